From an optimization exercise on the open Yosys and OpenROAD flow, aimed at small area, a short achievable clock period and few clock cycles per item; shortcuts taken in it are not production practice. In this exercise RTL edits were held to simulation tests only and were not proved equivalent to the original. Runs are listed by start time; runs that overlapped did not see each other's results, and the first one shown may already differ from the original design. Not every run is shown, and edits may drop behaviour that the tests do not exercise. No activity file was given, so power comes from the tool's default toggle rates.

==> flow/design.v <==
package rvx_pkg;
	localparam int NUM_REGS_DEF  = 16;
	localparam int MEM_WORDS_DEF = 256;
	localparam int WORD_W     = 16;
	localparam int CMD_W      = 3;
	localparam int REG_FLD_W  = 4;
	localparam int ADDR_FLD_W = 8;
	localparam int STATUS_W   = 2;
	localparam logic [CMD_W-1:0] CMD_ADD      = 3'd0;
	localparam logic [CMD_W-1:0] CMD_MOVE_REG = 3'd1;
	localparam logic [CMD_W-1:0] CMD_MOVE_IMM = 3'd2;
	localparam logic [CMD_W-1:0] CMD_LOAD     = 3'd3;
	localparam logic [CMD_W-1:0] CMD_STORE    = 3'd4;
	localparam logic [CMD_W-1:0] CMD_READ_REG = 3'd5;
	localparam logic [CMD_W-1:0] CMD_READ_MEM = 3'd6;
	localparam logic [STATUS_W-1:0] ST_SILENT   = 2'd0;
	localparam logic [STATUS_W-1:0] ST_VALID    = 2'd1;
	localparam logic [STATUS_W-1:0] ST_OVERFLOW = 2'd2;
	typedef logic [WORD_W-1:0] word_t;
	typedef struct packed {
		logic  reg_we;
		word_t reg_wdata;
		logic  mem_we;
		word_t mem_wdata;
	} wb_t;
endpackage
module rvx_exec (
	input  logic [rvx_pkg::CMD_W-1:0]    cmd,
	input  rvx_pkg::word_t               immediate,
	input  rvx_pkg::word_t               reg_d,
	input  rvx_pkg::word_t               reg_s,
	input  rvx_pkg::word_t               mem_rd,
	output rvx_pkg::word_t               value,
	output logic [rvx_pkg::STATUS_W-1:0] status,
	output rvx_pkg::wb_t                 wb
);
	logic [rvx_pkg::WORD_W:0] sum;
	assign sum = {1'b0, reg_d} + {1'b0, reg_s};
	always_comb begin
		value         = '0;
		status        = rvx_pkg::ST_SILENT;
		wb.reg_we     = 1'b0;
		wb.reg_wdata  = reg_s;
		wb.mem_we     = 1'b0;
		wb.mem_wdata  = reg_s;
		unique case (cmd)
			rvx_pkg::CMD_ADD: begin
				if (sum[rvx_pkg::WORD_W]) begin
					status = rvx_pkg::ST_OVERFLOW;
				end else begin
					wb.reg_we    = 1'b1;
					wb.reg_wdata = sum[rvx_pkg::WORD_W-1:0];
					value        = sum[rvx_pkg::WORD_W-1:0];
					status       = rvx_pkg::ST_VALID;
				end
			end
			rvx_pkg::CMD_MOVE_REG: begin
				wb.reg_we    = 1'b1;
				wb.reg_wdata = reg_s;
			end
			rvx_pkg::CMD_MOVE_IMM: begin
				wb.reg_we    = 1'b1;
				wb.reg_wdata = immediate;
			end
			rvx_pkg::CMD_LOAD: begin
				wb.reg_we    = 1'b1;
				wb.reg_wdata = mem_rd;
			end
			rvx_pkg::CMD_STORE: begin
				wb.mem_we    = 1'b1;
				wb.mem_wdata = reg_s;
			end
			rvx_pkg::CMD_READ_REG: begin
				value  = reg_d;
				status = rvx_pkg::ST_VALID;
			end
			rvx_pkg::CMD_READ_MEM: begin
				value  = mem_rd;
				status = rvx_pkg::ST_VALID;
			end
			default: begin
				value  = '0;
				status = rvx_pkg::ST_SILENT;
			end
		endcase
	end
endmodule
module register_vm_execute_unit #(
	parameter int NUM_REGS  = rvx_pkg::NUM_REGS_DEF,
	parameter int MEM_WORDS = rvx_pkg::MEM_WORDS_DEF
) (
	input  logic                           clk,
	input  logic                           arst_n,
	input  logic                           start,
	output logic                           busy,
	input  logic [rvx_pkg::CMD_W-1:0]      cmd,
	input  logic [rvx_pkg::REG_FLD_W-1:0]  dest_reg,
	input  logic [rvx_pkg::REG_FLD_W-1:0]  src_reg,
	input  logic [rvx_pkg::ADDR_FLD_W-1:0] mem_addr,
	input  logic [rvx_pkg::WORD_W-1:0]     immediate,
	output logic                           strobe,
	output logic [rvx_pkg::WORD_W-1:0]     value,
	output logic [rvx_pkg::STATUS_W-1:0]   status
);
	localparam int RW        = $clog2(NUM_REGS);
	localparam int MW        = $clog2(MEM_WORDS);
	localparam int CLR_DEPTH = (NUM_REGS > MEM_WORDS) ? NUM_REGS : MEM_WORDS;
	localparam int CW        = $clog2(CLR_DEPTH);
	localparam int REG_CODES = 2 ** rvx_pkg::REG_FLD_W;
	localparam int MEM_CODES = 2 ** rvx_pkg::ADDR_FLD_W;
	logic [RW-1:0] reg_wrap [REG_CODES];
	logic [MW-1:0] mem_wrap [MEM_CODES];
	genvar gi;
	generate
		for (gi = 0; gi < REG_CODES; gi++) begin : g_reg_wrap
			localparam int RIDX = gi % NUM_REGS;
			assign reg_wrap[gi] = RW'(RIDX);
		end
		for (gi = 0; gi < MEM_CODES; gi++) begin : g_mem_wrap
			localparam int MIDX = gi % MEM_WORDS;
			assign mem_wrap[gi] = MW'(MIDX);
		end
	endgenerate
	logic          clearing_q;
	logic [CW-1:0] clr_q;
	logic          accept;
	logic                         valid_s1;
	logic [rvx_pkg::CMD_W-1:0]    cmd_s1;
	logic [RW-1:0]                d_idx_s1;
	logic [MW-1:0]                a_idx_s1;
	rvx_pkg::word_t               imm_s1;
	rvx_pkg::word_t               rd_d_s1;
	rvx_pkg::word_t               rd_s_s1;
	rvx_pkg::word_t               mrd_s1;
	logic [RW-1:0] d_idx;
	logic [RW-1:0] s_idx;
	logic [MW-1:0] a_idx;
	rvx_pkg::word_t               ex_value;
	logic [rvx_pkg::STATUS_W-1:0] ex_status;
	rvx_pkg::wb_t                 wb;
	logic           reg_we;
	logic [RW-1:0]  reg_waddr;
	rvx_pkg::word_t reg_wdata;
	logic           mem_we;
	logic [MW-1:0]  mem_waddr;
	rvx_pkg::word_t mem_wdata;
	rvx_pkg::word_t regs [NUM_REGS];
	rvx_pkg::word_t mem  [MEM_WORDS];
	logic           strobe_q;
	rvx_pkg::word_t value_q;
	logic [rvx_pkg::STATUS_W-1:0] status_q;
	assign busy   = clearing_q;
	assign accept = start & ~clearing_q;
	assign d_idx = reg_wrap[dest_reg];
	assign s_idx = reg_wrap[src_reg];
	assign a_idx = mem_wrap[mem_addr];
	always_ff @(posedge clk or negedge arst_n) begin
		if (!arst_n) begin
			clearing_q <= 1'b1;
			clr_q      <= '0;
		end else if (clearing_q) begin
			if (clr_q == CW'(CLR_DEPTH - 1)) begin
				clearing_q <= 1'b0;
			end
			clr_q <= clr_q + 1'b1;
		end
	end
	always_ff @(posedge clk or negedge arst_n) begin
		if (!arst_n) begin
			valid_s1 <= 1'b0;
		end else begin
			valid_s1 <= accept;
		end
	end
	always_ff @(posedge clk) begin
		if (accept) begin
			cmd_s1   <= cmd;
			d_idx_s1 <= d_idx;
			a_idx_s1 <= a_idx;
			imm_s1   <= immediate;
		end
	end
	rvx_exec u_exec (
		.cmd       (cmd_s1),
		.immediate (imm_s1),
		.reg_d     (rd_d_s1),
		.reg_s     (rd_s_s1),
		.mem_rd    (mrd_s1),
		.value     (ex_value),
		.status    (ex_status),
		.wb        (wb)
	);
	always_comb begin
		if (clearing_q) begin
			reg_we    = 1'b1;
			reg_waddr = clr_q[RW-1:0];
			reg_wdata = '0;
			mem_we    = 1'b1;
			mem_waddr = clr_q[MW-1:0];
			mem_wdata = '0;
		end else begin
			reg_we    = valid_s1 & wb.reg_we;
			reg_waddr = d_idx_s1;
			reg_wdata = wb.reg_wdata;
			mem_we    = valid_s1 & wb.mem_we;
			mem_waddr = a_idx_s1;
			mem_wdata = wb.mem_wdata;
		end
	end
	always_ff @(posedge clk) begin
		if (reg_we) begin
			regs[reg_waddr] <= reg_wdata;
		end
		rd_d_s1 <= (reg_we && (reg_waddr == d_idx)) ? reg_wdata : regs[d_idx];
		rd_s_s1 <= (reg_we && (reg_waddr == s_idx)) ? reg_wdata : regs[s_idx];
	end
	always_ff @(posedge clk) begin
		if (mem_we) begin
			mem[mem_waddr] <= mem_wdata;
		end
		mrd_s1 <= (mem_we && (mem_waddr == a_idx)) ? mem_wdata : mem[a_idx];
	end
	always_ff @(posedge clk or negedge arst_n) begin
		if (!arst_n) begin
			strobe_q <= 1'b0;
		end else begin
			strobe_q <= valid_s1;
		end
	end
	always_ff @(posedge clk) begin
		if (valid_s1) begin
			value_q  <= ex_value;
			status_q <= ex_status;
		end
	end
	assign strobe = strobe_q;
	assign value  = value_q;
	assign status = status_q;
endmodule
==> flow/run.sh <==
#!/bin/bash
# synth_recipe.tcl (not shown) runs the flow's synth.tcl, then flattens the netlist and writes it again
# the make line also repeats each setting of config.mk as NAME=value (left out here)
make -C /OpenROAD-flow-scripts/flow DESIGN_CONFIG=/design/flow/config.mk WORK_HOME=/design/flow/orfs CLKGATE_MAP_FILE= SYNTH_SCRIPT=/design/flow/synth_recipe.tcl finish
==> flow/config.mk <==
export PLATFORM = sky130hd
export DESIGN_NAME = register_vm_execute_unit
export DESIGN_NICKNAME = register_vm_execute_unit
export VERILOG_FILES = /design/flow/design.v
export SDC_FILE = /design/flow/constraint.sdc
export NUM_CORES = 4
export LEC_CHECK = 0
export CAP_MARGIN = 20
export CORE_MARGIN = 2
export CORE_UTILIZATION = 40
export SLEW_MARGIN = 20
==> flow/constraint.sdc <==
create_clock -name core_clock -period 5.2 [get_ports {clk}]
set_input_delay 1.0400 -clock core_clock [delete_from_list [all_inputs] [get_ports {clk}]]
set_output_delay 1.0400 -clock core_clock [all_outputs]
set_load 0.01 [all_outputs]
==> key figures, run 1 <==
Synthesis
  • Post-synth net total: 7856
  • Avg Inst Size Synth: 22.24 µm²
  • Cell count after synthesis: 7800
  • Ys flop type: edfxtp_1
  • EDFF count, synth: 4401
  • Ys Warns: 4
  • Seq cells post-synth: 4428
  • Post-synthesis sequential area ratio: 76.52%
  • Cell variety after synth: 89
  • Synthesized area: 0.1735 mm²
  • FFs w/ async S/R, synth: 0.2484%

Finish
  • Fin util: 46.19%
  • Proportion of layout cells with a drive suffix above 1: 29.43%
  • Final Net Count: 8597
  • Layout Area Growth over Synthesis: 14.90%
  • Final instance area: 0.1993 mm²
  • Filler Cell Count: 35303

Clocking
  • Clock transition at path regs: 0.06 ns
  • Clk sinks: 4428
  • CTS max path bufs: 4
  • CTS Root Cell: clkbuf_16
  • TritonCTS clock tree: done
  • Clock latency on the worst-skew pair: 1.02 ns
  • Hold-fix buffers, CTS: 0
  • CTS H-tree depth: 5
  • Number of CTS-inserted buffers: 444

Power
  • Sequential power share: 52.4%
  • Clock Power Share: 40.8%
  • Logic gate share of total power: 6.9%
  • Design Power: 76.68 mW
  • Internal power: 59.39 mW
  • Maximum resistive drop on vdd: 0.0003227 V
  • Leakage power: 62.44 nW
  • Psw: 17.28 mW
  • Sw Share: 22.54%
  • Pwr dens: 384.7 mW/mm²

Die
  • Core Region: 0.4315 mm²
  • Die area: 0.4390 mm²
  • Die W: 662.6 µm
  • Io pins: 58
  • Starting Density: 40.20%
  • Cell Rows: 241
  • Die Y: 662.6 µm

Detailed routing
  • Drt first pass iters: 6
  • Wire length per cell: 33.60 µm
  • DRT antenna net count: 0
  • Via density: 6.013
  • Total Routed Length: 491800 µm
  • Total number of vias: 88007
  • Drt initial violations: 12901
  • DRC: 0

STA
  • RSZ-0062 raised after global routing: false
  • Slew of the pin with the lowest slew margin: 1.121 ns
  • Rel. slew slack: 25.24%
  • Slew Viols, Final: 0
  • Final period util: 96.69%
  • Final hold violations: 0
  • Setup violations, final: 0
  • Setup ws final: 0.1723 ns
  • Setup_tns: 0 ns
  • Max Clock Freq: 198.9 MHz
  • Min Tclk post-route: 5.028 ns
  • Setup Skew: 0.08716 ns

Placed design
  • Placed wire-length estimate: 309900 µm
  • Dpl cell area: 0.1849 mm²
  • Placement Setup Slack: 0.2669 ns
  • IO buf count: 57
  • Gpl congestion: 0.8990

Flow run
  • Maxcap violations: 0

Global route
  • Largest net degree at the start of global routing: 176
  • Initial antenna violation count: 28
  • Global-route wire length before repair: 686700 µm
  • Residual overflow from global routing: 0
  • Vias in the first global route: 86979
  • GRT Resource Usage Total: 21.99%

Hold path
  • Class of the worst hold path: input pin to flip-flop
  • Hold-critical path depth: 1

Critical path
  • Critical path required time: 5.87 ns
  • CP startpoint kind: flip-flop
  • Setup CP Type: flip-flop to flip-flop
  • Worst-path maximum fanout: 55
  • FF-to-FF path depth: 10
  • CP arrival: 5.70 ns
  • Critical Path Sink Type: flip-flop

Outcome
  • Outcome: no timing/DRC/antenna violations
-- worst max-delay path, stage by stage, from the launching register on --
cell     delay [ns]
dfxtp_4        0.74
buf_12         0.38
buf_4          0.38
mux4_2         0.36
a22oi_1        0.28
a21oi_1        0.24
or4_1          0.83
nand4_1        0.55
a31oi_1        0.18
buf_4          0.18
o31a_1         0.42
-- cells by family after synthesis --
logic type	after synthesis	share of synthesized area (%)
AOI/OAI and AO/OA	707	2.924
xor gates and xnor gates	16	0.08077
adders and majority gates	18	0.1341
buffers and inverters	485	1.892
DFF	4428	76.52
muxes	1372	16.44
and+or+nand+nor	774	2.008
-- sequential cells by signal (all words and copies together) (netlist names), 3 cells and up, named ones only --
| signal | cells |
|---|---|
| a_idx_s1 | 8 |
| clr_q | 8 |
| cmd_s1 | 3 |
| d_idx_s1 | 4 |
| imm_s1 | 16 |
| mem | 4096 |
| regs | 256 |
| value_q | 16 |
-- layout make-up --
cell class                 count  area [µm²]  area share, %
timing repair buffer         757        7176          3.600
clock inverter               280        2599          1.304
tap                         5710        7144          3.584
sequential                  4428      132800          66.62
multi-input combinational   2887       37950          19.04
antenna                       10       25.02        0.01255
clock buffer                 541       11560          5.799
inverter                      23       92.59        0.04645
-- path summary, 6_finish.rpt --
path / end / from / slack (ns)
hold reg to reg: clr_q[5]$_DFFE_PN0P_ / clr_q[5]$_DFFE_PN0P_ / 0.56
min in group asynchronous: strobe_q$_DFF_PN0_ / arst_n / 0.49
max in group asynchronous: clr_q[7]$_DFFE_PN0P_ / arst_n / 4.18
hold / removal: flip-flop / src_reg[1] / 0.47
setup reg to reg: regs[9][9]$_DFFE_PP_ / flip-flop / 0.17
setup / recovery: regs[9][9]$_DFFE_PP_ / flip-flop / 0.17
-- through the flow --
stage | hold slack, ns | std cells
detailed placement | 0.5418 | 13800
CTS | 0.4144 | 14621
global placement | 0.5143 | 13797
floorplan | 0.4966 | 7800
finish | 0.4722 | 14636
global route | 0.4506 | 14630
-- power by group through the flow --
stage	Sequential [mW]	Clock [mW]	Combinational [mW]
2_1_floorplan	41.0	0	2.82
3_3_place_gp	40.9	0	5.09
3_5_place_dp	40.9	0	5.22
4_1_cts	40.1	31.7	5.23
5_1_grt	40.1	33.1	5.49
6_report	40.1	31.3	5.27
-- layer usage --
layer  GRT usage [%]  vias up  wire, µm
met2           34.32     4991    229000
met1           30.82    47248    192800
li1                -    34848         -
met4           8.209       20     21150
met3           4.306      900     48670
met5               0        -       155
-- cell usage after synthesis, types with 65 or more instances --
master	n	area [µm²]
buf_4	68	510.5
o21ai_0	65	325.3
nand2_1	175	656.9
a22oi_1	203	1524
mux2i_1	177	1772
nor2_1	349	1310
buf_6	81	912.1
mux4_2	1115	25110
a221oi_1	81	709.4
edfxtp_1	4401	132200
buf_2	113	565.5
a21oi_1	118	590.6
clkbuf_1	142	533.0
-- cell usage in the layout, fill, tap and decap left out, drive strengths merged, types with 12 or more instances in the layout --
| cell type | n |
|---|---|
| or4 | 14 |
| inv | 33 |
| clkdlybuf4s50 | 57 |
| nand2b | 20 |
| o21ai | 69 |
| a211oi | 18 |
| nand2 | 175 |
| nor3 | 35 |
| o211ai | 18 |
| xnor2 | 12 |
| a31oi | 16 |
| nand3 | 61 |
| and2 | 21 |
| nor2b | 14 |
| mux2 | 31 |
| ha | 17 |
| a21oi | 118 |
| nor2 | 351 |
| or3 | 12 |
| dfxtp | 16 |
| nand4 | 25 |
| bufinv | 37 |
| mux4 | 1164 |
| buf | 700 |
| clkinv | 225 |
| o22ai | 41 |
| a22oi | 203 |
| edfxtp | 4401 |
| mux2i | 177 |
| a221oi | 81 |
| clkbuf | 541 |
| a22o | 54 |
-- what timing repair did --
item / CTS / global route
setup buffers: 0 / 0
setup endpoints to repair: 0 / 16
gates resized for setup: 0 / 1
Testbench counts, summed over its fixed seeds: cycles 24,008, items 24,000.
==> inputs of run 2 (changes only) <==
==> flow/design.v (replaced) <==
package rvx_pkg;
	localparam int NUM_REGS_DEF  = 16;
	localparam int MEM_WORDS_DEF = 256;
	localparam int WORD_W     = 16;
	localparam int CMD_W      = 3;
	localparam int REG_FLD_W  = 4;
	localparam int ADDR_FLD_W = 8;
	localparam int STATUS_W   = 2;
	localparam logic [CMD_W-1:0] CMD_ADD      = 3'd0;
	localparam logic [CMD_W-1:0] CMD_MOVE_REG = 3'd1;
	localparam logic [CMD_W-1:0] CMD_MOVE_IMM = 3'd2;
	localparam logic [CMD_W-1:0] CMD_LOAD     = 3'd3;
	localparam logic [CMD_W-1:0] CMD_STORE    = 3'd4;
	localparam logic [CMD_W-1:0] CMD_READ_REG = 3'd5;
	localparam logic [CMD_W-1:0] CMD_READ_MEM = 3'd6;
	localparam logic [STATUS_W-1:0] ST_SILENT   = 2'd0;
	localparam logic [STATUS_W-1:0] ST_VALID    = 2'd1;
	localparam logic [STATUS_W-1:0] ST_OVERFLOW = 2'd2;
	typedef logic [WORD_W-1:0] word_t;
	function automatic logic writes_reg_other(input logic [CMD_W-1:0] c);
		writes_reg_other = (c == CMD_MOVE_REG) || (c == CMD_MOVE_IMM) || (c == CMD_LOAD);
	endfunction
	function automatic logic may_write_reg(input logic [CMD_W-1:0] c);
		may_write_reg = (c == CMD_ADD) || writes_reg_other(c);
	endfunction
endpackage
module rvx_exec (
	input  logic [rvx_pkg::CMD_W-1:0]    cmd,
	input  rvx_pkg::word_t               op_a,
	input  rvx_pkg::word_t               op_b,
	output rvx_pkg::word_t               value,
	output logic [rvx_pkg::STATUS_W-1:0] status,
	output rvx_pkg::word_t               wdata,
	output logic                         reg_we,
	output logic                         mem_we
);
	logic [rvx_pkg::WORD_W:0] sum;
	logic                     is_add;
	logic                     carry;
	assign sum    = {1'b0, op_a} + {1'b0, op_b};
	assign is_add = (cmd == rvx_pkg::CMD_ADD);
	assign carry  = sum[rvx_pkg::WORD_W];
	assign wdata  = is_add ? sum[rvx_pkg::WORD_W-1:0] : op_b;
	assign reg_we = (is_add & ~carry) | rvx_pkg::writes_reg_other(cmd);
	assign mem_we = (cmd == rvx_pkg::CMD_STORE);
	always_comb begin
		value  = '0;
		status = rvx_pkg::ST_SILENT;
		case (cmd)
			rvx_pkg::CMD_ADD: begin
				if (carry) begin
					status = rvx_pkg::ST_OVERFLOW;
				end else begin
					value  = sum[rvx_pkg::WORD_W-1:0];
					status = rvx_pkg::ST_VALID;
				end
			end
			rvx_pkg::CMD_READ_REG: begin
				value  = op_a;
				status = rvx_pkg::ST_VALID;
			end
			rvx_pkg::CMD_READ_MEM: begin
				value  = op_b;
				status = rvx_pkg::ST_VALID;
			end
			default: begin
				value  = '0;
				status = rvx_pkg::ST_SILENT;
			end
		endcase
	end
endmodule
module register_vm_execute_unit #(
	parameter int NUM_REGS  = rvx_pkg::NUM_REGS_DEF,
	parameter int MEM_WORDS = rvx_pkg::MEM_WORDS_DEF
) (
	input  logic                           clk,
	input  logic                           arst_n,
	input  logic                           start,
	output logic                           busy,
	input  logic [rvx_pkg::CMD_W-1:0]      cmd,
	input  logic [rvx_pkg::REG_FLD_W-1:0]  dest_reg,
	input  logic [rvx_pkg::REG_FLD_W-1:0]  src_reg,
	input  logic [rvx_pkg::ADDR_FLD_W-1:0] mem_addr,
	input  logic [rvx_pkg::WORD_W-1:0]     immediate,
	output logic                           strobe,
	output logic [rvx_pkg::WORD_W-1:0]     value,
	output logic [rvx_pkg::STATUS_W-1:0]   status
);
	localparam int W  = rvx_pkg::WORD_W;
	localparam int NR = 2 ** rvx_pkg::REG_FLD_W;    
	localparam int NM = 2 ** rvx_pkg::ADDR_FLD_W;   
	localparam int NQ = 4;                          
	localparam int QW = NM / NQ;                    
	typedef logic [rvx_pkg::CMD_W-1:0]     cmd_t;
	typedef logic [rvx_pkg::REG_FLD_W-1:0] ridx_t;
	typedef logic [rvx_pkg::ADDR_FLD_W-1:0] maddr_t;
	logic [NR-1:0][W-1:0] regs;
	logic [NM-1:0][W-1:0] mem;
	logic clearing_q;
	logic accept;
	logic                    v1;
	cmd_t                    cmd1;
	ridx_t                   d1;
	ridx_t                   s1;
	maddr_t                  a1;
	rvx_pkg::word_t          imm1;
	logic [NQ-1:0][W-1:0]    mq1;     
	logic                    mf1;      
	logic                    mf2;      
	rvx_pkg::word_t          mf2_data;
	logic                    rf_a;     
	logic                    rf_b;     
	logic           v2;
	cmd_t           cmd2;
	ridx_t          d2;
	maddr_t         a2;
	rvx_pkg::word_t op_a2;
	rvx_pkg::word_t op_b2;
	rvx_pkg::word_t               ex_value;
	logic [rvx_pkg::STATUS_W-1:0] ex_status;
	rvx_pkg::word_t               ex_wdata;
	logic                         ex_reg_we;
	logic                         ex_mem_we;
	logic                         strobe_q;
	rvx_pkg::word_t               value_q;
	logic [rvx_pkg::STATUS_W-1:0] status_q;
	assign busy   = clearing_q;
	assign accept = start & ~clearing_q;
	always_ff @(posedge clk or negedge arst_n) begin
		if (!arst_n) begin
			clearing_q <= 1'b1;
			v1         <= 1'b0;
			v2         <= 1'b0;
			strobe_q   <= 1'b0;
		end else begin
			clearing_q <= 1'b0;
			v1         <= accept;
			v2         <= v1;
			strobe_q   <= v2;
		end
	end
	always_ff @(posedge clk) begin
		cmd1 <= cmd;
		d1   <= dest_reg;
		s1   <= src_reg;
		a1   <= mem_addr;
		imm1 <= immediate;
		for (int q = 0; q < NQ; q++) begin
			mq1[q] <= mem[q * QW + int'(mem_addr[5:0])];
		end
		mf1      <= v1 & (cmd1 == rvx_pkg::CMD_STORE) & (mem_addr == a1);
		mf2      <= v2 & (cmd2 == rvx_pkg::CMD_STORE) & (mem_addr == a2);
		mf2_data <= op_b2;
		rf_a     <= v1 & rvx_pkg::may_write_reg(cmd1) & (dest_reg == d1);
		rf_b     <= v1 & rvx_pkg::may_write_reg(cmd1) & (src_reg == d1);
	end
	rvx_pkg::word_t mem_rd1;
	rvx_pkg::word_t reg_a1;
	rvx_pkg::word_t reg_b1;
	rvx_pkg::word_t op_a1;
	rvx_pkg::word_t op_b1;
	logic           b_is_reg1;
	logic           b_is_imm1;
	always_comb begin
		if (mf1) begin
			mem_rd1 = op_b2;
		end else if (mf2) begin
			mem_rd1 = mf2_data;
		end else begin
			mem_rd1 = mq1[a1[7:6]];
		end
	end
	assign reg_a1 = regs[d1];
	assign reg_b1 = regs[s1];
	assign b_is_imm1 = (cmd1 == rvx_pkg::CMD_MOVE_IMM);
	assign b_is_reg1 = (cmd1 == rvx_pkg::CMD_ADD) || (cmd1 == rvx_pkg::CMD_MOVE_REG) ||
	                   (cmd1 == rvx_pkg::CMD_STORE);
	always_comb begin
		op_a1 = (rf_a & ex_reg_we) ? ex_wdata : reg_a1;
		if (b_is_reg1) begin
			op_b1 = (rf_b & ex_reg_we) ? ex_wdata : reg_b1;
		end else if (b_is_imm1) begin
			op_b1 = imm1;
		end else begin
			op_b1 = mem_rd1;
		end
	end
	always_ff @(posedge clk) begin
		cmd2  <= cmd1;
		d2    <= d1;
		a2    <= a1;
		op_a2 <= op_a1;
		op_b2 <= op_b1;
	end
	rvx_exec u_exec (
		.cmd    (cmd2),
		.op_a   (op_a2),
		.op_b   (op_b2),
		.value  (ex_value),
		.status (ex_status),
		.wdata  (ex_wdata),
		.reg_we (ex_reg_we),
		.mem_we (ex_mem_we)
	);
	rvx_pkg::word_t reg_wd;
	rvx_pkg::word_t mem_wd;
	logic [NR-1:0]  reg_wen;
	logic [15:0]    mem_hi;
	logic [15:0]    mem_lo;
	assign reg_wd = clearing_q ? '0 : ex_wdata;
	assign mem_wd = clearing_q ? '0 : op_b2;
	always_comb begin
		for (int i = 0; i < NR; i++) begin
			reg_wen[i] = clearing_q | (v2 & ex_reg_we & (d2 == ridx_t'(i)));
		end
		for (int i = 0; i < 16; i++) begin
			mem_hi[i] = clearing_q | (v2 & ex_mem_we & (a2[7:4] == 4'(i)));
			mem_lo[i] = clearing_q | (a2[3:0] == 4'(i));
		end
	end
	always_ff @(posedge clk) begin
		for (int i = 0; i < NR; i++) begin
			if (reg_wen[i]) begin
				regs[i] <= reg_wd;
			end
		end
	end
	always_ff @(posedge clk) begin
		for (int i = 0; i < NM; i++) begin
			if (mem_hi[i / 16] & mem_lo[i % 16]) begin
				mem[i] <= mem_wd;
			end
		end
	end
	always_ff @(posedge clk) begin
		value_q  <= ex_value;
		status_q <= ex_status;
	end
	assign strobe = strobe_q;
	assign value  = value_q;
	assign status = status_q;
endmodule
==> key figures, run 2 <==
Clocking
  • Clock latency on the worst-skew pair: 1.02 ns (about the same)
  • CTS max path bufs: 4 (unchanged)
  • Clk sinks: 4540 (was 4428)
  • CTS Root Cell: clkbuf_16 (unchanged)
  • Post-CTS Setup Bufs: 0 (unchanged)
  • Clock transition at path regs: 0.06 ns (about the same)
  • Post-CTS resize count: 0 (unchanged)
  • Hold-fix buffers, CTS: 0 (unchanged)
  • TritonCTS clock tree: done (unchanged)
  • Number of CTS-inserted buffers: 448 (was 444)
  • CTS H-tree depth: 5 (unchanged)

Synthesis
  • Ys Warns: 2 (was 4)
  • Synthesized area: 0.1748 mm² (was 0.1735 mm²)
  • EDFF count, synth: 4368 (was 4401)
  • FFs w/ async S/R, synth: 0.08811% (was 0.2484%)
  • Cell variety after synth: 71 (was 89)
  • Seq cells post-synth: 4540 (was 4428)
  • Post-synth net total: 7587 (was 7856)
  • Synth top cells by count: edfxtp_1, mux4_2, nor2_1 (unchanged)
  • Top-area cell type share of the netlist area: 75.05% (was 76.18%)
  • Avg Inst Size Synth: 23.20 µm² (was 22.24 µm²)
  • Ys flop type: edfxtp_1 (unchanged)
  • Post-synth top area cell: edfxtp_1 (unchanged)
  • Largest cells by area after synthesis: edfxtp_1, mux4_2, dfxtp_1 (was edfxtp_1, mux4_2, mux2i_1)
  • Post-synthesis sequential area ratio: 77.04% (was 76.52%)
  • Cell count after synthesis: 7532 (was 7800)
  • Top-count cell post-synth: edfxtp_1 (unchanged)

Critical path
  • RR Endpoint: regs[213]$_DFFE_PP_ (was regs[9][9]$_DFFE_PP_)
  • Worst-path maximum fanout: 18 (was 55)
  • Critical Path Sink Type: flip-flop (unchanged)
  • Critical path required time: 5.80 ns (was 5.87 ns)
  • CP startpoint kind: flip-flop (unchanged)
  • R2R Path Start: op_b2[0]$_DFFE_PP_
  • R2R Setup Slk: 1.16 ns (was 0.17 ns)
  • Setup CP Type: flip-flop to flip-flop (unchanged)
  • CP peak stage delay: 0.80 ns (was 0.83 ns)
  • Worst path cell trace: ha_1 -> inv_1 -> fa_1 -> nand2b_1 -> a211oi_2 -> o21ai_1 -> a31oi_4 -> nor2_1 -> a31o_2 (was buf_12 -> buf_4 -> mux4_2 -> a22oi_1 -> a21oi_1 -> or4_1 -> nand4_1 -> a31oi_1 -> buf_4 -> o31a_1)
  • Crit path max-delay cell type: nor2_1 (was or4_1)
  • CP arrival: 4.64 ns (was 5.70 ns)
  • FF-to-FF path depth: 9 (was 10)

STA
  • Setup Skew: 0.07976 ns (was 0.08716 ns)
  • Rel. slew slack: 21.37% (was 25.24%)
  • Final period util: 77.72% (was 96.69%)
  • Setup violations, final: 0 (unchanged)
  • Slew of the pin with the lowest slew margin: 1.179 ns (was 1.121 ns)
  • Min Tclk post-route: 4.041 ns (was 5.028 ns)
  • RSZ-0062 raised after global routing: false (unchanged)
  • Final hold violations: 0 (unchanged)
  • Setup ws final: 1.159 ns (was 0.1723 ns)
  • Slew Viols, Final: 0 (unchanged)
  • Max Clock Freq: 247.4 MHz (was 198.9 MHz)

Power
  • Leakage power: 65.53 nW (was 62.44 nW)
  • Pwr dens: 430.9 mW/mm² (was 384.7 mW/mm²)
  • Maximum resistive drop on vdd: 0.0003087 V (was 0.0003227 V)
  • Design Power: 86.18 mW (was 76.68 mW)

Finish
  • Proportion of layout cells with a drive suffix above 1: 31.21% (was 29.43%)
  • Final instance area: 0.2000 mm² (was 0.1993 mm²)
  • Largest Register: mem (unchanged)
  • Final Net Count: 8117 (was 8597)
  • Commonest non-fill, non-tap cell in the layout: edfxtp_1 (unchanged)
  • Most frequent cells in the layout: edfxtp_1, mux4_2, clkbuf_16 (was edfxtp_1, mux4_2, buf_4)
  • Max FFs per register: 4096 (unchanged)
  • Largest registers: mem x4096, regs x256, mq1 x64 (was mem x4096, regs x256)
  • Layout Area Growth over Synthesis: 14.44% (was 14.90%)
  • Filler Cell Count: 35483 (was 35303)

Detailed routing
  • Via density: 5.853 (was 6.013)
  • DRT antenna net count: 0 (unchanged)
  • Total number of vias: 83029 (was 88007)
  • DRC: 0 (unchanged)
  • Drt first pass iters: 6 (unchanged)
  • Total Routed Length: 452100 µm (was 491800 µm)
  • Wire length per cell: 31.87 µm (was 33.60 µm)
  • Drt initial violations: 10582 (was 12901)

Die
  • Starting Density: 40.19% (was 40.20%)
  • Core Region: 0.4348 mm² (was 0.4315 mm²)
  • Cell Rows: 242 (was 241)
  • Die area: 0.4422 mm² (was 0.4390 mm²)
  • Io pins: 58 (unchanged)
  • Die Y: 665.0 µm (was 662.6 µm)
  • Die W: 665.0 µm (was 662.6 µm)

Global route
  • Largest net degree at the start of global routing: 225 (was 176)
  • Residual overflow from global routing: 0 (unchanged)
  • Global-route wire length before repair: 639600 µm (was 686700 µm)
  • GRT Resource Usage Total: 20.14% (was 21.99%)
  • Vias in the first global route: 84187 (was 86979)
  • Initial antenna violation count: 13 (was 28)

Placed design
  • Placement Setup Slack: 0.8380 ns (was 0.2669 ns)
  • Placed wire-length estimate: 263500 µm (was 309900 µm)
  • Gpl congestion: 0.8422 (was 0.8990)
  • IO buf count: 57 (unchanged)
  • Dpl cell area: 0.1852 mm² (was 0.1849 mm²)

Outcome
  • Outcome: no timing/DRC/antenna violations (unchanged)

Flow run
  • Maxcap violations: 0 (unchanged)

Hold path
  • Class of the worst hold path: input pin to asynchronous set/reset pin (was input pin to flip-flop)
==> run 2: critical path, delay by kind of cell, from the launching register on <==
kind                       cells  cell delay, ns
AOI/OAI and AO/OA              4            1.65
and+or+nand+nor                2            0.96
adders and majority gates      2            0.48
buffers and inverters          1            0.10
DFF                            1            0.45
==> run 2: cell type report <==
class / instances / area (µm²) / share of cell area (%)
Tap cell: 5734 / 7174 / 3.587
Timing Repair Buffer: 519 / 4798 / 2.399
Clock buffer: 600 / 12250 / 6.124
Multi-Input combinational cell: 2525 / 38590 / 19.30
Antenna cell: 5 / 12.51 / 0.006256
Sequential cell: 4540 / 134600 / 67.33
Inverter: 28 / 105.1 / 0.05255
Clock inverter: 235 / 2415 / 1.207
==> run 2: logic make-up (layout without fill, tap and decap cells) <==
| family | after synthesis | count (layout) | share of synthesized area [%] |
|---|---|---|---|
| other cells | 1 | 6 | 0.002146 |
| mux | 1488 | 1488 | 18.41 |
| simple gates | 516 | 516 | 1.245 |
| xor+xnor | 35 | 35 | 0.1754 |
| buf+inv | 467 | 1382 | 1.183 |
| flops | 4540 | 4540 | 77.04 |
| fa+ha+maj | 17 | 17 | 0.1260 |
| compound gates | 468 | 468 | 1.820 |
==> run 2: metal layers <==
metal  share of wire, %  vias up  wire, µm  global-route usage (%)
li1                   -    33418         -                       -
met1                 40    45285    179400                   27.80
met2                 49     3625    220000                   32.77
met3                8.1      697     36490                   3.489
met4                3.6        4     16240                   6.416
met5             0.0040        -        18                       0
==> run 2: where the power goes <==
part / switching (mW) / internal, mW / total, mW
clock network: 13.9 / 18.4 / 32.2
logic: 5.45 / 3.14 / 8.60
registers: 1.12 / 44.2 / 45.3
==> run 2: worst max path at each step <==
| stage | from | to | slack [ns] |
|---|---|---|---|
| floorplan | clearing_q$_DFF_PN1_ | mem[1009]$_DFFE_PP_ | -0.62 |
| global placement | mem_addr[0] | mq1[49]$_DFF_P_ | 0.85 |
| global route | op_b2[0]$_DFFE_PP_ | regs[213]$_DFFE_PP_ | 0.92 |
| detailed placement | mem_addr[0] | mq1[49]$_DFF_P_ | 0.84 |
| CTS | op_b2[0]$_DFFE_PP_ | regs[214]$_DFFE_PP_ | 1.24 |
| finish | op_b2[0]$_DFFE_PP_ | regs[213]$_DFFE_PP_ | 1.16 |
==> run 2: stage by stage <==
step	hold slack [ns]	std cells	utilization [%]	setup TNS, ns
after global placement	0.3551	13340	42.59	0
after floorplan	0.3258	7532	-	-1500.45
final	0.2511	14186	46.00	0
after CTS	0.1996	14176	45.97	0
after global routing	0.2479	14182	45.99	0
after detailed placement	0.3566	13341	42.59	0
Testbench counts for the RTL of run 2, summed over its fixed seeds: cycles 24,016, items 24,000.
==> inputs of run 3 (changes only) <==
==> flow/design.v (replaced) <==
package rvx_pkg;
	localparam int NUM_REGS_DEF  = 16;
	localparam int MEM_WORDS_DEF = 256;
	localparam int WORD_W     = 16;
	localparam int CMD_W      = 3;
	localparam int REG_FLD_W  = 4;
	localparam int ADDR_FLD_W = 8;
	localparam int STATUS_W   = 2;
	localparam logic [CMD_W-1:0] CMD_ADD      = 3'd0;
	localparam logic [CMD_W-1:0] CMD_MOVE_REG = 3'd1;
	localparam logic [CMD_W-1:0] CMD_MOVE_IMM = 3'd2;
	localparam logic [CMD_W-1:0] CMD_LOAD     = 3'd3;
	localparam logic [CMD_W-1:0] CMD_STORE    = 3'd4;
	localparam logic [CMD_W-1:0] CMD_READ_REG = 3'd5;
	localparam logic [CMD_W-1:0] CMD_READ_MEM = 3'd6;
	localparam logic [STATUS_W-1:0] ST_SILENT   = 2'd0;
	localparam logic [STATUS_W-1:0] ST_VALID    = 2'd1;
	localparam logic [STATUS_W-1:0] ST_OVERFLOW = 2'd2;
	typedef logic [WORD_W-1:0] word_t;
	function automatic logic writes_reg_other(input logic [CMD_W-1:0] c);
		writes_reg_other = (c == CMD_MOVE_REG) || (c == CMD_MOVE_IMM) || (c == CMD_LOAD);
	endfunction
	function automatic logic may_write_reg(input logic [CMD_W-1:0] c);
		may_write_reg = (c == CMD_ADD) || writes_reg_other(c);
	endfunction
endpackage
module rvx_exec (
	input  logic [rvx_pkg::CMD_W-1:0]    cmd,
	input  rvx_pkg::word_t               op_a,
	input  rvx_pkg::word_t               op_b,
	output rvx_pkg::word_t               value,
	output logic [rvx_pkg::STATUS_W-1:0] status,
	output rvx_pkg::word_t               add_wdata
);
	localparam int W = rvx_pkg::WORD_W;
	logic [W:0] sum;
	logic       carry;
	logic [W-1:0]      g;
	logic [W-1:0]      t;
	logic [W-1:0]      p;
	logic [4:0][W-1:0] hh;    
	logic [4:0][W-1:0] uu;
	logic [W:0]        cin;   
	assign g = op_a & op_b;
	assign t = op_a | op_b;
	assign p = op_a ^ op_b;
	genvar gk, gi;
	generate
		for (gi = 0; gi < W; gi++) begin : g_lvl0
			assign hh[0][gi] = g[gi];
			if (gi > 0) begin : g_t
				assign uu[0][gi] = t[gi - 1];
			end else begin : g_t0
				assign uu[0][gi] = 1'b0;
			end
		end
		for (gk = 0; gk < 4; gk++) begin : g_lvl
			for (gi = 0; gi < W; gi++) begin : g_bit
				if (gi >= (1 << gk)) begin : g_op
					assign hh[gk + 1][gi] = hh[gk][gi] | (uu[gk][gi] & hh[gk][gi - (1 << gk)]);
					assign uu[gk + 1][gi] = uu[gk][gi] & uu[gk][gi - (1 << gk)];
				end else begin : g_pass
					assign hh[gk + 1][gi] = hh[gk][gi];
					assign uu[gk + 1][gi] = uu[gk][gi];
				end
			end
		end
		assign cin[0] = 1'b0;
		for (gi = 1; gi <= W; gi++) begin : g_cin
			assign cin[gi] = t[gi - 1] & hh[4][gi - 1];
		end
	endgenerate
	assign sum   = {cin[W], p ^ cin[W-1:0]};
	assign carry = cin[W];
	assign add_wdata = carry ? op_a : sum[W-1:0];
	always_comb begin
		value  = '0;
		status = rvx_pkg::ST_SILENT;
		case (cmd)
			rvx_pkg::CMD_ADD: begin
				if (carry) begin
					status = rvx_pkg::ST_OVERFLOW;
				end else begin
					value  = sum[rvx_pkg::WORD_W-1:0];
					status = rvx_pkg::ST_VALID;
				end
			end
			rvx_pkg::CMD_READ_REG: begin
				value  = op_a;
				status = rvx_pkg::ST_VALID;
			end
			rvx_pkg::CMD_READ_MEM: begin
				value  = op_b;
				status = rvx_pkg::ST_VALID;
			end
			default: begin
				value  = '0;
				status = rvx_pkg::ST_SILENT;
			end
		endcase
	end
endmodule
module register_vm_execute_unit #(
	parameter int NUM_REGS  = rvx_pkg::NUM_REGS_DEF,
	parameter int MEM_WORDS = rvx_pkg::MEM_WORDS_DEF
) (
	input  logic                           clk,
	input  logic                           arst_n,
	input  logic                           start,
	output logic                           busy,
	input  logic [rvx_pkg::CMD_W-1:0]      cmd,
	input  logic [rvx_pkg::REG_FLD_W-1:0]  dest_reg,
	input  logic [rvx_pkg::REG_FLD_W-1:0]  src_reg,
	input  logic [rvx_pkg::ADDR_FLD_W-1:0] mem_addr,
	input  logic [rvx_pkg::WORD_W-1:0]     immediate,
	output logic                           strobe,
	output logic [rvx_pkg::WORD_W-1:0]     value,
	output logic [rvx_pkg::STATUS_W-1:0]   status
);
	localparam int W  = rvx_pkg::WORD_W;
	localparam int NR = 2 ** rvx_pkg::REG_FLD_W;    
	localparam int NM = 2 ** rvx_pkg::ADDR_FLD_W;   
	localparam int NQ = 4;                          
	localparam int QW = NM / NQ;                    
	typedef logic [rvx_pkg::CMD_W-1:0]      cmd_t;
	typedef logic [rvx_pkg::REG_FLD_W-1:0]  ridx_t;
	typedef logic [rvx_pkg::ADDR_FLD_W-1:0] maddr_t;
	function automatic logic b_is_reg(input cmd_t c);
		b_is_reg = (c == rvx_pkg::CMD_ADD) || (c == rvx_pkg::CMD_MOVE_REG) ||
		           (c == rvx_pkg::CMD_STORE);
	endfunction
	logic [NR-1:0][W-1:0] regs;
	logic [NM-1:0][W-1:0] mem_q;    
	logic                 phase_q;
	logic clearing_q;
	logic accept;
	logic                 v1;
	cmd_t                 cmd1;
	ridx_t                d1;
	ridx_t                s1;
	maddr_t               a1;
	rvx_pkg::word_t       imm1;
	logic [NQ-1:0][W-1:0] mq1;        
	logic                 ph1;        
	logic                 mf1;        
	logic                 mf2;        
	rvx_pkg::word_t       mf2_data;
	logic                 fa_add;     
	logic                 fa_oth;     
	logic                 fb_add;     
	logic                 fb_oth;
	logic           v2;
	cmd_t           cmd2;
	maddr_t         a2;
	rvx_pkg::word_t op_a2;
	rvx_pkg::word_t op_b2;
	rvx_pkg::word_t               ex_value;
	logic [rvx_pkg::STATUS_W-1:0] ex_status;
	rvx_pkg::word_t               ex_add_wdata;
	logic                         strobe_q;
	rvx_pkg::word_t               value_q;
	logic [rvx_pkg::STATUS_W-1:0] status_q;
	assign busy   = clearing_q;
	assign accept = start & ~clearing_q;
	always_ff @(posedge clk or negedge arst_n) begin
		if (!arst_n) begin
			clearing_q <= 1'b1;
			phase_q    <= 1'b0;
			v1         <= 1'b0;
			v2         <= 1'b0;
			strobe_q   <= 1'b0;
		end else begin
			clearing_q <= 1'b0;
			phase_q    <= ~clearing_q & ~phase_q;
			v1         <= accept;
			v2         <= v1;
			strobe_q   <= v2;
		end
	end
	logic [NQ-1:0][W-1:0] mem_qrd0;
	always_comb begin
		for (int q = 0; q < NQ; q++) begin
			mem_qrd0[q] = mem_q[QW * q + int'(mem_addr[5:0])];
		end
	end
	always_ff @(posedge clk) begin
		cmd1 <= cmd;
		d1   <= dest_reg;
		s1   <= src_reg;
		a1   <= mem_addr;
		imm1 <= immediate;
		mq1  <= mem_qrd0;
		ph1  <= phase_q;
		mf1      <= v1 & (cmd1 == rvx_pkg::CMD_STORE) & (mem_addr == a1);
		mf2      <= v2 & (cmd2 == rvx_pkg::CMD_STORE) & (mem_addr == a2);
		mf2_data <= op_b2;
		fa_add   <= v1 & (cmd1 == rvx_pkg::CMD_ADD) & (dest_reg == d1);
		fa_oth   <= v1 & rvx_pkg::writes_reg_other(cmd1) & (dest_reg == d1);
		fb_add   <= v1 & (cmd1 == rvx_pkg::CMD_ADD) & b_is_reg(cmd) & (src_reg == d1);
		fb_oth   <= v1 & rvx_pkg::writes_reg_other(cmd1) & b_is_reg(cmd) & (src_reg == d1);
	end
	rvx_pkg::word_t mem_rd1;
	rvx_pkg::word_t base_a1;
	rvx_pkg::word_t base_b1;
	rvx_pkg::word_t op_a1;
	rvx_pkg::word_t op_b1;
	always_comb begin
		if (mf1) begin
			mem_rd1 = op_b2;
		end else if (mf2) begin
			mem_rd1 = mf2_data;
		end else begin
			mem_rd1 = mq1[a1[7:6]] ^ {W{ph1}};
		end
	end
	rvx_pkg::word_t reg_a1;
	rvx_pkg::word_t reg_b1;
	always_comb begin
		reg_a1 = '0;
		reg_b1 = '0;
		for (int i = 0; i < NR; i++) begin
			reg_a1 = reg_a1 | ({W{d1 == ridx_t'(i)}} & regs[i]);
			reg_b1 = reg_b1 | ({W{s1 == ridx_t'(i)}} & regs[i]);
		end
	end
	assign base_a1 = reg_a1;
	always_comb begin
		if (b_is_reg(cmd1)) begin
			base_b1 = reg_b1;
		end else if (cmd1 == rvx_pkg::CMD_MOVE_IMM) begin
			base_b1 = imm1;
		end else begin
			base_b1 = mem_rd1;
		end
	end
	assign op_a1 = fa_add ? ex_add_wdata : (fa_oth ? op_b2 : base_a1);
	assign op_b1 = fb_add ? ex_add_wdata : (fb_oth ? op_b2 : base_b1);
	always_ff @(posedge clk) begin
		cmd2  <= cmd1;
		a2    <= a1;
		op_a2 <= op_a1;
		op_b2 <= op_b1;
	end
	rvx_exec u_exec (
		.cmd       (cmd2),
		.op_a      (op_a2),
		.op_b      (op_b2),
		.value     (ex_value),
		.status    (ex_status),
		.add_wdata (ex_add_wdata)
	);
	logic [NR-1:0]  reg_wen_q;
	logic           wsrc_add_q;
	logic           wsrc_b_q;
	rvx_pkg::word_t reg_wd;
	always_ff @(posedge clk or negedge arst_n) begin
		if (!arst_n) begin
			reg_wen_q  <= '1;
			wsrc_add_q <= 1'b0;
			wsrc_b_q   <= 1'b0;
		end else begin
			for (int i = 0; i < NR; i++) begin
				reg_wen_q[i] <= v1 & rvx_pkg::may_write_reg(cmd1) & (d1 == ridx_t'(i));
			end
			wsrc_add_q <= v1 & (cmd1 == rvx_pkg::CMD_ADD);
			wsrc_b_q   <= v1 & rvx_pkg::writes_reg_other(cmd1);
		end
	end
	assign reg_wd = ({W{wsrc_add_q}} & ex_add_wdata) | ({W{wsrc_b_q}} & op_b2);
	always_ff @(posedge clk) begin
		for (int i = 0; i < NR; i++) begin
			if (reg_wen_q[i]) begin
				regs[i] <= reg_wd;
			end
		end
	end
	logic [15:0]    set_hi_q;
	logic [15:0]    set_lo_q;
	logic [15:0]    sel_hi_q;
	logic [15:0]    sel_lo_q;
	logic [15:0]    st_hi1;
	logic [15:0]    st_lo1;
	rvx_pkg::word_t mem_wx;
	logic [NM-1:0]  mem_set;
	logic [NM-1:0]  mem_keep;
	always_comb begin
		for (int i = 0; i < 16; i++) begin
			st_hi1[i] = v1 & (cmd1 == rvx_pkg::CMD_STORE) & (a1[7:4] == 4'(i));
			st_lo1[i] = (a1[3:0] == 4'(i));
		end
	end
	always_ff @(posedge clk or negedge arst_n) begin
		if (!arst_n) begin
			set_hi_q <= '1;
			set_lo_q <= '1;
		end else begin
			set_hi_q <= st_hi1;
			set_lo_q <= st_lo1;
		end
	end
	always_ff @(posedge clk or negedge arst_n) begin
		if (!arst_n) begin
			sel_hi_q <= '0;
			sel_lo_q <= '0;
		end else begin
			sel_hi_q <= st_hi1;
			sel_lo_q <= st_lo1;
		end
	end
	assign mem_wx = op_b2 ^ {W{phase_q}};
	always_comb begin
		for (int i = 0; i < NM; i++) begin
			mem_set[i]  = set_hi_q[i / 16] & set_lo_q[i % 16];
			mem_keep[i] = ~(sel_hi_q[i / 16] & sel_lo_q[i % 16]);
		end
	end
	always_ff @(posedge clk) begin
		for (int i = 0; i < NM; i++) begin
			mem_q[i] <= ~((mem_q[i] | {W{mem_set[i]}}) & (mem_wx | {W{mem_keep[i]}}));
		end
	end
	always_ff @(posedge clk) begin
		value_q  <= ex_value;
		status_q <= ex_status;
	end
	assign strobe = strobe_q;
	assign value  = value_q;
	assign status = status_q;
endmodule
--- a/flow/config.mk
+++ b/flow/config.mk
@@ -6,6 +6,11 @@
 export NUM_CORES = 4
 export LEC_CHECK = 0
+export ABC_CLOCK_PERIOD_IN_PS = 2200
 export CAP_MARGIN = 20
 export CORE_MARGIN = 2
 export CORE_UTILIZATION = 40
+export CTS_CLUSTER_DIAMETER = 100
+export CTS_CLUSTER_SIZE = 24
+export SETUP_SLACK_MARGIN = 2.6
 export SLEW_MARGIN = 20
+export TNS_END_PERCENT = 10
==> key figures, run 3 <==
STA
  • Final hold violations: 0 (unchanged)
  • Final period util: 58.44% (was 77.72%)
  • Setup ws final: 2.161 ns (was 1.159 ns)
  • Min Tclk post-route: 3.039 ns (was 4.041 ns)
  • Slew Viols, Final: 0 (unchanged)
  • Rel. slew slack: 9.321% (was 21.37%)
  • RSZ-0062 raised after global routing: true (was false)
  • Setup violations, final: 0 (unchanged)
  • Setup_tns: 0 ns (unchanged)
  • Fin Hold WS: 0.04149 ns (was 0.2511 ns)
  • Max Clock Freq: 329.1 MHz (was 247.4 MHz)
  • Slew of the pin with the lowest slew margin: 1.360 ns (was 1.179 ns)
  • Setup Skew: 0.08581 ns (was 0.07976 ns)

Synthesis
  • Seq cells post-synth: 4622 (was 4540)
  • Post-synth top area cell: dfxtp_1 (was edfxtp_1)
  • Cell variety after synth: 77 (was 71)
  • Post-synth net total: 13702 (was 7587)
  • Top-count cell post-synth: dfxtp_1 (was edfxtp_1)
  • Largest cells by area after synthesis: dfxtp_1, mux4_2, o22ai_1 (was edfxtp_1, mux4_2, dfxtp_1)
  • Top-area cell type share of the netlist area: 50.48% (was 75.05%)
  • Ys Warns: 2 (unchanged)
  • Synthesized area: 0.1691 mm² (was 0.1748 mm²)
  • Ys flop type: dfxtp_1 (was edfxtp_1)
  • Post-synthesis sequential area ratio: 56.64% (was 77.04%)
  • Avg Inst Size Synth: 12.41 µm² (was 23.20 µm²)
  • Cell count after synthesis: 13618 (was 7532)
  • Synth top cells by count: dfxtp_1, o22ai_1, clkbuf_1 (was edfxtp_1, mux4_2, nor2_1)
  • FFs w/ async S/R, synth: 1.882% (was 0.08811%)
  • EDFF count, synth: 272 (was 4368)

Critical path
  • Worst-path maximum fanout: 8 (was 18)
  • CP arrival: 3.87 ns (was 4.64 ns)
  • Critical Path Sink Type: flip-flop (unchanged)
  • CP startpoint kind: flip-flop (unchanged)
  • Setup CP Type: flip-flop to flip-flop (unchanged)
  • Critical path required time: 6.03 ns (was 5.80 ns)

Clocking
  • Clk sinks: 4622 (was 4540)
  • Clock latency on the worst-skew pair: 1.02 ns (about the same)
  • CTS H-tree depth: 4 (was 5)
  • CTS Root Cell: clkbuf_16 (unchanged)
  • TritonCTS clock tree: done (unchanged)
  • CTS max path bufs: 4 (unchanged)
  • Number of CTS-inserted buffers: 216 (was 448)
  • Clock transition at path regs: 0.10 ns (was 0.06 ns)

Die
  • Cell Rows: 238 (was 242)
  • Io pins: 58 (unchanged)
  • Core Region: 0.4205 mm² (was 0.4348 mm²)
  • Starting Density: 40.21% (was 40.19%)
  • Die area: 0.4279 mm² (was 0.4422 mm²)
  • Die Y: 654.1 µm (was 665.0 µm)
  • Die W: 654.1 µm (was 665.0 µm)

Hold path
  • Class of the worst hold path: input pin to asynchronous set/reset pin (unchanged)

Finish
  • Largest registers: mem_q x4096, regs x256, mq1 x64 (was mem x4096, regs x256, mq1 x64)
  • Layout Area Growth over Synthesis: 7.283% (was 14.44%)
  • Max FFs per register: 4096 (unchanged)
  • Final Net Count: 12569 (was 8117)
  • Final instance area: 0.1814 mm² (was 0.2000 mm²)
  • Proportion of layout cells with a drive suffix above 1: 17.17% (was 31.21%)
  • Most frequent cells in the layout: dfxtp_1, o22ai_1, mux4_2 (was edfxtp_1, mux4_2, clkbuf_16)
  • Largest Register: mem_q (was mem)
  • Commonest non-fill, non-tap cell in the layout: dfxtp_1 (was edfxtp_1)
  • Filler Cell Count: 38452 (was 35483)

Global route
  • Largest net degree at the start of global routing: 177 (was 225)
  • Vias in the first global route: 118792 (was 84187)
  • Residual overflow from global routing: 0 (unchanged)
  • Initial antenna violation count: 41 (was 13)
  • Global-route wire length before repair: 857100 µm (was 639600 µm)
  • GRT Resource Usage Total: 26.86% (was 20.14%)

Detailed routing
  • Via density: 6.834 (was 5.853)
  • Drt initial violations: 16719 (was 10582)
  • DRT antenna net count: 0 (unchanged)
  • Drt first pass iters: 7 (was 6)
  • Wire length per cell: 32.84 µm (was 31.87 µm)
  • Total number of vias: 124714 (was 83029)
  • Total Routed Length: 599300 µm (was 452100 µm)
  • DRC: 0 (unchanged)

Outcome
  • Outcome: no timing/DRC/antenna violations (unchanged)

Placed design
  • Dpl cell area: 0.1731 mm² (was 0.1852 mm²)
  • Placement Setup Slack: 0.9318 ns (was 0.8380 ns)
  • IO buf count: 57 (unchanged)
  • Gpl congestion: 0.9422 (was 0.8422)
  • Placed wire-length estimate: 353000 µm (was 263500 µm)

Flow run
  • Maxcap violations: 0 (unchanged)

Power
  • Maximum resistive drop on vdd: 0.0004196 V (was 0.0003087 V)
  • Leakage power: 62.11 nW (was 65.53 nW)
  • Pwr dens: 347.5 mW/mm² (was 430.9 mW/mm²)
[run 3: cell count changes after synthesis, moves of 369 or more]
cell	delta
clkbuf_1	+1277
dfxtp_1	+4095
edfxtp_1	-4096
nand2_1	+369
o22ai_1	+3985
[run 3: cells by family (layout without fill, tap and decap cells)]
group,count (synthesis),after routing,share of synthesized area (%)
buffers and inverters,1800,716,4.071
XOR/XNOR,62,62,0.3212
AND/OR/NAND/NOR,969,969,2.794
other,1,74,0.002218
multiplexers,1399,1399,17.99
AO/OA/AOI/OAI,4718,4719,17.84
flip-flops,4622,4622,56.64
adder cells (fa/ha/maj),47,47,0.3508
[run 3: area by class of cell]
class / count / area (µm²) / share of cell area [%]
repair buffers: 397 / 4797 / 2.645
flip-flops and latches: 4622 / 95820 / 52.83
multi-input cells: 7197 / 67490 / 37.21
clock buffers: 253 / 5608 / 3.092
diodes: 73 / 182.7 / 0.1007
well taps: 5640 / 7057 / 3.891
clock inverters: 15 / 222.7 / 0.1228
inverters: 51 / 191.4 / 0.1055
[run 3: per-layer routing]
| layer | GRT usage (%) | part of all wire, % | vias to the layer above | wire (µm) |
|---|---|---|---|---|
| met5 | 0 | 0.036 | - | 215 |
| met4 | 13.23 | 5.6 | 32 | 33570 |
| met3 | 6.551 | 11 | 1600 | 66210 |
| met2 | 40.76 | 44 | 7748 | 266700 |
| met1 | 35.87 | 39 | 63824 | 232600 |
| li1 | - | - | 51510 | - |
[run 3: worst paths after layout]
| check | startpoint | end | cells past startpoint | slack [ns] |
|---|---|---|---|---|
| max in group asynchronous | arst_n | sel_lo_q[4]$_DFF_PN0_ | 2 | 4.04 |
| min in group core_clock | v2$_DFF_PN0_ | strobe_q$_DFF_PN0_ | 0 | 0.38 |
| hold reg to reg | v2$_DFF_PN0_ | strobe_q$_DFF_PN0_ | 0 | 0.38 |
| setup / recovery | op_b2[14]$_DFFE_PP_ | regs[198]$_DFFE_PP_ | 11 | 2.16 |
| setup reg to reg | op_b2[14]$_DFFE_PP_ | regs[198]$_DFFE_PP_ | 11 | 2.16 |
| hold / removal | arst_n | v2$_DFF_PN0_ | 1 | 0.04 |
[run 3: critical path, cell delays in order, from the launching register on]
cell,delay (ns)
edfxtp_1,0.46
inv_2,0.07
ha_4,0.16
or3_4,0.38
or4_4,0.53
nor3_4,0.19
a211oi_4,0.09
buf_6,0.16
mux2_4,0.33
o21ai_4,0.17
buf_12,0.15
buf_12,0.13
[run 3: metrics by stage]
step                util [%]  std cells  power (mW)
floorplan                  -      13618       41.12
global placement       41.16      17787       43.73
detailed placement     41.17      17787       43.73
CTS                    42.82      18112       62.72
global route           43.10      18190       64.59
finish                 43.13      18248       63.02
[run 3: power breakdown]
group / total, mW / internal [mW] / switching [mW] / leakage (nW)
sequential: 36.4 / 36.1 / 0.377 / 39.5
combinational: 7.22 / 1.88 / 5.34 / 19.8
clock: 19.4 / 7.76 / 11.6 / 2.85
[run 3: timing repair]
action	in CTS	in global routing
pin swaps	12	10
endpoints found under the setup margin	1591	1368
setup buffers	49	52
cloned	8	10
resized for setup	109	91
hold buffers	0	0
Testbench counts for the RTL of run 3, summed over its fixed seeds: cycles 24,016, items 24,000.
==> inputs of run 4 (changes only) <==
--- a/flow/design.v
+++ b/flow/design.v
@@ -131,6 +131,5 @@
 	endfunction
 	logic [NR-1:0][W-1:0] regs;
-	logic [NM-1:0][W-1:0] mem_q;    
-	logic                 phase_q;
+	logic [NM-1:0][W-1:0] mem_q;
 	logic clearing_q;
 	logic accept;
@@ -142,5 +141,4 @@
 	rvx_pkg::word_t       imm1;
 	logic [NQ-1:0][W-1:0] mq1;        
-	logic                 ph1;        
 	logic                 mf1;        
 	logic                 mf2;        
@@ -166,5 +164,4 @@
 		if (!arst_n) begin
 			clearing_q <= 1'b1;
-			phase_q    <= 1'b0;
 			v1         <= 1'b0;
 			v2         <= 1'b0;
@@ -172,5 +169,4 @@
 		end else begin
 			clearing_q <= 1'b0;
-			phase_q    <= ~clearing_q & ~phase_q;
 			v1         <= accept;
 			v2         <= v1;
@@ -191,5 +187,4 @@
 		imm1 <= immediate;
 		mq1  <= mem_qrd0;
-		ph1  <= phase_q;
 		mf1      <= v1 & (cmd1 == rvx_pkg::CMD_STORE) & (mem_addr == a1);
 		mf2      <= v2 & (cmd2 == rvx_pkg::CMD_STORE) & (mem_addr == a2);
@@ -211,5 +206,5 @@
 			mem_rd1 = mf2_data;
 		end else begin
-			mem_rd1 = mq1[a1[7:6]] ^ {W{ph1}};
+			mem_rd1 = mq1[a1[7:6]];
 		end
 	end
@@ -277,11 +272,7 @@
 	logic [15:0]    set_hi_q;
 	logic [15:0]    set_lo_q;
-	logic [15:0]    sel_hi_q;
-	logic [15:0]    sel_lo_q;
 	logic [15:0]    st_hi1;
 	logic [15:0]    st_lo1;
-	rvx_pkg::word_t mem_wx;
-	logic [NM-1:0]  mem_set;
-	logic [NM-1:0]  mem_keep;
+	rvx_pkg::word_t mem_wd;
 	always_comb begin
 		for (int i = 0; i < 16; i++) begin
@@ -299,23 +290,10 @@
 		end
 	end
-	always_ff @(posedge clk or negedge arst_n) begin
-		if (!arst_n) begin
-			sel_hi_q <= '0;
-			sel_lo_q <= '0;
-		end else begin
-			sel_hi_q <= st_hi1;
-			sel_lo_q <= st_lo1;
-		end
-	end
-	assign mem_wx = op_b2 ^ {W{phase_q}};
-	always_comb begin
-		for (int i = 0; i < NM; i++) begin
-			mem_set[i]  = set_hi_q[i / 16] & set_lo_q[i % 16];
-			mem_keep[i] = ~(sel_hi_q[i / 16] & sel_lo_q[i % 16]);
-		end
-	end
+	assign mem_wd = op_b2 & {W{v2}};
 	always_ff @(posedge clk) begin
 		for (int i = 0; i < NM; i++) begin
-			mem_q[i] <= ~((mem_q[i] | {W{mem_set[i]}}) & (mem_wx | {W{mem_keep[i]}}));
+			if (set_hi_q[i / 16] & set_lo_q[i % 16]) begin
+				mem_q[i] <= mem_wd;
+			end
 		end
 	end
==> key figures, run 4 <==
Critical path
  • Worst-path maximum fanout: 8 (unchanged)
  • CP startpoint kind: flip-flop (unchanged)
  • CP arrival: 3.75 ns (was 3.87 ns)
  • Setup CP Type: flip-flop to flip-flop (unchanged)
  • Critical path required time: 5.85 ns (was 6.03 ns)
  • Critical Path Sink Type: flip-flop (unchanged)

Synthesis
  • EDFF count, synth: 4368 (was 272)
  • Top-count cell post-synth: edfxtp_1 (was dfxtp_1)
  • Seq cells post-synth: 4588 (was 4622)
  • Ys flop type: edfxtp_1 (was dfxtp_1)
  • Top-area cell type share of the netlist area: 73.94% (was 50.48%)
  • Synthesized area: 0.1774 mm² (was 0.1691 mm²)
  • Ys Warns: 2 (unchanged)
  • Post-synthesis sequential area ratio: 76.61% (was 56.64%)
  • Synth top cells by count: edfxtp_1, mux4_2, clkbuf_1 (was dfxtp_1, o22ai_1, clkbuf_1)
  • FFs w/ async S/R, synth: 1.177% (was 1.882%)
  • Post-synth top area cell: edfxtp_1 (was dfxtp_1)
  • Largest cells by area after synthesis: edfxtp_1, mux4_2, dfxtp_1 (was dfxtp_1, mux4_2, o22ai_1)
  • Avg Inst Size Synth: 22.50 µm² (was 12.41 µm²)
  • Cell count after synthesis: 7885 (was 13618)
  • Post-synth net total: 7966 (was 13702)
  • Cell variety after synth: 69 (was 77)

Power
  • Sw Share: 23.03% (was 27.47%)
  • Psw: 15.24 mW (was 17.31 mW)
  • Internal power: 50.93 mW (was 45.71 mW)
  • Clock Power Share: 29.7% (was 30.7%)
  • Logic gate share of total power: 8.0% (was 11.5%)
  • Maximum resistive drop on vdd: 0.0002966 V (was 0.0004196 V)
  • Pwr dens: 339.2 mW/mm² (was 347.5 mW/mm²)
  • Leakage power: 60.55 nW (was 62.11 nW)
  • Design Power: 66.17 mW (was 63.02 mW)
  • Sequential power share: 62.3% (was 57.8%)

Clocking
  • CTS Root Cell: clkbuf_16 (unchanged)
  • Number of CTS-inserted buffers: 217 (was 216)
  • TritonCTS clock tree: done (unchanged)
  • CTS H-tree depth: 4 (unchanged)
  • Hold-fix buffers, CTS: 0 (unchanged)
  • Clock transition at path regs: 0.11 ns (was 0.10 ns)
  • CTS max path bufs: 4 (unchanged)
  • Clock latency on the worst-skew pair: 1.01 ns (was 1.02 ns)
  • Clk sinks: 4588 (was 4622)

Global route
  • Residual overflow from global routing: 0 (unchanged)
  • Largest net degree at the start of global routing: 200 (was 177)
  • Vias in the first global route: 84842 (was 118792)
  • Global-route wire length before repair: 689800 µm (was 857100 µm)
  • GRT Resource Usage Total: 21.73% (was 26.86%)
  • Initial antenna violation count: 38 (was 41)

STA
  • Setup_tns: 0 ns (unchanged)
  • Setup violations, final: 0 (unchanged)
  • Min Tclk post-route: 3.106 ns (was 3.039 ns)
  • Setup ws final: 2.094 ns (was 2.161 ns)
  • RSZ-0062 raised after global routing: true (unchanged)
  • Final period util: 59.74% (was 58.44%)
  • Setup Skew: 0.1154 ns (was 0.08581 ns)
  • Final hold violations: 0 (unchanged)
  • Slew Viols, Final: 0 (unchanged)
  • Slew of the pin with the lowest slew margin: 1.207 ns (was 1.360 ns)
  • Rel. slew slack: 19.54% (was 9.321%)
  • Max Clock Freq: 321.9 MHz (was 329.1 MHz)

Placed design
  • Dpl cell area: 0.1869 mm² (was 0.1731 mm²)
  • Placed wire-length estimate: 294900 µm (was 353000 µm)
  • IO buf count: 57 (unchanged)
  • Gpl congestion: 0.9199 (was 0.9422)
  • Placement Setup Slack: 0.8694 ns (was 0.9318 ns)
  • DP Cell Count: 13712 (was 17787)

Detailed routing
  • Wire length per cell: 35.09 µm (was 32.84 µm)
  • Total Routed Length: 499100 µm (was 599300 µm)
  • Via density: 6.046 (was 6.834)
  • DRT antenna net count: 0 (unchanged)
  • Drt initial violations: 12925 (was 16719)
  • Total number of vias: 86007 (was 124714)
  • DRC: 0 (unchanged)
  • Drt first pass iters: 9 (was 7)

Die
  • Io pins: 58 (unchanged)
  • Die area: 0.4488 mm² (was 0.4279 mm²)
  • Core Region: 0.4418 mm² (was 0.4205 mm²)
  • Starting Density: 40.16% (was 40.21%)
  • Die Y: 669.9 µm (was 654.1 µm)
  • Cell Rows: 244 (was 238)
  • Die W: 669.9 µm (was 654.1 µm)

Finish
  • Final cell count without fillers: 14225 (was 18248)
  • Most frequent cells in the layout: edfxtp_1, mux4_2, buf_4 (was dfxtp_1, o22ai_1, mux4_2)
  • Final Net Count: 8203 (was 12569)
  • Largest Register: mem_q (unchanged)
  • Layout Area Growth over Synthesis: 9.968% (was 7.283%)
  • Commonest non-fill, non-tap cell in the layout: edfxtp_1 (was dfxtp_1)
  • Largest registers: mem_q x4096, regs x256, mq1 x64 (unchanged)
  • Proportion of layout cells with a drive suffix above 1: 26.81% (was 17.17%)
  • Final instance area: 0.1951 mm² (was 0.1814 mm²)
  • Filler Cell Count: 36856 (was 38452)
  • Max FFs per register: 4096 (unchanged)

Hold path
  • Class of the worst hold path: input pin to asynchronous set/reset pin (unchanged)

Flow run
  • Maxcap violations: 0 (unchanged)

Outcome
  • Outcome: no timing/DRC/antenna violations (unchanged)
-- run 4: cell type report --
class	count	area [µm²]	area share, %
antenna	30	75.07	0.03848
clock buffer	366	6031	3.091
clock inverter	22	297.8	0.1527
inverter	48	180.2	0.09236
multi-input combinational	2806	40280	20.65
sequential	4588	136000	69.69
tap	5904	7387	3.787
timing repair buffer	461	4880	2.501
-- run 4: cells by family after synthesis --
family                   count (synthesis)  synth area share, %
other                                    1             0.002114
multiplexers                          1424                17.24
adder cells (fa/ha/maj)                 43               0.3075
AND/OR/NAND/NOR                        708                2.081
XOR/XNOR                                35               0.1728
buffers and inverters                  500                1.132
AO/OA/AOI/OAI                          586                2.450
flip-flops                            4588                76.61
-- run 4: power by group through the flow --
stage / clock, mW / sequential (mW) / combinational, mW
after global routing: 21.1 / 41.2 / 5.51
after floorplan: 0 / 41.8 / 2.81
after CTS: 20.0 / 41.2 / 5.03
after global placement: 0 / 42.1 / 4.55
final: 19.7 / 41.2 / 5.29
after detailed placement: 0 / 42.1 / 4.64
-- run 4: routing by layer --
metal | global-route usage, % | wire [µm] | share of wire (%)
met5 | 0 | 105 | 0.021
met4 | 7.197 | 18730 | 3.8
met3 | 2.979 | 41040 | 8.2
met2 | 34.87 | 238200 | 48
met1 | 30.85 | 201000 | 40
-- run 4: repair_timing --
action | CTS | global route
setup endpoints to repair | 3815 | 2013
cloned | 15 | 4
gates resized for setup | 118 | 68
setup buffers | 48 | 20
pin swaps | 16 | 8
-- run 4: worst max-delay path: stages, from the launching register on --
cell	delay [ns]
edfxtp_1	0.40
inv_2	0.07
ha_4	0.16
or3_4	0.37
a211o_1	0.27
o21ba_4	0.22
a211o_4	0.39
nand2_8	0.14
mux2_4	0.39
a22o_4	0.31
-- run 4: metrics by stage --
step                      hold WS [ns]  utilization (%)
after floorplan                 0.3290                -
after global placement          0.4649            42.29
after detailed placement        0.4621            42.32
after CTS                       0.1294            44.00
after global routing            0.2268            44.15
final                           0.1847            44.16
-- run 4: path summary, 6_finish.rpt --
check,cells after the start,slack [ns],start,to
max in group asynchronous,2,4.31,arst_n,v2$_DFF_PN0_
setup reg to reg,9,2.09,op_b2[8]$_DFFE_PP_,regs[8]$_DFFE_PP_
setup / recovery,9,2.09,op_b2[8]$_DFFE_PP_,regs[8]$_DFFE_PP_
hold / removal,2,0.18,arst_n,v1$_DFF_PN0_
hold reg to reg,0,0.47,a1[1]$_DFF_P_,a2[1]$_DFF_P_
min in group core_clock,1,0.46,immediate[15],imm1[15]$_DFF_P_
Testbench counts for the RTL of run 4, summed over its fixed seeds: cycles 24,016, items 24,000.
==> inputs of run 5 (changes only) <==
--- a/flow/design.v
+++ b/flow/design.v
@@ -31,5 +31,6 @@
 	output rvx_pkg::word_t               value,
 	output logic [rvx_pkg::STATUS_W-1:0] status,
-	output rvx_pkg::word_t               add_wdata
+	output rvx_pkg::word_t               sum_out,
+	output logic                         carry_out
 );
 	localparam int W = rvx_pkg::WORD_W;
@@ -73,5 +74,6 @@
 	assign sum   = {cin[W], p ^ cin[W-1:0]};
 	assign carry = cin[W];
-	assign add_wdata = carry ? op_a : sum[W-1:0];
+	assign sum_out   = sum[W-1:0];
+	assign carry_out = carry;
 	always_comb begin
 		value  = '0;
@@ -131,5 +133,6 @@
 	endfunction
 	logic [NR-1:0][W-1:0] regs;
-	logic [NM-1:0][W-1:0] mem_q;
+	logic [NM-1:0][W-1:0] mem_q;    
+	logic                 phase_q;
 	logic clearing_q;
 	logic accept;
@@ -141,4 +144,5 @@
 	rvx_pkg::word_t       imm1;
 	logic [NQ-1:0][W-1:0] mq1;        
+	logic                 ph1;        
 	logic                 mf1;        
 	logic                 mf2;        
@@ -146,8 +150,11 @@
 	logic                 fa_add;     
 	logic                 fa_oth;     
+	logic                 fa_wb;      
 	logic                 fb_add;     
 	logic                 fb_oth;
+	logic                 fb_wb;
 	logic           v2;
 	cmd_t           cmd2;
+	ridx_t          d2;
 	maddr_t         a2;
 	rvx_pkg::word_t op_a2;
@@ -155,5 +162,8 @@
 	rvx_pkg::word_t               ex_value;
 	logic [rvx_pkg::STATUS_W-1:0] ex_status;
-	rvx_pkg::word_t               ex_add_wdata;
+	rvx_pkg::word_t               ex_sum;
+	logic                         ex_carry;
+	rvx_pkg::word_t wb_q;
+	logic [NR-1:0]  reg_wen_q;
 	logic                         strobe_q;
 	rvx_pkg::word_t               value_q;
@@ -164,4 +174,5 @@
 		if (!arst_n) begin
 			clearing_q <= 1'b1;
+			phase_q    <= 1'b0;
 			v1         <= 1'b0;
 			v2         <= 1'b0;
@@ -169,4 +180,5 @@
 		end else begin
 			clearing_q <= 1'b0;
+			phase_q    <= ~clearing_q & ~phase_q;
 			v1         <= accept;
 			v2         <= v1;
@@ -187,5 +199,7 @@
 		imm1 <= immediate;
 		mq1  <= mem_qrd0;
-		mf1      <= v1 & (cmd1 == rvx_pkg::CMD_STORE) & (mem_addr == a1);
+		ph1  <= phase_q;
+		mf1      <= v1 & (cmd1 == rvx_pkg::CMD_STORE) & (mem_addr == a1) & ~b_is_reg(cmd) &
+		            (cmd != rvx_pkg::CMD_MOVE_IMM);
 		mf2      <= v2 & (cmd2 == rvx_pkg::CMD_STORE) & (mem_addr == a2);
 		mf2_data <= op_b2;
@@ -194,4 +208,6 @@
 		fb_add   <= v1 & (cmd1 == rvx_pkg::CMD_ADD) & b_is_reg(cmd) & (src_reg == d1);
 		fb_oth   <= v1 & rvx_pkg::writes_reg_other(cmd1) & b_is_reg(cmd) & (src_reg == d1);
+		fa_wb    <= v2 & rvx_pkg::may_write_reg(cmd2) & (dest_reg == d2);
+		fb_wb    <= v2 & rvx_pkg::may_write_reg(cmd2) & b_is_reg(cmd) & (src_reg == d2);
 	end
 	rvx_pkg::word_t mem_rd1;
@@ -201,10 +217,8 @@
 	rvx_pkg::word_t op_b1;
 	always_comb begin
-		if (mf1) begin
-			mem_rd1 = op_b2;
-		end else if (mf2) begin
+		if (mf2) begin
 			mem_rd1 = mf2_data;
 		end else begin
-			mem_rd1 = mq1[a1[7:6]];
+			mem_rd1 = mq1[a1[7:6]] ^ {W{ph1}};
 		end
 	end
@@ -219,7 +233,9 @@
 		end
 	end
-	assign base_a1 = reg_a1;
+	assign base_a1 = fa_wb ? wb_q : reg_a1;
 	always_comb begin
-		if (b_is_reg(cmd1)) begin
+		if (fb_wb) begin
+			base_b1 = wb_q;
+		end else if (b_is_reg(cmd1)) begin
 			base_b1 = reg_b1;
 		end else if (cmd1 == rvx_pkg::CMD_MOVE_IMM) begin
@@ -229,8 +245,9 @@
 		end
 	end
-	assign op_a1 = fa_add ? ex_add_wdata : (fa_oth ? op_b2 : base_a1);
-	assign op_b1 = fb_add ? ex_add_wdata : (fb_oth ? op_b2 : base_b1);
+	assign op_a1 = (fa_add & ~ex_carry) ? ex_sum : (fa_oth ? op_b2 : base_a1);
+	assign op_b1 = (fb_oth | mf1) ? op_b2 : ((fb_add & ~ex_carry) ? ex_sum : base_b1);
 	always_ff @(posedge clk) begin
 		cmd2  <= cmd1;
+		d2    <= d1;
 		a2    <= a1;
 		op_a2 <= op_a1;
@@ -243,28 +260,25 @@
 		.value     (ex_value),
 		.status    (ex_status),
-		.add_wdata (ex_add_wdata)
+		.sum_out   (ex_sum),
+		.carry_out (ex_carry)
 	);
-	logic [NR-1:0]  reg_wen_q;
-	logic           wsrc_add_q;
-	logic           wsrc_b_q;
-	rvx_pkg::word_t reg_wd;
+	logic wsrc_add_q;
 	always_ff @(posedge clk or negedge arst_n) begin
 		if (!arst_n) begin
-			reg_wen_q  <= '1;
 			wsrc_add_q <= 1'b0;
-			wsrc_b_q   <= 1'b0;
+			reg_wen_q  <= '1;
+			wb_q       <= '0;
 		end else begin
+			wsrc_add_q <= v1 & (cmd1 == rvx_pkg::CMD_ADD);
 			for (int i = 0; i < NR; i++) begin
-				reg_wen_q[i] <= v1 & rvx_pkg::may_write_reg(cmd1) & (d1 == ridx_t'(i));
+				reg_wen_q[i] <= v2 & rvx_pkg::may_write_reg(cmd2) & (d2 == ridx_t'(i));
 			end
-			wsrc_add_q <= v1 & (cmd1 == rvx_pkg::CMD_ADD);
-			wsrc_b_q   <= v1 & rvx_pkg::writes_reg_other(cmd1);
+			wb_q <= (wsrc_add_q & ~ex_carry) ? ex_sum : (wsrc_add_q ? op_a2 : op_b2);
 		end
 	end
-	assign reg_wd = ({W{wsrc_add_q}} & ex_add_wdata) | ({W{wsrc_b_q}} & op_b2);
 	always_ff @(posedge clk) begin
 		for (int i = 0; i < NR; i++) begin
 			if (reg_wen_q[i]) begin
-				regs[i] <= reg_wd;
+				regs[i] <= wb_q;
 			end
 		end
@@ -272,7 +286,11 @@
 	logic [15:0]    set_hi_q;
 	logic [15:0]    set_lo_q;
+	logic [15:0]    sel_hi_q;
+	logic [15:0]    sel_lo_q;
 	logic [15:0]    st_hi1;
 	logic [15:0]    st_lo1;
-	rvx_pkg::word_t mem_wd;
+	rvx_pkg::word_t mem_wx;
+	logic [NM-1:0]  mem_set;
+	logic [NM-1:0]  mem_keep;
 	always_comb begin
 		for (int i = 0; i < 16; i++) begin
@@ -290,10 +308,23 @@
 		end
 	end
-	assign mem_wd = op_b2 & {W{v2}};
+	always_ff @(posedge clk or negedge arst_n) begin
+		if (!arst_n) begin
+			sel_hi_q <= '0;
+			sel_lo_q <= '0;
+		end else begin
+			sel_hi_q <= st_hi1;
+			sel_lo_q <= st_lo1;
+		end
+	end
+	assign mem_wx = op_b2 ^ {W{phase_q}};
+	always_comb begin
+		for (int i = 0; i < NM; i++) begin
+			mem_set[i]  = set_hi_q[i / 16] & set_lo_q[i % 16];
+			mem_keep[i] = ~(sel_hi_q[i / 16] & sel_lo_q[i % 16]);
+		end
+	end
 	always_ff @(posedge clk) begin
 		for (int i = 0; i < NM; i++) begin
-			if (set_hi_q[i / 16] & set_lo_q[i % 16]) begin
-				mem_q[i] <= mem_wd;
-			end
+			mem_q[i] <= ~((mem_q[i] | {W{mem_set[i]}}) & (mem_wx | {W{mem_keep[i]}}));
 		end
 	end
==> key figures, run 5 <==
Outcome
  • Outcome: no timing/DRC/antenna violations (unchanged)

STA
  • Slew Viols, Final: 0 (unchanged)
  • Final hold violations: 0 (unchanged)
  • Setup violations, final: 0 (unchanged)
  • Rel. slew slack: 15.25% (was 19.54%)
  • Setup_tns: 0 ns (unchanged)
  • Final period util: 55.74% (was 59.74%)
  • Min Tclk post-route: 2.899 ns (was 3.106 ns)
  • RSZ-0062 raised after global routing: true (unchanged)
  • Slew of the pin with the lowest slew margin: 1.271 ns (was 1.207 ns)
  • Setup ws final: 2.301 ns (was 2.094 ns)
  • Setup Skew: 0.05096 ns (was 0.1154 ns)
  • Max Clock Freq: 345.0 MHz (was 321.9 MHz)

Synthesis
  • Synthesized area: 0.1702 mm² (was 0.1774 mm²)
  • Post-synth top area cell: dfxtp_1 (was edfxtp_1)
  • Post-synthesis sequential area ratio: 56.53% (was 76.61%)
  • Ys flop type: dfxtp_1 (was edfxtp_1)
  • Synth top cells by count: dfxtp_1, o22ai_1, clkbuf_1 (was edfxtp_1, mux4_2, clkbuf_1)
  • Top-count cell post-synth: dfxtp_1 (was edfxtp_1)
  • EDFF count, synth: 272 (was 4368)
  • Avg Inst Size Synth: 12.38 µm² (was 22.50 µm²)
  • Seq cells post-synth: 4643 (was 4588)
  • Ys Warns: 2 (unchanged)
  • Cell count after synthesis: 13757 (was 7885)
  • Top-area cell type share of the netlist area: 50.20% (was 73.94%)
  • Post-synth net total: 13841 (was 7966)
  • Cell variety after synth: 85 (was 69)
  • FFs w/ async S/R, synth: 2.197% (was 1.177%)
  • Largest cells by area after synthesis: dfxtp_1, mux4_2, o22ai_1 (was edfxtp_1, mux4_2, dfxtp_1)

Finish
  • Max FFs per register: 4096 (unchanged)
  • Final Net Count: 12694 (was 8203)
  • Commonest non-fill, non-tap cell in the layout: dfxtp_1 (was edfxtp_1)
  • Filler Cell Count: 38617 (was 36856)
  • Multi-input gate area: 0.06783 mm² (was 0.04028 mm²)
  • Final cell count without fillers: 18381 (was 14225)
  • Layout Area Growth over Synthesis: 7.191% (was 9.968%)
  • Largest registers: mem_q x4096, regs x256, mq1 x64 (unchanged)
  • Final instance area: 0.1825 mm² (was 0.1951 mm²)
  • Proportion of layout cells with a drive suffix above 1: 16.90% (was 26.81%)
  • Largest Register: mem_q (unchanged)
  • Most frequent cells in the layout: dfxtp_1, o22ai_1, mux4_2 (was edfxtp_1, mux4_2, buf_4)
  • Register Area: 0.09630 mm² (was 0.1360 mm²)

Clocking
  • CTS max path bufs: 4 (unchanged)
  • TritonCTS clock tree: done (unchanged)
  • Clock transition at path regs: 0.11 ns (about the same)
  • Clk sinks: 4643 (was 4588)
  • CTS Root Cell: clkbuf_16 (unchanged)
  • CTS H-tree depth: 4 (unchanged)
  • Clock latency on the worst-skew pair: 0.99 ns (was 1.01 ns)
  • Hold-fix buffers, CTS: 0 (unchanged)
  • Number of CTS-inserted buffers: 217 (unchanged)

Detailed routing
  • Total number of vias: 125677 (was 86007)
  • Total Routed Length: 605900 µm (was 499100 µm)
  • Drt first pass iters: 7 (was 9)
  • Wire length per cell: 32.97 µm (was 35.09 µm)
  • Drt initial violations: 16031 (was 12925)
  • DRT antenna net count: 0 (unchanged)
  • DRC: 0 (unchanged)
  • Via density: 6.837 (was 6.046)

Placed design
  • IO buf count: 57 (unchanged)
  • Placement Setup Slack: 1.016 ns (was 0.8694 ns)
  • DP Cell Count: 17955 (was 13712)
  • Gpl congestion: 0.9145 (was 0.9199)
  • Placed wire-length estimate: 364200 µm (was 294900 µm)
  • Dpl cell area: 0.1743 mm² (was 0.1869 mm²)

Critical path
  • Setup CP Type: input pin to flip-flop (was flip-flop to flip-flop)
  • Critical path required time: 6.04 ns (was 5.85 ns)
  • R2R Setup Slk: 2.32 ns (was 2.09 ns)
  • R2R Path Start: s1[2]$_DFF_P_ (was op_b2[8]$_DFFE_PP_)
  • Worst-path maximum fanout: 18 (was 8)
  • RR Endpoint: op_b2[3]$_DFFE_PN_ (was regs[8]$_DFFE_PP_)
  • CP arrival: 3.74 ns (was 3.75 ns)
  • Critical Path Sink Type: flip-flop (unchanged)
  • CP startpoint kind: input pin (was flip-flop)
  • FF-to-FF path depth: 7 (was 9)

Power
  • Design Power: 63.66 mW (was 66.17 mW)
  • Maximum resistive drop on vdd: 0.0003539 V (was 0.0002966 V)
  • Pwr dens: 348.8 mW/mm² (was 339.2 mW/mm²)
  • Leakage power: 62.67 nW (was 60.55 nW)

Global route
  • Residual overflow from global routing: 0 (unchanged)
  • Global-route wire length before repair: 866100 µm (was 689800 µm)
  • Vias in the first global route: 119308 (was 84842)
  • Largest net degree at the start of global routing: 154 (was 200)
  • Initial antenna violation count: 42 (was 38)
  • GRT Resource Usage Total: 26.77% (was 21.73%)

Die
  • Io pins: 58 (unchanged)
  • Core Region: 0.4237 mm² (was 0.4418 mm²)
  • Die area: 0.4308 mm² (was 0.4488 mm²)
  • Die Y: 656.4 µm (was 669.9 µm)
  • Die W: 656.4 µm (was 669.9 µm)
  • Starting Density: 40.18% (was 40.16%)
  • Cell Rows: 239 (was 244)

Hold path
  • Class of the worst hold path: input pin to asynchronous set/reset pin (unchanged)

Flow run
  • Maxcap violations: 0 (unchanged)
-- run 5: worst max-delay path by stage --
stage / startpoint / to / depth (start not counted)
final: mem_addr[0] / mq1[63]$_DFF_P_ / 8
after CTS: phase_q$_DFF_PN0_ / mem_q[3575]$_DFF_P_ / 4
after detailed placement: mem_addr[0] / mq1[45]$_DFF_P_ / 7
after floorplan: mem_addr[0] / mq1[0]$_DFF_P_ / 8
after global routing: value_q[9]$_DFF_P_ / value[9] / 1
after global placement: mem_addr[0] / mq1[45]$_DFF_P_ / 7
-- run 5: power by group --
part,total [mW],internal (mW),switching [mW]
Combinational,7.33,1.88,5.45
Clock,19.5,7.90,11.6
Sequential,36.8,36.3,0.477
Total,63.7,46.1,17.6
-- run 5: timing repair --
item	4_1_cts	5_1_grt
cloned	14	15
pin swaps	15	6
gates resized for setup	161	27
setup buffers	48	21
setup endpoints to repair	2360	2640
-- run 5: area by class of cell --
class / instances / share of cell area [%]
sequential: 4643 / 52.77
multi-input combinational: 7299 / 37.17
tap: 5663 / 3.883
clock buffer: 256 / 3.125
timing repair buffer: 386 / 2.726
inverter: 63 / 0.1330
clock inverter: 12 / 0.1090
antenna: 59 / 0.08091
-- run 5: logic make-up (layout without fill, tap and decap cells) --
group | after synthesis | count (layout) | share of synthesized area [%]
other cells | 1 | 60 | 0.002203
mux | 1413 | 1413 | 17.91
xor+xnor | 75 | 75 | 0.3858
simple gates | 1025 | 1029 | 2.927
buf+inv | 1819 | 717 | 4.121
compound gates | 4734 | 4734 | 17.77
fa+ha+maj | 47 | 47 | 0.3484
flops | 4643 | 4643 | 56.53
-- run 5: worst max-delay path, stage by stage --
cell and delay (ns):
buf_16 0.14, buf_4 0.16, buf_16 0.20, buf_4 0.40
mux4_2 0.60, mux4_2 0.51, a22oi_1 0.45, nand2_1 0.10
-- run 5: stage by stage --
| stage | hold slack (ns) | utilization (%) |
|---|---|---|
| floorplan | 0.3258 | - |
| global placement | 0.4146 | 41.13 |
| detailed placement | 0.4210 | 41.14 |
| CTS | 0.07392 | 42.86 |
| global route | 0.1264 | 43.04 |
| finish | 0.08253 | 43.07 |
-- run 5: layer usage --
metal  up-vias  track usage, %  share of wire, %
li1      51955               -                 -
met1     64396           36.09                39
met2      7785           40.50                45
met3      1529           5.891                11
met4        12           13.80               5.7
met5         -               0             0.014
Testbench counts for the RTL of run 5, summed over its fixed seeds: cycles 24,016, items 24,000.
==> inputs of run 6 (changes only) <==
--- a/flow/design.v
+++ b/flow/design.v
@@ -133,6 +133,5 @@
 	endfunction
 	logic [NR-1:0][W-1:0] regs;
-	logic [NM-1:0][W-1:0] mem_q;    
-	logic                 phase_q;
+	logic [NM-1:0][W-1:0] mem_q;
 	logic clearing_q;
 	logic accept;
@@ -144,5 +143,4 @@
 	rvx_pkg::word_t       imm1;
 	logic [NQ-1:0][W-1:0] mq1;        
-	logic                 ph1;        
 	logic                 mf1;        
 	logic                 mf2;        
@@ -164,4 +162,5 @@
 	rvx_pkg::word_t               ex_sum;
 	logic                         ex_carry;
+	rvx_pkg::word_t               mem_wd;     
 	rvx_pkg::word_t wb_q;
 	logic [NR-1:0]  reg_wen_q;
@@ -174,5 +173,4 @@
 		if (!arst_n) begin
 			clearing_q <= 1'b1;
-			phase_q    <= 1'b0;
 			v1         <= 1'b0;
 			v2         <= 1'b0;
@@ -180,5 +178,4 @@
 		end else begin
 			clearing_q <= 1'b0;
-			phase_q    <= ~clearing_q & ~phase_q;
 			v1         <= accept;
 			v2         <= v1;
@@ -199,5 +196,4 @@
 		imm1 <= immediate;
 		mq1  <= mem_qrd0;
-		ph1  <= phase_q;
 		mf1      <= v1 & (cmd1 == rvx_pkg::CMD_STORE) & (mem_addr == a1) & ~b_is_reg(cmd) &
 		            (cmd != rvx_pkg::CMD_MOVE_IMM);
@@ -220,5 +216,5 @@
 			mem_rd1 = mf2_data;
 		end else begin
-			mem_rd1 = mq1[a1[7:6]] ^ {W{ph1}};
+			mem_rd1 = mq1[a1[7:6]];
 		end
 	end
@@ -286,11 +282,6 @@
 	logic [15:0]    set_hi_q;
 	logic [15:0]    set_lo_q;
-	logic [15:0]    sel_hi_q;
-	logic [15:0]    sel_lo_q;
 	logic [15:0]    st_hi1;
 	logic [15:0]    st_lo1;
-	rvx_pkg::word_t mem_wx;
-	logic [NM-1:0]  mem_set;
-	logic [NM-1:0]  mem_keep;
 	always_comb begin
 		for (int i = 0; i < 16; i++) begin
@@ -308,23 +299,10 @@
 		end
 	end
-	always_ff @(posedge clk or negedge arst_n) begin
-		if (!arst_n) begin
-			sel_hi_q <= '0;
-			sel_lo_q <= '0;
-		end else begin
-			sel_hi_q <= st_hi1;
-			sel_lo_q <= st_lo1;
-		end
-	end
-	assign mem_wx = op_b2 ^ {W{phase_q}};
-	always_comb begin
-		for (int i = 0; i < NM; i++) begin
-			mem_set[i]  = set_hi_q[i / 16] & set_lo_q[i % 16];
-			mem_keep[i] = ~(sel_hi_q[i / 16] & sel_lo_q[i % 16]);
-		end
-	end
+	assign mem_wd = op_b2 & {W{v2}};
 	always_ff @(posedge clk) begin
 		for (int i = 0; i < NM; i++) begin
-			mem_q[i] <= ~((mem_q[i] | {W{mem_set[i]}}) & (mem_wx | {W{mem_keep[i]}}));
+			if (set_hi_q[i / 16] & set_lo_q[i % 16]) begin
+				mem_q[i] <= mem_wd;
+			end
 		end
 	end
--- a/flow/config.mk
+++ b/flow/config.mk
@@ -12,5 +12,5 @@
 export CTS_CLUSTER_DIAMETER = 100
 export CTS_CLUSTER_SIZE = 24
-export SETUP_SLACK_MARGIN = 2.6
+export SETUP_SLACK_MARGIN = 2.5
 export SLEW_MARGIN = 20
-export TNS_END_PERCENT = 10
+export TNS_END_PERCENT = 100
==> key figures, run 6 <==
Synthesis
  • Largest cells by area after synthesis: edfxtp_1, mux4_2, dfxtp_1 (was dfxtp_1, mux4_2, o22ai_1)
  • Top-count cell post-synth: edfxtp_1 (was dfxtp_1)
  • Post-synth net total: 8095 (was 13841)
  • Post-synthesis sequential area ratio: 76.23% (was 56.53%)
  • Cell variety after synth: 86 (was 85)
  • Cell count after synthesis: 8013 (was 13757)
  • Synth top cells by count: edfxtp_1, mux4_2, clkbuf_1 (was dfxtp_1, o22ai_1, clkbuf_1)
  • Ys flop type: edfxtp_1 (was dfxtp_1)
  • Top-area cell type share of the netlist area: 73.31% (was 50.20%)
  • Synthesized area: 0.1789 mm² (was 0.1702 mm²)
  • FFs w/ async S/R, synth: 1.497% (was 2.197%)
  • Seq cells post-synth: 4609 (was 4643)
  • Ys Warns: 2 (unchanged)
  • Post-synth top area cell: edfxtp_1 (was dfxtp_1)
  • EDFF count, synth: 4368 (was 272)
  • Avg Inst Size Synth: 22.33 µm² (was 12.38 µm²)

STA
  • Setup violations, final: 0 (unchanged)
  • RSZ-0062 raised after global routing: true (unchanged)
  • Fin Hold WS: 0.4622 ns (was 0.08253 ns)
  • Final period util: 55.12% (was 55.74%)
  • Final hold violations: 0 (unchanged)
  • Setup Skew: 0.04304 ns (was 0.05096 ns)
  • Slew Viols, Final: 0 (unchanged)
  • Slew of the pin with the lowest slew margin: 1.201 ns (was 1.271 ns)
  • Max Clock Freq: 348.9 MHz (was 345.0 MHz)
  • Rel. slew slack: 19.86% (was 15.25%)
  • Min Tclk post-route: 2.866 ns (was 2.899 ns)
  • Setup_tns: 0 ns (unchanged)

Finish
  • Layout Area Growth over Synthesis: 9.890% (was 7.191%)
  • Final instance area: 0.1966 mm² (was 0.1825 mm²)
  • Multi-input gate area: 0.04092 mm² (was 0.06783 mm²)
  • Largest Register: mem_q (unchanged)
  • Commonest non-fill, non-tap cell in the layout: edfxtp_1 (was dfxtp_1)
  • Max FFs per register: 4096 (unchanged)
  • Register Area: 0.1364 mm² (was 0.09630 mm²)
  • Most frequent cells in the layout: edfxtp_1, mux4_2, buf_4 (was dfxtp_1, o22ai_1, mux4_2)
  • Proportion of layout cells with a drive suffix above 1: 27.02% (was 16.90%)
  • Largest registers: mem_q x4096, regs x256, mq1 x64 (unchanged)
  • Final Net Count: 8285 (was 12694)
  • Filler Cell Count: 37007 (was 38617)

Critical path
  • Worst-path maximum fanout: 22 (was 18)
  • Worst path cell trace: buf_6 -> mux4_2 -> a221o_1 -> a21oi_1 -> o31ai_1 -> mux2_2 (was buf_16 -> buf_4 -> buf_16 -> buf_4 -> mux4_2 -> mux4_2 -> a22oi_1 -> nand2_1)
  • Critical Path Sink Type: flip-flop (unchanged)
  • CP arrival: 3.58 ns (was 3.74 ns)
  • R2R Setup Slk: 2.33 ns (was 2.32 ns)
  • CP delay by family, top: compound AO/OA/AOI/OAI gates (was multiplexers)
  • Critical path required time: 5.91 ns (was 6.04 ns)
  • CP peak stage delay: 0.54 ns (was 0.60 ns)
  • Crit path max-delay cell type: mux4_2 (unchanged)
  • Setup CP Type: flip-flop to flip-flop (was input pin to flip-flop)
  • Buf/Inv on CP: 1 (was 4)
  • CP startpoint kind: flip-flop (was input pin)

Global route
  • Vias in the first global route: 85397 (was 119308)
  • Global-route wire length before repair: 674500 µm (was 866100 µm)
  • Largest net degree at the start of global routing: 193 (was 154)
  • Residual overflow from global routing: 0 (unchanged)
  • GRT Resource Usage Total: 20.95% (was 26.77%)
  • Initial antenna violation count: 22 (was 42)

Power
  • Leakage power: 61.20 nW (was 62.67 nW)
  • Pwr dens: 337.8 mW/mm² (was 348.8 mW/mm²)
  • Maximum resistive drop on vdd: 0.0002740 V (was 0.0003539 V)

Clocking
  • Number of CTS-inserted buffers: 215 (was 217)
  • CTS H-tree depth: 4 (unchanged)
  • CTS Root Cell: clkbuf_16 (unchanged)
  • TritonCTS clock tree: done (unchanged)
  • CTS max path bufs: 4 (unchanged)
  • Clk sinks: 4609 (was 4643)
  • Clock transition at path regs: 0.10 ns (was 0.11 ns)
  • Clock latency on the worst-skew pair: 0.98 ns (was 0.99 ns)

Placed design
  • Gpl congestion: 0.8974 (was 0.9145)
  • Placed wire-length estimate: 278300 µm (was 364200 µm)
  • Dpl cell area: 0.1880 mm² (was 0.1743 mm²)
  • IO buf count: 57 (unchanged)

Die
  • Cell Rows: 245 (was 239)
  • Die area: 0.4527 mm² (was 0.4308 mm²)
  • Starting Density: 40.17% (was 40.18%)
  • Io pins: 58 (unchanged)
  • Die Y: 672.8 µm (was 656.4 µm)
  • Core Region: 0.4454 mm² (was 0.4237 mm²)
  • Die W: 672.8 µm (was 656.4 µm)

Detailed routing
  • Drt initial violations: 12896 (was 16031)
  • Via density: 6.043 (was 6.837)
  • DRC: 0 (unchanged)
  • DRT antenna net count: 0 (unchanged)
  • Wire length per cell: 33.89 µm (was 32.97 µm)
  • Total number of vias: 86550 (was 125677)
  • Total Routed Length: 485400 µm (was 605900 µm)
  • Drt first pass iters: 6 (was 7)

Outcome
  • Outcome: no timing/DRC/antenna violations (unchanged)

Flow run
  • Maxcap violations: 0 (unchanged)

Hold path
  • Class of the worst hold path: flip-flop to flip-flop (was input pin to asynchronous set/reset pin)
[run 6: cell types whose count changed after synthesis, moves of 13 or more]
cell	before	now
and2_1	271	284
buf_4	0	13
xor2_1	44	12
mux2i_1	50	70
a21oi_1	107	38
nor2_1	121	99
edfxtp_1	272	4368
dfxtp_1	4269	172
nand2_1	440	154
clkbuf_1	1484	288
buf_1	137	41
o22ai_1	4103	18
dfrtp_1	53	20
[run 6: area by class of cell]
class / instances / share of cell area (%)
multi-input cells: 2870 / 20.81
well taps: 5928 / 3.772
diodes: 22 / 0.02800
flip-flops and latches: 4609 / 69.40
clock inverters: 10 / 0.08782
repair buffers: 446 / 2.641
clock buffers: 376 / 3.141
inverters: 61 / 0.1184
[run 6: worst paths after layout]
kind                          startpoint                      to  depth (start not counted)
setup / recovery           s1[1]$_DFF_P_      op_b2[6]$_DFFE_PN_                          6
hold / removal             a1[6]$_DFF_P_           a2[6]$_DFF_P_                          0
setup reg to reg           s1[1]$_DFF_P_      op_b2[6]$_DFFE_PN_                          6
hold reg to reg            a1[6]$_DFF_P_           a2[6]$_DFF_P_                          0
max in group asynchronous         arst_n  set_hi_q[14]$_DFF_PN1_                          3
min in group asynchronous         arst_n      strobe_q$_DFF_PN0_                          2
[run 6: per-layer routing]
layer	vias up	GRT usage (%)	part of all wire, %
li1	34140	-	-
met1	47107	29.85	40
met2	4540	33.05	47
met3	759	3.646	9.0
met4	4	6.628	3.7
met5	-	0	0.0047
[run 6: cells by family (layout without fill, tap and decap cells)]
logic type | Yosys count | in the layout | share of synthesized area (%)
xor+xnor | 43 | 43 | 0.2105
mux | 1433 | 1433 | 17.18
buf+inv | 536 | 893 | 1.269
fa+ha+maj | 44 | 44 | 0.3119
flops | 4609 | 4609 | 76.23
compound gates | 602 | 603 | 2.559
other cells | 1 | 23 | 0.002096
simple gates | 745 | 746 | 2.235
[run 6: where the power goes]
group / leakage (nW) / total [mW] / switching (mW) / internal, mW
Sequential: 42.3 / 41.6 / 0.569 / 41.1
Clock: 3.02 / 19.7 / 11.5 / 8.25
Combinational: 15.8 / 5.08 / 3.12 / 1.97
Total: 61.2 / 66.4 / 15.1 / 51.3
[run 6: what timing repair did]
action                                 CTS  global route
hold buffers                             1             0
setup endpoints to repair              327           277
cloned                                  13             5
setup buffers                           61            26
resized for setup                      168            54
endpoints found under the hold margin   10             0
pin swaps                               15            13
[run 6: stage by stage]
stage	power (mW)	cells	util [%]	setup slack, ns
2_1_floorplan	45.07	8013	-	2.207
3_3_place_gp	47.01	13799	42.18	0.5232
3_5_place_dp	47.10	13803	42.20	0.5497
4_1_cts	66.58	14264	43.97	2.373
5_1_grt	68.12	14303	44.13	2.395
6_report	66.42	14322	44.14	2.334
Testbench counts for the RTL of run 6, summed over its fixed seeds: cycles 24,016, items 24,000.
==> inputs of run 7 (changes only) <==
--- a/flow/design.v
+++ b/flow/design.v
@@ -133,5 +133,6 @@
 	endfunction
 	logic [NR-1:0][W-1:0] regs;
-	logic [NM-1:0][W-1:0] mem_q;
+	logic [NM-1:0][W-1:0] mem_q;    
+	logic                 phase_q;
 	logic clearing_q;
 	logic accept;
@@ -143,4 +144,5 @@
 	rvx_pkg::word_t       imm1;
 	logic [NQ-1:0][W-1:0] mq1;        
+	logic                 ph1;        
 	logic                 mf1;        
 	logic                 mf2;        
@@ -162,5 +164,4 @@
 	rvx_pkg::word_t               ex_sum;
 	logic                         ex_carry;
-	rvx_pkg::word_t               mem_wd;     
 	rvx_pkg::word_t wb_q;
 	logic [NR-1:0]  reg_wen_q;
@@ -173,4 +174,5 @@
 		if (!arst_n) begin
 			clearing_q <= 1'b1;
+			phase_q    <= 1'b0;
 			v1         <= 1'b0;
 			v2         <= 1'b0;
@@ -178,4 +180,5 @@
 		end else begin
 			clearing_q <= 1'b0;
+			phase_q    <= ~clearing_q & ~phase_q;
 			v1         <= accept;
 			v2         <= v1;
@@ -196,4 +199,5 @@
 		imm1 <= immediate;
 		mq1  <= mem_qrd0;
+		ph1  <= phase_q;
 		mf1      <= v1 & (cmd1 == rvx_pkg::CMD_STORE) & (mem_addr == a1) & ~b_is_reg(cmd) &
 		            (cmd != rvx_pkg::CMD_MOVE_IMM);
@@ -216,5 +220,5 @@
 			mem_rd1 = mf2_data;
 		end else begin
-			mem_rd1 = mq1[a1[7:6]];
+			mem_rd1 = mq1[a1[7:6]] ^ {W{ph1}};
 		end
 	end
@@ -282,6 +286,11 @@
 	logic [15:0]    set_hi_q;
 	logic [15:0]    set_lo_q;
+	logic [15:0]    sel_hi_q;
+	logic [15:0]    sel_lo_q;
 	logic [15:0]    st_hi1;
 	logic [15:0]    st_lo1;
+	rvx_pkg::word_t mem_wx;
+	logic [NM-1:0]  mem_set;
+	logic [NM-1:0]  mem_keep;
 	always_comb begin
 		for (int i = 0; i < 16; i++) begin
@@ -299,10 +308,23 @@
 		end
 	end
-	assign mem_wd = op_b2 & {W{v2}};
+	always_ff @(posedge clk or negedge arst_n) begin
+		if (!arst_n) begin
+			sel_hi_q <= '0;
+			sel_lo_q <= '0;
+		end else begin
+			sel_hi_q <= st_hi1;
+			sel_lo_q <= st_lo1;
+		end
+	end
+	assign mem_wx = op_b2 ^ {W{phase_q}};
+	always_comb begin
+		for (int i = 0; i < NM; i++) begin
+			mem_set[i]  = set_hi_q[i / 16] & set_lo_q[i % 16];
+			mem_keep[i] = ~(sel_hi_q[i / 16] & sel_lo_q[i % 16]);
+		end
+	end
 	always_ff @(posedge clk) begin
 		for (int i = 0; i < NM; i++) begin
-			if (set_hi_q[i / 16] & set_lo_q[i % 16]) begin
-				mem_q[i] <= mem_wd;
-			end
+			mem_q[i] <= ~((mem_q[i] | {W{mem_set[i]}}) & (mem_wx | {W{mem_keep[i]}}));
 		end
 	end
==> key figures, run 7 <==
Critical path
  • Setup CP Type: flip-flop to flip-flop (unchanged)
  • CP arrival: 3.72 ns (was 3.58 ns)
  • Critical Path Sink Type: flip-flop (unchanged)
  • CP startpoint kind: flip-flop (unchanged)
  • Worst-path maximum fanout: 16 (was 22)
  • Critical path required time: 6.07 ns (was 5.91 ns)

Global route
  • GRT Resource Usage Total: 27.11% (was 20.95%)
  • Global-route wire length before repair: 873100 µm (was 674500 µm)
  • Residual overflow from global routing: 0 (unchanged)
  • Initial antenna violation count: 37 (was 22)
  • Largest net degree at the start of global routing: 149 (was 193)
  • Vias in the first global route: 119939 (was 85397)

Synthesis
  • Synth top cells by count: dfxtp_1, o22ai_1, clkbuf_1 (was edfxtp_1, mux4_2, clkbuf_1)
  • EDFF count, synth: 272 (was 4368)
  • Seq cells post-synth: 4643 (was 4609)
  • Top-area cell type share of the netlist area: 50.20% (was 73.31%)
  • Ys flop type: dfxtp_1 (was edfxtp_1)
  • Avg Inst Size Synth: 12.38 µm² (was 22.33 µm²)
  • Post-synthesis sequential area ratio: 56.53% (was 76.23%)
  • Post-synth top area cell: dfxtp_1 (was edfxtp_1)
  • FFs w/ async S/R, synth: 2.197% (was 1.497%)
  • Synthesized area: 0.1702 mm² (was 0.1789 mm²)
  • Largest cells by area after synthesis: dfxtp_1, mux4_2, o22ai_1 (was edfxtp_1, mux4_2, dfxtp_1)
  • Top-count cell post-synth: dfxtp_1 (was edfxtp_1)
  • Ys Warns: 2 (unchanged)
  • Cell count after synthesis: 13757 (was 8013)
  • Cell variety after synth: 85 (was 86)
  • Post-synth net total: 13841 (was 8095)

Placed design
  • Dpl cell area: 0.1747 mm² (was 0.1880 mm²)
  • IO buf count: 57 (unchanged)
  • DP Cell Count: 17986 (was 13803)
  • Gpl congestion: 0.9233 (was 0.8974)
  • Placed wire-length estimate: 360800 µm (was 278300 µm)

STA
  • Final hold violations: 0 (unchanged)
  • Setup violations, final: 0 (unchanged)
  • Setup Skew: 0.06196 ns (was 0.04304 ns)
  • Slew of the pin with the lowest slew margin: 1.340 ns (was 1.201 ns)
  • Max Clock Freq: 351.5 MHz (was 348.9 MHz)
  • Final period util: 54.70% (was 55.12%)
  • Rel. slew slack: 10.67% (was 19.86%)
  • Fin Hold WS: 0.02872 ns (was 0.4622 ns)
  • Slew Viols, Final: 0 (unchanged)
  • RSZ-0062 raised after global routing: true (unchanged)
  • Setup_tns: 0 ns (unchanged)
  • Min Tclk post-route: 2.845 ns (was 2.866 ns)

Clocking
  • Hold-fix buffers, CTS: 0 (was 1)
  • Clk sinks: 4643 (was 4609)
  • CTS H-tree depth: 4 (unchanged)
  • Clock latency on the worst-skew pair: 0.99 ns (was 0.98 ns)
  • TritonCTS clock tree: done (unchanged)
  • Clock transition at path regs: 0.10 ns (about the same)
  • CTS max path bufs: 4 (unchanged)
  • CTS Root Cell: clkbuf_16 (unchanged)
  • Number of CTS-inserted buffers: 216 (was 215)

Power
  • Leakage power: 62.68 nW (was 61.20 nW)
  • Sequential power share: 58.0% (was 62.7%)
  • Maximum resistive drop on vdd: 0.0003638 V (was 0.0002740 V)
  • Clock Power Share: 30.6% (was 29.7%)
  • Internal power: 45.86 mW (was 51.28 mW)
  • Sw Share: 27.72% (was 22.80%)
  • Logic gate share of total power: 11.4% (was 7.7%)
  • Psw: 17.59 mW (was 15.15 mW)
  • Pwr dens: 347.7 mW/mm² (was 337.8 mW/mm²)

Die
  • Cell Rows: 239 (was 245)
  • Core Region: 0.4237 mm² (was 0.4454 mm²)
  • Starting Density: 40.18% (was 40.17%)
  • Die area: 0.4308 mm² (was 0.4527 mm²)
  • Die W: 656.4 µm (was 672.8 µm)
  • Io pins: 58 (unchanged)
  • Die Y: 656.4 µm (was 672.8 µm)

Detailed routing
  • DRT antenna net count: 0 (unchanged)
  • Via density: 6.843 (was 6.043)
  • Wire length per cell: 33.04 µm (was 33.89 µm)
  • Total Routed Length: 609100 µm (was 485400 µm)
  • Total number of vias: 126146 (was 86550)
  • DRC: 0 (unchanged)
  • Drt initial violations: 16374 (was 12896)
  • Drt first pass iters: 6 (unchanged)

Finish
  • Commonest non-fill, non-tap cell in the layout: dfxtp_1 (was edfxtp_1)
  • Final instance area: 0.1825 mm² (was 0.1966 mm²)
  • Largest registers: mem_q x4096, regs x256, mq1 x64 (unchanged)
  • Max FFs per register: 4096 (unchanged)
  • Most frequent cells in the layout: dfxtp_1, o22ai_1, mux4_2 (was edfxtp_1, mux4_2, buf_4)
  • Largest Register: mem_q (unchanged)
  • Fin util: 43.06% (was 44.14%)
  • Proportion of layout cells with a drive suffix above 1: 17.25% (was 27.02%)
  • Final cell count without fillers: 18434 (was 14322)
  • Final Net Count: 12721 (was 8285)
  • Layout Area Growth over Synthesis: 7.183% (was 9.890%)

Flow run
  • Maxcap violations: 0 (unchanged)

Hold path
  • Class of the worst hold path: input pin to asynchronous set/reset pin (was flip-flop to flip-flop)

Outcome
  • Outcome: no timing/DRC/antenna violations (unchanged)
==> run 7: changes by cell type after synthesis, sizes merged, moves of 22 or more <==
| cell | change |
|---|---|
| a21oi | +69 |
| dfrtp | +33 |
| buf | +85 |
| clkbuf | +1196 |
| nor2 | +22 |
| nand2 | +286 |
| o22ai | +4085 |
| edfxtp | -4096 |
| dfxtp | +4097 |
| xor2 | +32 |
==> run 7: cells by family (layout without fill, tap and decap cells) <==
logic type | Yosys count | after routing | synth area share, %
buffers and inverters | 1819 | 756 | 4.121
and+or+nand+nor | 1025 | 1025 | 2.927
muxes | 1413 | 1413 | 17.91
AOI/OAI and AO/OA | 4734 | 4734 | 17.77
DFF | 4643 | 4643 | 56.53
other | 1 | 78 | 0.002203
xor gates and xnor gates | 75 | 75 | 0.3858
adders and majority gates | 47 | 47 | 0.3484
==> run 7: critical path, stage by stage (launching register included) <==
cell,delay [ns]
dfrtp_2,1.18
nand2_1,1.03
o22ai_1,0.47
==> run 7: through the flow <==
| step | setup slack (ns) | power (mW) |
|---|---|---|
| 2_1_floorplan | 2.351 | 41.44 |
| 3_3_place_gp | 0.8229 | 44.33 |
| 3_5_place_dp | 0.9002 | 44.34 |
| 4_1_cts | 2.457 | 63.18 |
| 5_1_grt | 2.389 | 64.94 |
| 6_report | 2.355 | 63.45 |
==> run 7: final timing paths <==
path / startpoint / end / slack, ns / cells after the start
worst max-delay path: sel_lo_q[7]$_DFF_PN0_ / mem_q[3699]$_DFF_P_ / 2.36 / 2
worst min-delay path: arst_n / strobe_q$_DFF_PN0_ / 0.03 / 1
worst max register to register: sel_lo_q[7]$_DFF_PN0_ / mem_q[3699]$_DFF_P_ / 2.36 / 2
worst min register to register: mem_q[1162]$_DFF_P_ / mem_q[1162]$_DFF_P_ / 0.43 / 1
max in group asynchronous: arst_n / set_hi_q[6]$_DFF_PN1_ / 4.10 / 2
min in group core_clock: mem_q[1162]$_DFF_P_ / mem_q[1162]$_DFF_P_ / 0.43 / 1
==> run 7: repair_timing <==
item                                    in CTS  in global routing
endpoints found under the setup margin    1675                574
gates cloned                                 5                  3
pin swaps                                    8                  8
setup buffers                               55                 29
gates resized for setup                    140                 66
==> run 7: layout make-up <==
class,count,area (µm²)
repair buffers,418,4865
inverters,63,246.5
diodes,77,192.7
clock inverters,13,196.4
multi-input cells,7295,67930
flip-flops and latches,4643,96310
clock buffers,262,5652
well taps,5663,7086
fillers,38745,241300
==> run 7: power groups by stage <==
stage | registers [mW] | clock network (mW) | logic [mW]
3_5_place_dp | 37.7 | 0 | 6.68
5_1_grt | 36.8 | 20.6 | 7.49
3_3_place_gp | 37.7 | 0 | 6.68
6_report | 36.8 | 19.4 | 7.26
2_1_floorplan | 37.3 | 0 | 4.09
4_1_cts | 36.8 | 19.4 | 6.98
==> run 7: per-layer routing <==
metal | global-route usage (%) | share of wire, % | vias up
met5 | 0.2881 | 0.016 | -
met4 | 13.66 | 5.6 | 14
met1 | 36.24 | 39 | 64699
li1 | - | - | 52029
met2 | 41.12 | 45 | 7877
met3 | 6.430 | 11 | 1527
Testbench counts for the RTL of run 7, summed over its fixed seeds: cycles 24,016, items 24,000.

-- separate check: timing with driven ports --
Ports are ideal in the flow. The routed layouts listed here were re-timed in OpenROAD. Step 1, drivers: a clkbuf_16 drives clk and a buf_2 each remaining input, both assumed. Step 2, shift: input delay + t, output delay - t, t = (earliest + latest rising clock arrival at the registers) / 2. This alone moves slack from input paths to output paths. Three values: ideal ports, drivers, drivers and shift; two values: the first two.
run	t, ns	slack for setup (ns)	worst hold slack (ns)	worst setup path after step 2
run 1	1.095	0.172 / 0.172 / 0.172	0.472 / 0.394 / 0.561	register to register
run 2	1.095	1.159 / 1.159 / 0.775	0.251 / 0.168 / 0.355	input to register
run 3	1.090	2.161 / 2.097 / 1.007	0.041 / -0.044 / 0.381	input to register
run 4	1.058	2.094 / 1.993 / 0.935	0.185 / 0.108 / 0.472	input to register
run 5	1.079	2.301 / 2.197 / 1.131	0.083 / 0.010 / 0.432	input to register
run 6	1.062	2.334 / 2.280 / 1.219	0.462 / 0.452 / 0.462	input to register
run 7	1.070	2.355 / 2.227 / 1.158	0.029 / -0.039 / 0.431	input to register
After both steps setup and hold are still met in every run listed. The setup slack of run 7, which loses most, moves by -0.128 ns with the drivers and by -1.197 ns with both steps.
